This is an optimization exercise on Yosys and OpenROAD, whose aim is small area, not a production implementation.
Function was checked by simulation only, so behaviour that the tests miss may differ from the original.
The runs stand in the order in which they began. Some may have run side by side, so a run need not build on the results above it, and the first need not be the original design.
Some runs may be left out. An edit can pass the tests and still lose a function that they never use.

File: flow/run.sh
#!/bin/bash
# synth_recipe.tcl (not shown) runs the flow's synth.tcl, then flattens the netlist and writes it again
# the make line also repeats each setting of config.mk as NAME=value (left out here)
make -C /OpenROAD-flow-scripts/flow DESIGN_CONFIG=/design/flow/config.mk WORK_HOME=/design/flow/orfs CLKGATE_MAP_FILE= SYNTH_SCRIPT=/design/flow/synth_recipe.tcl finish
File: flow/config.mk
export PLATFORM = sky130hd
export DESIGN_NAME = ahb_tgt_mem
export DESIGN_NICKNAME = ahb_tgt_mem
export VERILOG_FILES = /design/flow/design.v
export SDC_FILE = /design/flow/constraint.sdc
export NUM_CORES = 4
export LEC_CHECK = 0
export CAP_MARGIN = 20
export CORE_MARGIN = 2
export CORE_UTILIZATION = 40
export SLEW_MARGIN = 20
File: flow/constraint.sdc
create_clock -name core_clock -period 10.0 [get_ports {AFT_CLK}]
set_input_delay 2.0000 -clock core_clock [delete_from_list [all_inputs] [get_ports {AFT_CLK}]]
set_output_delay 2.0000 -clock core_clock [all_outputs]
set_load 0.01 [all_outputs]
File: flow/design.v
package ahb_tgt_mem_pkg;
  typedef enum logic [1:0] {
    IDLE,
    WAIT,
    RESP
  } tgt_state_t;
  localparam logic [31:0] TGT_ERR_RDATA = 32'hBADD_ADD5;
  function automatic logic [31:0] tgt_offset(input logic [31:0] addr,
                                             input logic [31:0] base);
    tgt_offset = addr - base;
  endfunction
endpackage
module ahb_tgt_ram #(
  parameter int unsigned DEPTH_WORDS = 64,
  localparam int unsigned IDX_W = $clog2(DEPTH_WORDS)
) (
  input  logic             clk,
  input  logic             rst_n,
  input  logic             we,
  input  logic             re,
  input  logic [3:0]       be,
  input  logic [IDX_W-1:0] idx,
  input  logic [31:0]      wdata,
  output logic [31:0]      rdata
);
  logic [31:0] mem [DEPTH_WORDS];
  always_ff @(posedge clk) begin
    if (!rst_n) begin
      for (int unsigned i = 0; i < DEPTH_WORDS; i++) mem[i] <= '0;
      rdata <= '0;
    end else begin
      if (we) begin
        for (int unsigned b = 0; b < 4; b++)
          if (be[b]) mem[idx][8*b +: 8] <= wdata[8*b +: 8];
      end
      if (re) rdata <= mem[idx];
    end
  end
endmodule
module ahb_tgt_mem #(
  parameter logic [31:0] ADDR_BASE   = 32'h0000_8000,
  parameter int unsigned DEPTH_WORDS = 64,
  parameter int unsigned WAIT_STATES = 2
) (
  input  logic          AFT_CLK,
  input  logic          nRST,
  input  logic          bus_ren,
  input  logic          bus_wen,
  input  logic [31:0]   bus_addr,
  input  logic [31:0]   bus_wdata,
  input  logic [3:0]    bus_strobe,
  output logic [31:0]   bus_rdata,
  output logic          bus_request_stall,
  output logic          bus_error
);
  localparam int unsigned IDX_W = $clog2(DEPTH_WORDS);
  ahb_tgt_mem_pkg::tgt_state_t state;
  logic [3:0]       cnt;
  logic             cap_wr;
  logic [31:0]      cap_wdata;
  logic [3:0]       cap_strobe;
  logic [IDX_W-1:0] cap_idx;
  logic             cap_oor;
  logic [31:0]      offset;
  logic             req;
  logic             ram_we;
  logic             ram_re;
  logic [31:0]      ram_rdata;
  assign req    = bus_ren | bus_wen;
  assign offset = ahb_tgt_mem_pkg::tgt_offset(bus_addr, ADDR_BASE);
  always_ff @(posedge AFT_CLK) begin
    if (!nRST) begin
      state      <= ahb_tgt_mem_pkg::IDLE;
      cnt        <= '0;
      cap_wr     <= 1'b0;
      cap_wdata  <= '0;
      cap_strobe <= '0;
      cap_idx    <= '0;
    end else begin
      case (state)
        ahb_tgt_mem_pkg::IDLE: begin
          if (req) begin
            cap_wr     <= bus_wen;
            cap_wdata  <= bus_wdata;
            cap_strobe <= bus_strobe;
            cap_idx    <= IDX_W'(offset >> 2);
            cnt        <= 4'(WAIT_STATES);
            state      <= (WAIT_STATES == 0) ? ahb_tgt_mem_pkg::RESP : ahb_tgt_mem_pkg::WAIT;
          end
        end
        ahb_tgt_mem_pkg::WAIT: begin
          cnt <= cnt - 4'd1;
          if (!req)              state <= ahb_tgt_mem_pkg::IDLE;
          else if (cnt == 4'd1)  state <= ahb_tgt_mem_pkg::RESP;
        end
        ahb_tgt_mem_pkg::RESP:    state <= ahb_tgt_mem_pkg::IDLE;
        default: state <= ahb_tgt_mem_pkg::IDLE;
      endcase
    end
  end
  assign ram_we = (state == ahb_tgt_mem_pkg::RESP) &&  cap_wr && !cap_oor;
  assign ram_re = (state == ahb_tgt_mem_pkg::RESP) && !cap_wr;
  ahb_tgt_ram #(.DEPTH_WORDS(DEPTH_WORDS)) u_ram (
    .clk   (AFT_CLK),
    .rst_n (nRST),
    .we    (ram_we),
    .re    (ram_re),
    .be    (cap_strobe),
    .idx   (cap_idx),
    .wdata (cap_wdata),
    .rdata (ram_rdata)
  );
  assign bus_request_stall = nRST && req && (state != ahb_tgt_mem_pkg::RESP);
  logic err_rd_q;
  always_ff @(posedge AFT_CLK) begin
    if (!nRST) begin
      cap_oor  <= 1'b0;
      err_rd_q <= 1'b0;
    end else begin
      if (state == ahb_tgt_mem_pkg::IDLE && req) cap_oor <= (offset >= 32'(4 * DEPTH_WORDS));
      if (ram_re)               err_rd_q <= cap_oor;
    end
  end
  assign bus_rdata = err_rd_q ? ahb_tgt_mem_pkg::TGT_ERR_RDATA : ram_rdata;
  assign bus_error = nRST && (state == ahb_tgt_mem_pkg::RESP) && cap_oor;
endmodule
==> results.yml, run 1 <==
status:
  status: "timing/DRC/antenna clean"
yosys:
  synth_cell_types: 90
  ys_seq_area_frac: 0.643
  synth-edff-count: 2048
  synth_cells: 7445
  synthArstFlopShare: 0
  synth_fa_ha_area_frac: 0.000382
  syn_avg_cell_area_sq_um: 13.2
  synth-xor-area-share: 0.000178
  ys_seq_elements: 2131
  muxShareOfSynthArea: 0.0673
  synth-simple-area-share: 0.166
  synth.cell_area_sq_um: 98300
  synthFlopType: "edfxtp_1"
  synth_comb_area_leader: "simple AND/OR/NAND/NOR gates"
  synth_nets: 7520
  synth_compound_area_frac: 0.0937
  ys_warn_count: 2
critical_path:
  r2r_slack_ns: 4.83
  worstReg2RegStart: "cap_idx[2]"
  cp-endpoint: "bus_request_stall"
  critPathKind: "in -> out"
  reg2reg_depth: 8
  crit_fanout: 4
  r2r_end: "u_ram.rdata[6]"
  startpoint: "bus_wen"
  crit_path_start_kind: "input pin"
  cp_data_required_time_ns: 8.00
  critPathArrivalTime_ns: 3.89
  critPathCaptureType: "primary output"
drt:
  wl_per_cell_um: 31.7
  vias: 65209
  ant_nets: 0
  wirelength_um: 342000
  drt_iter0_drc: 9095
  viasPerCell: 6.04
  firstDrtPassIters: 6
  drc: 0
floorplan:
  rows: 181
  start_util: 0.403
  fp.dieW_um: 500
  die_area_sq_um: 250000
  core_area_sq_um: 244000
  ioPinCount: 106
  die_height_um: 500
place:
  port_buffers: 103
  place_congestion: 0.879
  dp_slack_ns: 3.95
  hpwl_um: 210000
clocking:
  ctsHoldBuffers: 0
  cts_sinks: 2131
  ctsHtreeMaxLevel: 4
  cts_tree: "built"
  clock_path_buffers: 3
  cts_inserted_buffers: 222
  cts_root_buffer: "clkbuf_16"
  post_cts_buffers: 0
  cts_resized: 0
  clk_latency_ns: 0.90
  clk_pin_slew_worst_paths_ns: 0.06
sta:
  clock_skew_ns: 0.0647
  finalHoldViolations: 0
  maxSlewHeadroom: 0.151
  worstMarginPinSlew_ns: 1.27
  finalCriticalPeriod_ns: 5.89
  slew_violations: 0
  fin_ws_ns: 4.11
  rsz0062_at_grt: "false"
  period_share: 0.589
  setup_viol: 0
  fin_setup_tns_ns: 0
  fmax_mhz: 170
final_layout:
  nNetsFinal: 7462
  seq_area_sq_um: 63200
  multi_input_area_sq_um: 32300
  drive_gt1_frac: 0.126
  syn_to_final_growth_pct: 11.8
  fill_cells: 21658
global_route:
  grtUsageTotal: 0.268
  grt_pass1_wl_um: 477000
  antenna_found_initial: 26
  overflow: 0
  grt_max_degree: 164
  grt_pass1_vias: 62554
hold_path:
  min_path_type: "reg -> reg"
flow_run:
  maxCapViolCount: 0
## state kept, by name, indices dropped and copies added (netlist names)
register / count
cap_idx: 6
cap_oor: 1
cap_strobe: 4
cap_wdata: 32
cap_wr: 1
cnt: 4
err_rd_q: 1
state: 2
u_ram.mem: 2048
u_ram.rdata: 32
## cell usage after synthesis (8+ instances only)
| master | n | share of area |
|---|---|---|
| a221oi_1 | 267 | 0.024 |
| o221ai_1 | 11 | 0.00098 |
| nand2b_1 | 8 | 0.00051 |
| clkbuf_1 | 385 | 0.015 |
| nand2_1 | 252 | 0.0096 |
| mux2_2 | 138 | 0.016 |
| a211o_1 | 9 | 0.00080 |
| a221o_1 | 30 | 0.0031 |
| o21ai_0 | 379 | 0.019 |
| nand3_1 | 23 | 0.0012 |
| dfxtp_1 | 83 | 0.017 |
| a22oi_1 | 163 | 0.012 |
| and2_1 | 2054 | 0.13 |
| buf_1 | 26 | 0.00099 |
| buf_4 | 45 | 0.0034 |
| nor3_1 | 24 | 0.0012 |
| a22o_1 | 41 | 0.0037 |
| or2_2 | 23 | 0.0015 |
| o22a_1 | 10 | 0.00089 |
| nor4_1 | 9 | 0.00057 |
| edfxtp_1 | 2048 | 0.63 |
| o2bb2ai_1 | 19 | 0.0017 |
| a222oi_1 | 14 | 0.0014 |
| mux4_2 | 125 | 0.029 |
| o22ai_1 | 96 | 0.0061 |
| a21boi_0 | 45 | 0.0034 |
| nor2_1 | 382 | 0.015 |
| a211oi_1 | 17 | 0.0013 |
| a21oi_1 | 131 | 0.0067 |
| a31oi_1 | 31 | 0.0020 |
| buf_6 | 20 | 0.0023 |
| buf_2 | 162 | 0.0083 |
| nor2b_1 | 19 | 0.0012 |
| mux2i_1 | 220 | 0.022 |
## worst min-delay path by stage
stage                     slack (ns)  depth (start not counted)       endpoint     startpoint
after floorplan                 0.44                          2  cap_strobe[0]  cap_strobe[0]
after global placement          0.45                          2  cap_wdata[20]  cap_wdata[20]
after detailed placement        0.46                          2  cap_wdata[20]  cap_wdata[20]
after CTS                       0.47                          2  cap_wdata[20]  cap_wdata[20]
after global routing            0.49                          2  cap_wdata[13]  cap_wdata[13]
final                           0.46                          2  cap_wdata[13]  cap_wdata[13]
## area by class of cell
class | count | share of cell area
multi-input combinational | 4666 | 0.294
antenna | 6 | 0.000137
sequential | 2131 | 0.576
timing repair buffer | 357 | 0.0278
clock inverter | 130 | 0.0100
tap | 3202 | 0.0365
inverter | 9 | 0.000399
clock buffer | 290 | 0.0552
## per-stage QoR
step	cells	util	hold slack, ns	instance area (sq um)
after floorplan	7445	-	0.444	98300
after global placement	10358	0.421	0.452	103000
after detailed placement	10363	0.421	0.456	103000
after CTS	10783	0.451	0.465	110000
after global routing	10787	0.451	0.490	110000
final	10791	0.451	0.463	110000
## placed cells by master (no fill, tap or decap), types with 152 or more instances in the layout
cell type,synthesis,routed
a22oi_1,163,163
buf_4,45,239
a221oi_1,267,267
o21ai_0,379,228
edfxtp_1,2048,2048
clkbuf_16,0,230
o21ai_1,1,152
nand2_1,252,247
nor2_1,382,374
mux2i_1,220,220
and2_1,2054,2051
## critical path: stages
cell and delay, ns:
clkdlybuf4s50_1 0.48, nor2_1 0.17, nor3b_1 0.56, clkdlybuf4s50_1 0.67
## layer usage
layer | GRT usage | part of all wire | vias to the layer above
met5 | 0 | 0.00030 | -
met4 | 0.134 | 0.057 | 16
met3 | 0.0628 | 0.11 | 735
met2 | 0.407 | 0.45 | 3998
met1 | 0.359 | 0.39 | 33055
li1 | - | - | 27405
## logic make-up (layout without fill, tap and decap cells)
family,after synthesis,in the layout
AND/OR/NAND/NOR,2847,2847
adder cells (fa/ha/maj),3,3
other,0,6
AO/OA/AOI/OAI,1328,1328
XOR/XNOR,2,2
multiplexers,486,486
buffers and inverters,648,786
flip-flops,2131,2131
Power of run 1 is not shown: the default activity estimate is doubtful for this run.
==> inputs of run 2 (changes only) <==
==> flow/design.v (replaced) <==
package ahb_tgt_mem_pkg;
  typedef enum logic [1:0] {
    IDLE  = 2'd0,
    WAIT1 = 2'd1,
    WAIT2 = 2'd2,
    RESP  = 2'd3
  } tgt_state_t;
  localparam logic [31:0] TGT_ERR_RDATA = 32'hBADD_ADD5;
endpackage
module ahb_tgt_ram #(
  parameter int NW = 64,
  parameter int TS = 4
) (
  input  logic          clk,
  input  logic          rst_n,
  input  logic [NW/TS-1:0] wsel,    
  input  logic [3:0]    wbe,     
  input  logic [31:0]   wdata,   
  input  logic [NW/TS-1:0] rsel,    
  output logic [31:0]   rdata    
);
  localparam int NT = NW / TS;
  logic [31:0] ring [NW];
  logic [NW-1:0] vld;
  logic [31:0]   tap_d [NT];
  logic [NT-1:0] tap_v;
  always_comb begin
    rdata = '0;
    for (int j = 0; j < NT; j++) begin
      tap_v[j] = vld[TS*j] | wsel[j];
      for (int b = 0; b < 4; b++)
        tap_d[j][8*b +: 8] = (wsel[j] & (wbe[b] | ~vld[TS*j])) ? wdata[8*b +: 8]
                                                              : ring[TS*j][8*b +: 8];
      rdata = rdata | ({32{rsel[j] & tap_v[j]}} & tap_d[j]);
    end
  end
  always_ff @(posedge clk) begin
    for (int p = 0; p < NW; p++) begin
      if (p % TS == 1) begin
        ring[p] <= tap_d[p / TS];
        vld[p]  <= rst_n & tap_v[p / TS];
      end else begin
        ring[p] <= ring[(p + NW - 1) % NW];
        vld[p]  <= rst_n & vld[(p + NW - 1) % NW];
      end
    end
  end
endmodule
module ahb_tgt_mem #(
  parameter logic [31:0] ADDR_BASE   = 32'h0000_8000,
  parameter int unsigned DEPTH_WORDS = 64,
  parameter int unsigned WAIT_STATES = 2
) (
  input  logic          AFT_CLK,
  input  logic          nRST,
  input  logic          bus_ren,
  input  logic          bus_wen,
  input  logic [31:0]   bus_addr,
  input  logic [31:0]   bus_wdata,
  input  logic [3:0]    bus_strobe,
  output logic [31:0]   bus_rdata,
  output logic          bus_request_stall,
  output logic          bus_error
);
  localparam int unsigned TS = 4;
  localparam int unsigned NT = 64 / TS;
  localparam int unsigned TB = $clog2(TS);
  ahb_tgt_mem_pkg::tgt_state_t state;
  logic        req;
  logic        idle, resp, accept;
  logic [5:0]  t;             
  logic        cap_wr, cap_oor;
  logic [5:0]  cap_idx;
  logic [3:0]  cap_be;
  logic [31:0] cap_d;         
  logic        pend_v;
  logic [5:0]  pend_idx;
  logic [3:0]  pend_be;
  logic [31:0] pend_d;
  logic [31:0] rdata_q;
  logic        in_oor;
  logic [31:0] in_wd;
  logic        rd_on;
  logic [5:0]  r_idx, r_u, w_u;
  logic [NT-1:0] rsel, wsel;
  logic [31:0] tap_rd;
  assign req    = bus_ren | bus_wen;
  assign idle   = (state == ahb_tgt_mem_pkg::IDLE);
  assign resp   = (state == ahb_tgt_mem_pkg::RESP);
  assign accept = idle & req;
  assign in_oor = (bus_addr[31:8] != 24'h000080);
  for (genvar b = 0; b < 4; b++) begin : g_wd
    assign in_wd[8*b +: 8] = bus_wdata[8*b +: 8] & {8{bus_strobe[b] & bus_wen}};
  end
  assign r_idx = idle ? bus_addr[7:2] : cap_idx;
  assign rd_on = idle ? (req & ~bus_wen & ~in_oor) : (~cap_wr & ~cap_oor);
  assign r_u   = r_idx + t;
  assign w_u   = pend_idx + t;
  always_comb begin
    for (int j = 0; j < NT; j++) begin
      rsel[j] = rd_on  & (r_u[TB-1:0] == '0) & (r_u[5:TB] == j[5-TB:0]);
      wsel[j] = pend_v & (w_u[TB-1:0] == '0) & (w_u[5:TB] == j[5-TB:0]);
    end
  end
  ahb_tgt_ram #(.NW(64), .TS(TS)) u_ram (
    .clk   (AFT_CLK),
    .rst_n (nRST),
    .wsel  (wsel),
    .wbe   (pend_be),
    .wdata (pend_d),
    .rsel  (rsel),
    .rdata (tap_rd)
  );
  always_ff @(posedge AFT_CLK) begin
    t <= nRST ? t + 6'd1 : 6'd0;
    if (!nRST) begin
      state <= ahb_tgt_mem_pkg::IDLE;
    end else begin
      case (state)
        ahb_tgt_mem_pkg::IDLE:  if (req) state <= ahb_tgt_mem_pkg::WAIT1;
        ahb_tgt_mem_pkg::WAIT1: state <= req ? ahb_tgt_mem_pkg::WAIT2 : ahb_tgt_mem_pkg::IDLE;
        ahb_tgt_mem_pkg::WAIT2: state <= req ? ahb_tgt_mem_pkg::RESP  : ahb_tgt_mem_pkg::IDLE;
        default:                state <= ahb_tgt_mem_pkg::IDLE;
      endcase
    end
    if (accept) begin
      cap_wr  <= bus_wen;
      cap_oor <= in_oor;
      cap_idx <= bus_addr[7:2];
      cap_be  <= bus_strobe;
    end
    if (accept)        cap_d <= in_wd | tap_rd;
    else if (|rsel)    cap_d <= tap_rd;
    if (!nRST)
      pend_v <= 1'b0;
    else if (resp & cap_wr & ~cap_oor)
      pend_v <= 1'b1;
    else if (|wsel)
      pend_v <= 1'b0;
    if (resp & cap_wr) begin
      pend_idx <= cap_idx;
      pend_be  <= cap_be;
      pend_d   <= cap_d;
    end
    if (!nRST)
      rdata_q <= '0;
    else if (resp & ~cap_wr)
      rdata_q <= cap_oor ? ahb_tgt_mem_pkg::TGT_ERR_RDATA : (cap_d | tap_rd);
  end
  assign bus_rdata         = rdata_q;
  assign bus_request_stall = nRST & req & ~resp;
  assign bus_error         = nRST & resp & cap_oor;
endmodule
==> run 2 against run 1 <==
- setup slack lost 1.4 ns
- final cell count shrank 40%
- routed wire length shrank 51%
- first-iteration DRC count shrank 65%
- still clean on timing, DRC and antenna
- sequential cell count grew 108
- utilization grew 2.5 points
- synthesized cell count shrank 45%
- global-route usage shrank 4.9 points
- via count shrank 50%
- non-clock buffer count shrank 158
- register-to-register slack lost 1.4 ns
==> results.yml, run 2 <==
yosys:
  yosys.cell_count.top_type: "dfxtp_1"
  synth_nets: 4176
  ys_top_cells_by_area: "dfxtp_1 73%, mux2_2 8.0%, edfxtp_1 4.4%, nand2_1 1.5%, a22oi_1 1.4%"
  synthArstFlopShare: 0
  synth_area_leader_cell: "dfxtp_1"
  ys_warn_count: 4
  synth_cells: 4090
  syn_avg_cell_area_sq_um: 14.5
  synth-edff-count: 86
  synth_top_cell_area_share: 0.728
  synth.cell_area_sq_um: 59200
  synth_cell_types: 91
  ys_seq_area_frac: 0.772
  synth_common_cells: "2,153 x dfxtp_1, 423 x mux2_2, 234 x nand2_1"
  ys_seq_elements: 2239
  synthFlopType: "dfxtp_1"
floorplan:
  die_height_um: 389
  rows: 141
  start_util: 0.402
  core_area_sq_um: 147000
  fp.dieW_um: 389
  die_area_sq_um: 151000
  ioPinCount: 106
global_route:
  grt_pass1_wl_um: 234000
  grt_max_degree: 89
  grtUsageTotal: 0.219
  overflow: 0
  grt_pass1_vias: 31821
  antenna_found_initial: 14
critical_path:
  critPathArrivalTime_ns: 8.01
  critPathKind: "in -> reg"
  crit_path_start_kind: "input pin"
  cp_data_required_time_ns: 10.71
  crit_fanout: 20
  critPathCaptureType: "flip-flop"
sta:
  fmax_mhz: 137
  finalCriticalPeriod_ns: 7.30
  worstMarginPinSlew_ns: 1.23
  slew_violations: 0
  timing.hold.ws_ns: 0.308
  finalHoldViolations: 0
  clock_skew_ns: 0.0282
  setup_viol: 0
  rsz0062_at_grt: "false"
  fin_setup_tns_ns: 0
  period_share: 0.730
  maxSlewHeadroom: 0.177
drt:
  ant_nets: 0
  drt_iter0_drc: 3218
  viasPerCell: 5.08
  drc: 0
  firstDrtPassIters: 6
  wl_per_cell_um: 26.0
  wirelength_um: 168000
  vias: 32825
clocking:
  clock_path_buffers: 3
  clk_latency_ns: 0.83
  cts_root_buffer: "clkbuf_16"
  clk_pin_slew_worst_paths_ns: 0.07
  cts_inserted_buffers: 200
  cts_resized: 0
  ctsHtreeMaxLevel: 4
  cts_sinks: 2239
  cts_tree: "built"
  ctsHoldBuffers: 0
  post_cts_buffers: 0
final_layout:
  largestRegisters: "u_ram.ring: 2048 flops, u_ram.vld: 64 flops"
  syn_to_final_growth_pct: 18.3
  largest_reg_flops: 2048
  max_flop_register: "u_ram.ring"
  fill_cells: 12723
  drive_gt1_frac: 0.212
  nNetsFinal: 4441
  final_cell_mix: "2,153 x dfxtp_1, 423 x mux2_2, 234 x nand2_1, 206 x clkbuf_16, 114 x a22oi_1"
  layout_commonest_cell: "dfxtp_1"
  final_cell_area_sq_um: 70000
  fin_util: 0.475
place:
  port_buffers: 103
  placed_cell_area_sq_um: 63100
  hpwl_um: 107000
  place_congestion: 0.919
flow_run:
  maxCapViolCount: 0
status:
  status: "timing/DRC/antenna clean"
hold_path:
  min_path_type: "reg -> reg"
run 2: cell count changes after synthesis, sizes merged, moves of 50 or more:
cell / previous run / this run
o21ai: 380 / 78
edfxtp: 2048 / 86
a22oi: 164 / 114
a221oi: 269 / 16
and2: 2055 / 63
nor2: 384 / 81
a21oi: 131 / 66
mux4: 125 / 0
dfxtp: 83 / 2153
clkbuf: 385 / 93
mux2i: 220 / 28
o22ai: 96 / 6
buf: 254 / 43
mux2: 141 / 434
run 2: per-layer routing:
layer,vias to the layer above,wire [um],GRT usage
li1,14734,-,-
met1,16452,74900,0.300
met2,1286,73300,0.330
met3,339,12100,0.0465
met4,14,7380,0.102
met5,-,73,0
run 2: final timing paths:
check	startpoint	to	slack [ns]	cells past startpoint
max	bus_addr[4]	rdata_q[24]	2.70	14
min	u_ram.ring[27][0]	u_ram.ring[28][0]	0.31	0
max reg2reg	state[1]	rdata_q[24]	3.48	15
min reg2reg	u_ram.ring[27][0]	u_ram.ring[28][0]	0.31	0
run 2: logic make-up (layout without fill, tap and decap cells):
| kind of cell | after synthesis | in the layout | synth area share |
|---|---|---|---|
| flip-flops | 2239 | 2239 | 0.772 |
| AND/OR/NAND/NOR | 642 | 642 | 0.0543 |
| AO/OA/AOI/OAI | 523 | 523 | 0.0672 |
| multiplexers | 462 | 462 | 0.0874 |
| buffers and inverters | 191 | 625 | 0.0131 |
| XOR/XNOR | 19 | 19 | 0.00319 |
| adder cells (fa/ha/maj) | 14 | 14 | 0.00321 |
| other | 0 | 3 | 0 |
run 2: final cells by class:
type | count | area (sq um) | area share
diodes | 3 | 7.51 | 0.000107
multi-input cells | 1660 | 13000 | 0.186
flip-flops and latches | 2239 | 45700 | 0.653
well taps | 1930 | 2410 | 0.0345
repair buffers | 199 | 1750 | 0.0250
clock inverters | 82 | 1010 | 0.0144
inverters | 55 | 206 | 0.00295
clock buffers | 289 | 5920 | 0.0845
run 2: critical path: stages:
cell             delay (ns)
clkdlybuf4s50_1        0.43
mux2_2                 0.31
ha_1                   0.38
a21oi_1                0.29
a21oi_1                0.12
a211oi_1               0.73
xor2_4                 0.88
nand3_1                0.74
nor2_4                 0.73
buf_4                  0.50
a22o_1                 0.20
a221oi_1               0.05
and4_1                 0.34
a311oi_1               0.26
run 2: stage by stage:
stage	worst slack [ns]	cells
CTS	2.83	6454
floorplan	4.48	4090
detailed placement	1.99	6083
global route	2.67	6454
finish	2.70	6457
global placement	1.99	6082
Power of run 2 is not shown: the default activity estimate is doubtful for this run.
==> inputs of run 3 (changes only) <==
--- a/flow/design.v
+++ b/flow/design.v
@@ -11,38 +11,29 @@
   parameter int NW = 64,
   parameter int TS = 4
 ) (
-  input  logic          clk,
-  input  logic          rst_n,
+  input  logic             clk,
+  input  logic             clr,
   input  logic [NW/TS-1:0] wsel,    
-  input  logic [3:0]    wbe,     
-  input  logic [31:0]   wdata,   
+  input  logic [3:0]       wbe,     
+  input  logic [31:0]      wdata,
   input  logic [NW/TS-1:0] rsel,    
-  output logic [31:0]   rdata    
+  output logic [31:0]      rdata    
 );
   localparam int NT = NW / TS;
   logic [31:0] ring [NW];
-  logic [NW-1:0] vld;
-  logic [31:0]   tap_d [NT];
-  logic [NT-1:0] tap_v;
+  logic [31:0] tap_d [NT];
   always_comb begin
     rdata = '0;
     for (int j = 0; j < NT; j++) begin
-      tap_v[j] = vld[TS*j] | wsel[j];
       for (int b = 0; b < 4; b++)
-        tap_d[j][8*b +: 8] = (wsel[j] & (wbe[b] | ~vld[TS*j])) ? wdata[8*b +: 8]
-                                                              : ring[TS*j][8*b +: 8];
-      rdata = rdata | ({32{rsel[j] & tap_v[j]}} & tap_d[j]);
+        tap_d[j][8*b +: 8] = (clr | (wsel[j] & wbe[b])) ? wdata[8*b +: 8] : ring[TS*j][8*b +: 8];
+      rdata = rdata | ({32{rsel[j]}} & tap_d[j]);
     end
   end
   always_ff @(posedge clk) begin
     for (int p = 0; p < NW; p++) begin
-      if (p % TS == 1) begin
-        ring[p] <= tap_d[p / TS];
-        vld[p]  <= rst_n & tap_v[p / TS];
-      end else begin
-        ring[p] <= ring[(p + NW - 1) % NW];
-        vld[p]  <= rst_n & vld[(p + NW - 1) % NW];
-      end
+      if (p % TS == 1) ring[p] <= tap_d[p / TS];
+      else             ring[p] <= ring[(p + NW - 1) % NW];
     end
   end
 endmodule
@@ -78,6 +69,8 @@
   logic [3:0]  pend_be;
   logic [31:0] pend_d;
   logic [31:0] rdata_q;
+  logic [TB:0]   clr_cnt;
+  logic          clr;
   logic        in_oor;
   logic [31:0] in_wd;
   logic        rd_on;
@@ -89,9 +82,8 @@
   assign resp   = (state == ahb_tgt_mem_pkg::RESP);
   assign accept = idle & req;
   assign in_oor = (bus_addr[31:8] != 24'h000080);
-  for (genvar b = 0; b < 4; b++) begin : g_wd
-    assign in_wd[8*b +: 8] = bus_wdata[8*b +: 8] & {8{bus_strobe[b] & bus_wen}};
-  end
+  assign in_wd  = bus_wdata & {32{bus_wen}};
+  assign clr    = (clr_cnt != '0);
   assign r_idx = idle ? bus_addr[7:2] : cap_idx;
   assign rd_on = idle ? (req & ~bus_wen & ~in_oor) : (~cap_wr & ~cap_oor);
   assign r_u   = r_idx + t;
@@ -104,7 +96,7 @@
   end
   ahb_tgt_ram #(.NW(64), .TS(TS)) u_ram (
     .clk   (AFT_CLK),
-    .rst_n (nRST),
+    .clr   (clr),
     .wsel  (wsel),
     .wbe   (pend_be),
     .wdata (pend_d),
@@ -113,6 +105,7 @@
   );
   always_ff @(posedge AFT_CLK) begin
     t <= nRST ? t + 6'd1 : 6'd0;
+    clr_cnt <= nRST ? clr_cnt - (TB+1)'(clr_cnt != '0) : (TB+1)'(TS);
     if (!nRST) begin
       state <= ahb_tgt_mem_pkg::IDLE;
     end else begin
@@ -140,8 +133,11 @@
     if (resp & cap_wr) begin
       pend_idx <= cap_idx;
       pend_be  <= cap_be;
-      pend_d   <= cap_d;
     end
+    if (!nRST)
+      pend_d <= '0;
+    else if (resp & cap_wr)
+      pend_d <= cap_d;
     if (!nRST)
       rdata_q <= '0;
     else if (resp & ~cap_wr)
--- a/flow/config.mk
+++ b/flow/config.mk
@@ -7,5 +7,8 @@
 export LEC_CHECK = 0
 export CAP_MARGIN = 20
 export CORE_MARGIN = 2
-export CORE_UTILIZATION = 40
+export CORE_UTILIZATION = 70
+export CTS_BUF_LIST = sky130_fd_sc_hd__clkbuf_8
+export CTS_CLUSTER_DIAMETER = 60
+export CTS_CLUSTER_SIZE = 16
 export SLEW_MARGIN = 20
==> run 3 against run 2 <==
- still clean
- design area down 11%
- register-to-register slack improved by 0.27 ns
- sequential share of layout area grew 5.6 points
- die area down 44%
- sequential cell count fell by 61
- highest routed layer unchanged
==> results.yml, run 3 <==
status:
  status: "timing/DRC/antenna clean"
clocking:
  ctsHoldBuffers: 0
  clock_path_buffers: 3
  cts_tree: "built"
  cts_inserted_buffers: 155
  cts_sinks: 2178
  clk_latency_ns: 0.86
  post_cts_buffers: 0
  cts_resized: 0
  cts_root_buffer: "clkbuf_8"
  clk_pin_slew_worst_paths_ns: 0.10
  ctsHtreeMaxLevel: 4
floorplan:
  ioPinCount: 106
  rows: 105
  die_area_sq_um: 84600
  start_util: 0.704
  fp.dieW_um: 291
  die_height_um: 291
  core_area_sq_um: 81800
yosys:
  synth_nets: 3969
  ys_top_cells_by_area: "dfxtp_1 74%, mux2_2 9.1%, edfxtp_1 2.8%, a22oi_1 1.9%, nand2_1 1.3%"
  ys_seq_elements: 2178
  syn_avg_cell_area_sq_um: 14.8
  synthArstFlopShare: 0
  synth_common_cells: "2,124 x dfxtp_1, 466 x mux2_2, 203 x nand2_1"
  ys_seq_area_frac: 0.766
  synthFlopType: "dfxtp_1"
  synth_cells: 3882
  synth.cell_area_sq_um: 57600
  ys_warn_count: 4
  yosys.cell_count.top_type: "dfxtp_1"
  synth-edff-count: 54
  synth_cell_types: 92
  synth_top_cell_area_share: 0.738
  synth_area_leader_cell: "dfxtp_1"
global_route:
  grtUsageTotal: 0.316
  grt_pass1_wl_um: 196000
  overflow: 0
  grt_max_degree: 55
  grt_pass1_vias: 30625
  antenna_found_initial: 7
final_layout:
  layout_commonest_cell: "dfxtp_1"
  largest_reg_flops: 2048
  drive_gt1_frac: 0.202
  multi_input_area_sq_um: 12600
  fill_cells: 5100
  nNetsFinal: 4120
  syn_to_final_growth_pct: 8.21
  seq_area_sq_um: 44100
  final_cell_mix: "2,124 x dfxtp_1, 466 x mux2_2, 203 x nand2_1, 157 x clkbuf_8, 146 x a22oi_1"
  max_flop_register: "u_ram.ring"
sta:
  worstMarginPinSlew_ns: 1.21
  fmax_mhz: 143
  slew_violations: 0
  finalHoldViolations: 0
  timing.hold.ws_ns: 0.312
  rsz0062_at_grt: "false"
  finalCriticalPeriod_ns: 6.97
  clock_skew_ns: 0.0338
  maxSlewHeadroom: 0.193
  setup_viol: 0
  fin_ws_ns: 3.03
  period_share: 0.697
  fin_setup_tns_ns: 0
drt:
  ant_nets: 0
  wirelength_um: 134000
  firstDrtPassIters: 5
  viasPerCell: 5.91
  drc: 0
  vias: 30424
  wl_per_cell_um: 26.1
  drt_iter0_drc: 2658
critical_path:
  worstReg2RegStart: "state[0]"
  slowest_stage: "xor2_1"
  cp_data_required_time_ns: 10.61
  critPathArrivalTime_ns: 7.58
  startpoint: "bus_addr[2]"
  critPathCaptureType: "flip-flop"
  crit_chain: "clkdlybuf4s50_1 -> mux2_2 -> ha_1 -> fa_1 -> a21o_1 -> a21oi_1 -> xor2_1 -> a2111oi_2 -> buf_4 -> and2_1 -> buf_4 -> a222oi_1 -> o41a_1 -> nand4b_1 -> a21o_1"
  cpPeakStageDelay_ns: 0.88
  crit_path_start_kind: "input pin"
  critPathKind: "in -> reg"
  crit_fanout: 13
place:
  port_buffers: 103
  hpwl_um: 81400
  place_congestion: 0.863
  dp_slack_ns: 2.38
hold_path:
  worstHoldStart: "u_ram.ring[43][8]"
  min_path_type: "reg -> reg"
flow_run:
  maxCapViolCount: 0
## run 3: changes by cell type after synthesis, moves of 25 or more
cell      change
nor2_1       -54
a21boi_0     +26
nand2_1      -31
and2_1       -29
a21o_1       +25
nand2b_1     -43
mux2_2       +43
clkbuf_1     +26
nand3_1      -39
a21oi_1      -55
dfxtp_1      -29
o21ai_0      -28
a22oi_1      +32
edfxtp_1     -32
## run 3: worst paths after layout
path	endpoint	slack [ns]	cells past startpoint
worst max-delay path	cap_d[26]	3.03	15
worst min register to register	u_ram.ring[44][8]	0.31	0
worst min-delay path	u_ram.ring[44][8]	0.31	0
worst max register to register	cap_d[26]	3.75	15
## run 3: cell type report
class	count	share of cell area
diodes	1	0.0000401
clock buffers	157	0.0347
clock inverters	45	0.00478
inverters	48	0.00289
multi-input cells	1476	0.203
flip-flops and latches	2178	0.708
well taps	1070	0.0215
repair buffers	174	0.0255
## run 3: critical path, delay by kind of cell
kind            cells  cell delay [ns]
xor+xnor            1             0.88
mux                 1             0.31
compound gates      6             1.63
simple gates        2             0.87
buf+inv             3             1.18
fa+ha+maj           2             0.69
## run 3: per-stage QoR
stage,instances,util,area (sq um)
floorplan,3882,-,57600
global placement,4944,0.731,59800
detailed placement,4944,0.731,59800
CTS,5146,0.761,62300
global route,5149,0.762,62300
finish,5149,0.762,62300
## run 3: cells by family after synthesis
logic type,Yosys count,share of synthesized area
DFF,2178,0.766
muxes,506,0.0981
AOI/OAI and AO/OA,475,0.0690
and+or+nand+nor,462,0.0425
buffers and inverters,228,0.0166
xor gates and xnor gates,18,0.00417
adders and majority gates,15,0.00352
## run 3: layer usage
layer  track usage  wire, um  vias to the layer above
met5             0        41                        -
met4         0.125      4890                        6
met3        0.0583      9670                      303
met2         0.483     60100                     1221
met1         0.450     59600                    15222
li1              -         -                    13672
Power of run 3 is not shown: the default activity estimate is doubtful for this run.
==> inputs of run 4 (changes only) <==
--- a/flow/design.v
+++ b/flow/design.v
@@ -22,17 +22,21 @@
   localparam int NT = NW / TS;
   logic [31:0] ring [NW];
   logic [31:0] tap_d [NT];
+  logic [31:0] tap_raw [NT];
   always_comb begin
     rdata = '0;
     for (int j = 0; j < NT; j++) begin
       for (int b = 0; b < 4; b++)
-        tap_d[j][8*b +: 8] = (clr | (wsel[j] & wbe[b])) ? wdata[8*b +: 8] : ring[TS*j][8*b +: 8];
+        tap_raw[j][8*b +: 8] = ~((clr | (wsel[j] & wbe[b]))
+                                 ? (wdata[8*b +: 8] ^ {8{j % 2 == 0}})
+                                 : ring[TS*j][8*b +: 8]);
+      tap_d[j] = tap_raw[j] ^ {32{j % 2 == 1}};
       rdata = rdata | ({32{rsel[j]}} & tap_d[j]);
     end
   end
   always_ff @(posedge clk) begin
     for (int p = 0; p < NW; p++) begin
-      if (p % TS == 1) ring[p] <= tap_d[p / TS];
+      if (p % TS == 1) ring[p] <= tap_raw[p / TS];
       else             ring[p] <= ring[(p + NW - 1) % NW];
     end
   end
==> run 4 against run 3 <==
- still clean on timing, DRC and antenna
- die area down 1.8%
- area after synthesis decreased by 1.8%
- design area shrank 1.5%
==> results.yml, run 4 <==
status:
  status: "timing/DRC/antenna clean"
final_layout:
  drive_gt1_frac: 0.0886
  nNetsFinal: 4364
  fill_cells: 5029
  layout_commonest_cell: "dfxtp_1"
  final_cell_mix: "2,124 x dfxtp_1, 273 x mux2i_1, 223 x nand2_1, 221 x nor2_1, 164 x a21oi_1"
  instances_no_fill: 5384
  largest_reg_flops: 2048
  max_flop_register: "u_ram.ring"
  syn_to_final_growth_pct: 8.51
floorplan:
  die_height_um: 288
  rows: 104
  die_area_sq_um: 83100
  fp.dieW_um: 288
  ioPinCount: 106
  start_util: 0.705
  core_area_sq_um: 80300
sta:
  clock_skew_ns: 0.0506
  finalHoldViolations: 0
  fin_setup_tns_ns: 0
  worstMarginPinSlew_ns: 1.30
  fmax_mhz: 146
  slew_violations: 0
  rsz0062_at_grt: "false"
  maxSlewHeadroom: 0.129
  setup_viol: 0
  finalCriticalPeriod_ns: 6.87
  period_share: 0.687
yosys:
  yosys.cell_count.top_type: "dfxtp_1"
  ys_top_cells_by_area: "dfxtp_1 75%, mux2i_1 4.8%, edfxtp_1 2.9%, nor2_1 1.5%, nand2_1 1.5%"
  synthArstFlopShare: 0
  synthFlopType: "dfxtp_1"
  ys_seq_area_frac: 0.780
  synth_area_leader_cell: "dfxtp_1"
  synth_common_cells: "2,124 x dfxtp_1, 273 x mux2i_1, 225 x nor2_1"
  synth-edff-count: 54
  ys_seq_elements: 2178
  synth_cells: 4139
  synth_cell_types: 87
  ys_warn_count: 5
  synth.cell_area_sq_um: 56600
  synth_nets: 4226
  synth_top_cell_area_share: 0.751
  syn_avg_cell_area_sq_um: 13.7
drt:
  drc: 0
  drt_iter0_drc: 2461
  viasPerCell: 5.72
  wl_per_cell_um: 24.6
  ant_nets: 0
  vias: 30821
  firstDrtPassIters: 5
  wirelength_um: 132000
critical_path:
  cpPeakStageDelay_ns: 0.94
  critPathCaptureType: "flip-flop"
  slowest_stage: "a211oi_2"
  critPathArrivalTime_ns: 7.63
  crit_chain: "clkdlybuf4s50_1 -> mux2_2 -> ha_1 -> fa_1 -> nor4b_1 -> nand2_1 -> or3_1 -> a211oi_2 -> nand3_2 -> buf_4 -> o22ai_1 -> a2111oi_0 -> nand3_1 -> o21ai_0 -> a21boi_0"
  crit_path_start_kind: "input pin"
  critPathKind: "in -> reg"
  cp_data_required_time_ns: 10.76
  crit_fanout: 16
hold_path:
  min_path_type: "reg -> reg"
place:
  port_buffers: 103
  dp_cells: 5180
  hpwl_um: 79200
  place_congestion: 0.818
clocking:
  post_cts_buffers: 0
  clk_pin_slew_worst_paths_ns: 0.10
  ctsHtreeMaxLevel: 4
  ctsHoldBuffers: 0
  cts_sinks: 2178
  cts_inserted_buffers: 155
  cts_resized: 0
  cts_root_buffer: "clkbuf_8"
  clk_latency_ns: 0.85
  cts_tree: "built"
  clock_path_buffers: 3
global_route:
  antenna_found_initial: 6
  grt_max_degree: 74
  grt_busiest_layer: "met2"
  grt_pass1_wl_um: 189000
  grt_use_met2: 0.485
  overflow: 0
  grt.met1_usage: 0.454
  grt_util_met3: 0.0535
  grt_pass1_vias: 29335
  grtUsageTotal: 0.316
flow_run:
  maxCapViolCount: 0
run 4: worst paths after layout:
path                                  startpoint  slack [ns]  depth (start not counted)          endpoint
worst max register to register          state[1]        3.79                         15        rdata_q[9]
worst min register to register  u_ram.ring[6][9]        0.30                          0  u_ram.ring[7][9]
worst min-delay path            u_ram.ring[6][9]        0.30                          0  u_ram.ring[7][9]
worst max-delay path                 bus_addr[2]        3.13                         15        rdata_q[9]
run 4: cell type report:
type	instances	area [sq um]	share of cell area
inverters	74	278	0.00452
diodes	2	5.00	0.0000815
clock inverters	46	324	0.00528
well taps	1060	1330	0.0216
flip-flops and latches	2178	44100	0.719
repair buffers	187	1680	0.0273
clock buffers	156	2150	0.0350
multi-input cells	1681	11500	0.187
run 4: routing by layer:
layer	share of wire	vias up	wire length, um
met5	0.000083	-	11
met4	0.033	2	4370
met3	0.062	251	8210
met2	0.45	1091	59000
met1	0.46	15216	60700
li1	-	14261	-
run 4: critical path: cells and delay by family:
kind                     cells  cell delay [ns]
AO/OA/AOI/OAI                5             1.50
adder cells (fa/ha/maj)      2             0.72
buffers and inverters        2             1.05
multiplexers                 1             0.31
AND/OR/NAND/NOR              5             2.00
run 4: kinds of logic (layout without fill, tap and decap cells):
kind of cell | Yosys count | after routing | share of synthesized area
mux | 287 | 287 | 0.0511
buf+inv | 280 | 463 | 0.0211
flops | 2178 | 2178 | 0.780
simple gates | 626 | 626 | 0.0489
xor+xnor | 18 | 18 | 0.00391
compound gates | 735 | 735 | 0.0913
other cells | 0 | 2 | 0
fa+ha+maj | 15 | 15 | 0.00358
run 4: stage by stage:
step | hold WS, ns | utilization | setup WS, ns | cell area, sq um
after floorplan | 0.310 | - | 4.47 | 56600
after global placement | 0.310 | 0.733 | 2.27 | 58900
after detailed placement | 0.312 | 0.734 | 2.33 | 58900
after CTS | 0.291 | 0.764 | 3.20 | 61400
after global routing | 0.297 | 0.765 | 3.10 | 61400
final | 0.298 | 0.765 | 3.13 | 61400
Power of run 4 is not shown: the default activity estimate is doubtful for this run.
==> inputs of run 5 (changes only) <==
==> flow/flow/run.sh (new file) <==
#!/bin/bash
# Layout flow: the standard flow (standard.sh, unchanged synthesis), with
# two layout choices changed through ORFS's own variables:
#  - port buffers are sky130_fd_sc_hd__buf_1 instead of the resizer's default
#    (every input and output port still gets its buffer);
#  - CTS inserts no dummy loads.
# Each tool's full output goes to the ORFS logs under orfs/logs/; make's
# output goes to flow_make.log here.
set -euo pipefail
export BUFFER_PORTS_ARGS="-buffer_cell sky130_fd_sc_hd__buf_1"
export CTS_ARGS="-sink_clustering_enable -repair_clock_nets -dont_use_dummy_load -sink_clustering_size 16 -sink_clustering_max_diameter 60 -buf_list sky130_fd_sc_hd__clkbuf_8"
bash standard.sh > flow_make.log 2>&1
==> flow/standard.sh (new file) <==
#!/bin/bash
# synth_recipe.tcl (not shown) runs the flow's synth.tcl, then flattens the netlist and writes it again
# the make line also repeats each setting of config.mk as NAME=value (left out here)
make -C /OpenROAD-flow-scripts/flow DESIGN_CONFIG=/design/flow/config.mk WORK_HOME=/design/flow/orfs CLKGATE_MAP_FILE= SYNTH_SCRIPT=/design/flow/synth_recipe.tcl "${@:-finish}"
--- a/flow/config.mk
+++ b/flow/config.mk
@@ -5,10 +5,10 @@
 export SDC_FILE = /design/flow/constraint.sdc
 export NUM_CORES = 4
 export LEC_CHECK = 0
-export CAP_MARGIN = 20
+export CAP_MARGIN = 0
 export CORE_MARGIN = 2
 export CORE_UTILIZATION = 70
 export CTS_BUF_LIST = sky130_fd_sc_hd__clkbuf_8
 export CTS_CLUSTER_DIAMETER = 60
 export CTS_CLUSTER_SIZE = 16
-export SLEW_MARGIN = 20
+export SLEW_MARGIN = 0
removed: flow/run.sh
==> run 5 against run 4 <==
- still clean on timing, DRC and antenna
- sequential share of layout area up 1.2 points
- area after synthesis unchanged
- worst hold slack worse by 0.023 ns
- register-to-register slack got worse by 0.02 ns
==> results.yml, run 5 <==
clocking:
  clk_latency_ns: 0.84
  cts_tree: "built"
  cts_sinks: 2178
  clock_path_buffers: 3
  cts_root_buffer: "clkbuf_8"
  post_cts_buffers: 0
  ctsHoldBuffers: 0
  cts_resized: 0
  cts_inserted_buffers: 155
  ctsHtreeMaxLevel: 4
  clk_pin_slew_worst_paths_ns: 0.10
drt:
  viasPerCell: 5.72
  firstDrtPassIters: 7
  wirelength_um: 132000
  vias: 30516
  drc: 0
  drt_iter0_drc: 2516
  wl_per_cell_um: 24.7
  ant_nets: 0
yosys:
  yosys.cell_count.top_type: "dfxtp_1"
  synth.cell_area_sq_um: 56600
  muxShareOfSynthArea: 0.0511
  synth-edff-count: 54
  synth_comb_area_leader: "compound AO/OA/AOI/OAI gates"
  synth-xor-area-share: 0.00391
  ys_top_cells_by_area: "dfxtp_1 75%, mux2i_1 4.8%, edfxtp_1 2.9%, nor2_1 1.5%, nand2_1 1.5%"
  synth_nets: 4226
  synthArstFlopShare: 0
  synth_top_cell_area_share: 0.751
  synth_cells: 4139
  synth_area_leader_cell: "dfxtp_1"
  ys_seq_area_frac: 0.780
  synth-simple-area-share: 0.0489
  synthFlopType: "dfxtp_1"
  synth_compound_area_frac: 0.0913
  ys_warn_count: 5
  ys_seq_elements: 2178
  syn_avg_cell_area_sq_um: 13.7
  synth_cell_types: 87
  synth_common_cells: "2,124 x dfxtp_1, 273 x mux2i_1, 225 x nor2_1"
  synth_fa_ha_area_frac: 0.00358
critical_path:
  critPathCaptureType: "flip-flop"
  crit_chain: "buf_1 -> mux2_2 -> ha_1 -> fa_1 -> nor4b_1 -> nand2_1 -> or3_1 -> a211oi_2 -> nand3_2 -> buf_4 -> o22ai_1 -> a2111oi_0 -> nand3_1 -> o21ai_0 -> a21boi_0"
  crit_fanout: 16
  crit_path_start_kind: "input pin"
  reg2reg_depth: 15
  slowest_stage: "a211oi_2"
  critPathArrivalTime_ns: 7.34
  cp_data_required_time_ns: 10.77
  cpPeakStageDelay_ns: 0.95
  r2r_slack_ns: 3.77
  r2r_end: "rdata_q[9]"
  worstReg2RegStart: "state[1]"
  critPathKind: "in -> reg"
status:
  status: "timing/DRC/antenna clean"
final_layout:
  final_cell_mix: "2,124 x dfxtp_1, 273 x mux2i_1, 223 x nand2_1, 221 x nor2_1, 163 x a21oi_1"
  multi_input_area_sq_um: 11500
  fill_cells: 5167
  final_cell_area_sq_um: 60400
  largest_reg_flops: 2048
  layout_commonest_cell: "dfxtp_1"
  max_flop_register: "u_ram.ring"
  seq_area_sq_um: 44100
  syn_to_final_growth_pct: 6.67
  nNetsFinal: 4360
  drive_gt1_frac: 0.0843
hold_path:
  min_path_type: "reg -> reg"
  worstHoldStart: "u_ram.ring[54][18]"
  hold_end: "u_ram.ring[55][18]"
  whs_path_depth: 0
sta:
  finalHoldViolations: 0
  timing.hold.ws_ns: 0.276
  period_share: 0.657
  fin_setup_tns_ns: 0
  maxSlewHeadroom: 0.103
  rsz0062_at_grt: "false"
  fmax_mhz: 152
  finalCriticalPeriod_ns: 6.57
  clock_skew_ns: 0.0862
  setup_viol: 0
  worstMarginPinSlew_ns: 1.34
  slew_violations: 0
floorplan:
  ioPinCount: 106
  fp.dieW_um: 288
  die_area_sq_um: 83100
  die_height_um: 288
  start_util: 0.705
  rows: 104
  core_area_sq_um: 80300
place:
  place_congestion: 0.825
  port_buffers: 103
  placed_cell_area_sq_um: 58200
  hpwl_um: 78100
global_route:
  antenna_found_initial: 9
  grt_max_degree: 87
  overflow: 0
  grt_pass1_vias: 28994
  grt_pass1_wl_um: 188000
  grtUsageTotal: 0.315
flow_run:
  maxCapViolCount: 0
[run 5: cell counts after synthesis]
No cell type changed its count.
[run 5: stage by stage]
step                      utilization  setup slack, ns  instances
final                           0.752             3.43       5336
after CTS                       0.752             3.58       5331
after global routing            0.752             3.28       5335
after global placement          0.725             2.68       5176
after floorplan                     -             4.47       4139
after detailed placement        0.725             2.70       5176
[run 5: worst max-delay path, delay by kind of cell]
kind / cells / cell delay [ns]
AO/OA/AOI/OAI: 5 / 1.53
adder cells (fa/ha/maj): 2 / 0.70
buffers and inverters: 2 / 0.70
multiplexers: 1 / 0.29
AND/OR/NAND/NOR: 5 / 2.06
[run 5: cell type report]
type                       instances  share of cell area
multi-input combinational       1681               0.190
tap                             1060              0.0220
timing repair buffer             183              0.0164
inverter                          74             0.00460
sequential                      2178               0.731
clock buffer                     155              0.0353
antenna                            5            0.000207
[run 5: worst max-delay path by stage]
| stage | startpoint | end | depth (start not counted) |
|---|---|---|---|
| floorplan | bus_addr[2] | cap_d[5] | 15 |
| global placement | bus_addr[2] | rdata_q[9] | 15 |
| detailed placement | bus_addr[2] | rdata_q[9] | 15 |
| CTS | bus_addr[2] | rdata_q[9] | 15 |
| global route | bus_addr[2] | rdata_q[9] | 15 |
| finish | bus_addr[2] | rdata_q[9] | 15 |
[run 5: metal layers]
layer  wire, um  share of wire  track usage
met1      59900           0.45        0.455
met3       8950          0.068       0.0554
met4       5170          0.039        0.133
met5          0              0            0
met2      57600           0.44        0.474
[run 5: cells by family after synthesis]
family                   after synthesis
XOR/XNOR                              18
buffers and inverters                280
flip-flops                          2178
multiplexers                         287
adder cells (fa/ha/maj)               15
AND/OR/NAND/NOR                      626
AO/OA/AOI/OAI                        735
Power of run 5 is not shown: the default activity estimate is doubtful for this run.
==> inputs of run 6 (changes only) <==
--- a/flow/flow/run.sh
+++ b/flow/flow/run.sh
@@ -8,5 +8,5 @@
 # output goes to flow_make.log here.
 set -euo pipefail
 export BUFFER_PORTS_ARGS="-buffer_cell sky130_fd_sc_hd__buf_1"
-export CTS_ARGS="-sink_clustering_enable -repair_clock_nets -dont_use_dummy_load -sink_clustering_size 16 -sink_clustering_max_diameter 60 -buf_list sky130_fd_sc_hd__clkbuf_8"
+export CTS_ARGS="-sink_clustering_enable -repair_clock_nets -dont_use_dummy_load -sink_clustering_size 20 -sink_clustering_max_diameter 50 -buf_list sky130_fd_sc_hd__clkbuf_8"
 bash standard.sh > flow_make.log 2>&1
==> run 6 against run 5 <==
- synthesized cell count is the same
- via count decreased by 0.45%
- worst hold slack worse by 0.0010 ns
- final cell count is 0.24% lower
- sequential cell count did not move
- maximum frequency is 0.17% higher
- critical path depth is the same
- register-to-register slack better by 0.03 ns
- clock-buffer cell count is 14 lower
- routed wire length is 0.39% lower
- highest routed layer unchanged
==> results.yml, run 6 <==
status:
  status: "timing/DRC/antenna clean"
critical_path:
  path_delay_family: "simple AND/OR/NAND/NOR gates"
  r2r_slack_ns: 3.80
  cp_num_buf_inv: 2
  slowest_stage: "a211oi_2"
  cp_data_required_time_ns: 10.76
  cpPeakStageDelay_ns: 0.94
  crit_fanout: 16
  critPathKind: "in -> reg"
  crit_path_start_kind: "input pin"
  crit_chain: "buf_1 -> mux2_2 -> ha_1 -> fa_1 -> nor4b_1 -> nand2_1 -> or3_1 -> a211oi_2 -> nand3_2 -> buf_4 -> o22ai_1 -> a2111oi_0 -> nand3_1 -> o21ai_0 -> a21boi_0"
  critPathArrivalTime_ns: 7.32
  critPathCaptureType: "flip-flop"
yosys:
  yosys.cell_count.top_type: "dfxtp_1"
  synth_top_cell_area_share: 0.751
  synth-edff-count: 54
  synth_common_cells: "2,124 x dfxtp_1, 273 x mux2i_1, 225 x nor2_1"
  synthArstFlopShare: 0
  syn_avg_cell_area_sq_um: 13.7
  synth_nets: 4226
  ys_warn_count: 5
  synthFlopType: "dfxtp_1"
  synth_cells: 4139
  synth_fa_ha_area_frac: 0.00358
  synth_cell_types: 87
  synth_area_leader_cell: "dfxtp_1"
  synth-simple-area-share: 0.0489
  synth-xor-area-share: 0.00391
  ys_seq_elements: 2178
  muxShareOfSynthArea: 0.0511
  synth.cell_area_sq_um: 56600
  synth_comb_area_leader: "compound AO/OA/AOI/OAI gates"
  ys_top_cells_by_area: "dfxtp_1 75%, mux2i_1 4.8%, edfxtp_1 2.9%, nor2_1 1.5%, nand2_1 1.5%"
  synth_compound_area_frac: 0.0913
  ys_seq_area_frac: 0.780
global_route:
  grt_pass1_wl_um: 186000
  grt_use_met2: 0.469
  grt.met1_usage: 0.455
  overflow: 0
  grtUsageTotal: 0.313
  grt_max_degree: 87
  grt_util_met3: 0.0483
  grt_busiest_layer: "met2"
  grt_pass1_vias: 28633
  antenna_found_initial: 7
drt:
  drt_iter0_drc: 2467
  wirelength_um: 131000
  vias: 30378
  firstDrtPassIters: 5
  ant_nets: 0
  wl_per_cell_um: 24.6
  viasPerCell: 5.71
  drc: 0
floorplan:
  fp.dieW_um: 288
  core_area_sq_um: 80300
  rows: 104
  start_util: 0.705
  die_height_um: 288
  die_area_sq_um: 83100
  ioPinCount: 106
flow_run:
  maxCapViolCount: 0
sta:
  fin_ws_ns: 3.44
  maxSlewHeadroom: 0.109
  finalHoldViolations: 0
  slew_violations: 0
  fmax_mhz: 152
  period_share: 0.656
  worstMarginPinSlew_ns: 1.33
  clock_skew_ns: 0.124
  finalCriticalPeriod_ns: 6.56
  setup_viol: 0
  rsz0062_at_grt: "false"
  timing.hold.ws_ns: 0.275
  fin_setup_tns_ns: 0
final_layout:
  syn_to_final_growth_pct: 6.33
  layout_commonest_cell: "dfxtp_1"
  nNetsFinal: 4346
  max_flop_register: "u_ram.ring"
  largest_reg_flops: 2048
  fill_cells: 5217
  final_cell_mix: "2,124 x dfxtp_1, 273 x mux2i_1, 223 x nand2_1, 221 x nor2_1, 163 x a21oi_1"
  instances_no_fill: 5323
  drive_gt1_frac: 0.0813
clocking:
  cts_resized: 0
  cts_root_buffer: "clkbuf_8"
  cts_inserted_buffers: 141
  cts_tree: "built"
  ctsHtreeMaxLevel: 4
  post_cts_buffers: 0
  ctsHoldBuffers: 0
  cts_sinks: 2178
  clk_pin_slew_worst_paths_ns: 0.11
  clock_path_buffers: 3
  clk_latency_ns: 0.85
place:
  hpwl_um: 78100
  dp_slack_ns: 2.70
  place_congestion: 0.825
  port_buffers: 103
  dp_cells: 5176
hold_path:
  min_path_type: "reg -> reg"
run 6: cells by family (layout without fill, tap and decap cells):
logic type | count (synthesis) | after routing
flops | 2178 | 2178
compound gates | 735 | 735
simple gates | 626 | 626
mux | 287 | 287
buf+inv | 280 | 398
xor+xnor | 18 | 18
fa+ha+maj | 15 | 15
other cells | 0 | 6
run 6: path summary, 6_finish.rpt:
check / to / cells past startpoint / from
worst min-delay path: u_ram.ring[7][28] / 0 / u_ram.ring[6][28]
worst max register to register: rdata_q[9] / 15 / state[1]
worst max-delay path: rdata_q[9] / 15 / bus_addr[2]
worst min register to register: u_ram.ring[7][28] / 0 / u_ram.ring[6][28]
run 6: final cells by class:
type                    count  area, sq um  share of cell area
flip-flops and latches   2178        44100               0.734
clock buffers             141         1940              0.0323
multi-input cells        1681        11500               0.191
well taps                1060         1330              0.0220
inverters                  74          278             0.00462
diodes                      6         15.0            0.000250
repair buffers            183          991              0.0165
run 6: metrics by stage:
step                       util  instance area, sq um
after global routing      0.749                 60200
after global placement    0.725                 58200
after detailed placement  0.725                 58200
after CTS                 0.749                 60200
final                     0.749                 60200
after floorplan               -                 56600
run 6: worst register-to-register path: stages, from the launching register on:
cell       delay [ns]
dfxtp_1          0.41
nor2_2           0.45
mux2_2           0.41
ha_1             0.21
fa_1             0.49
nor4b_1          0.30
nand2_1          0.10
or3_1            0.45
a211oi_2         0.94
nand3_2          0.86
buf_4            0.58
o22ai_1          0.23
a2111oi_0        0.11
nand3_1          0.34
o21ai_0          0.13
a21boi_0         0.15
run 6: routing by layer:
metal / up-vias / part of all wire
met5: - / 0
met4: 0 / 0.042
met3: 277 / 0.065
met2: 1035 / 0.43
met1: 14876 / 0.46
li1: 14190 / -
Power of run 6 is not shown: the default activity estimate is doubtful for this run.
==> inputs of run 7 (changes only) <==
==> flow/flow/run.sh (replaced) <==
#!/bin/bash
# Layout flow: the standard flow (standard.sh, unchanged synthesis), with
# two layout choices changed through ORFS's own variables:
#  - port buffers are sky130_fd_sc_hd__buf_1 instead of the resizer's default
#    (every input and output port still gets its buffer);
#  - CTS inserts no dummy loads;
#  - at global route, gates off the critical paths are downsized
#    (ORFS's RECOVER_POWER step).
# Each tool's full output goes to the ORFS logs under orfs/logs/; make's
# output goes to flow_make.log here.
set -euo pipefail
export BUFFER_PORTS_ARGS="-buffer_cell sky130_fd_sc_hd__buf_1"
export CTS_ARGS="-sink_clustering_enable -repair_clock_nets -dont_use_dummy_load -sink_clustering_size 20 -sink_clustering_max_diameter 50 -buf_list sky130_fd_sc_hd__clkbuf_8"
export RECOVER_POWER=100
bash standard.sh > flow_make.log 2>&1
==> run 7 against run 6 <==
- the layout now fails its checks (capacitance limit, slew limit)
- sequential share of layout area increased by 0.56 points
- clock skew increased by 0.0015 ns
- design area decreased by 0.75%
- maximum frequency decreased by 19%
- setup slack got worse by 1.5 ns
- sequential cell count unchanged
- non-clock buffer count unchanged
==> results.yml, run 7 <==
final_layout:
  final_cell_mix: "2,124 x dfxtp_1, 273 x mux2i_1, 223 x nand2_1, 221 x nor2_1, 164 x a21oi_1"
  fill_cells: 5301
  syn_to_final_growth_pct: 5.53
  largest_reg_flops: 2048
  seq_area_sq_um: 44100
  drive_gt1_frac: 0.0613
  layout_commonest_cell: "dfxtp_1"
  nNetsFinal: 4346
  multi_input_area_sq_um: 11200
  max_flop_register: "u_ram.ring"
sta:
  period_share: 0.809
  rsz0062_at_grt: "false"
  clock_skew_ns: 0.125
  fin_setup_tns_ns: 0
  worstMarginPinSlew_ns: 4.86
  finalCriticalPeriod_ns: 8.09
  fmax_mhz: 124
  slew_violations: 419
  finalHoldViolations: 0
  maxSlewHeadroom: -2.24
  setup_viol: 0
critical_path:
  cpPeakStageDelay_ns: 3.38
  crit_chain: "clkbuf_4 -> clkbuf_1 -> nand2_1 -> nor2_1 -> buf_1"
  r2r_slack_ns: 2.40
  cp_data_required_time_ns: 8.00
  critPathKind: "in -> out"
  critPathCaptureType: "primary output"
  startpoint: "nRST"
  slowest_stage: "clkbuf_1"
  crit_fanout: 86
  critPathArrivalTime_ns: 6.09
  crit_path_start_kind: "input pin"
  worstReg2RegStart: "state[1]"
yosys:
  synthFlopType: "dfxtp_1"
  synth.cell_area_sq_um: 56600
  syn_avg_cell_area_sq_um: 13.7
  synth_cells: 4139
  synth_common_cells: "2,124 x dfxtp_1, 273 x mux2i_1, 225 x nor2_1"
  yosys.cell_count.top_type: "dfxtp_1"
  synthArstFlopShare: 0
  synth-edff-count: 54
  synth_top_cell_area_share: 0.751
  ys_warn_count: 5
  synth_nets: 4226
  synth_cell_types: 87
  ys_seq_area_frac: 0.780
  ys_seq_elements: 2178
  synth_area_leader_cell: "dfxtp_1"
  ys_top_cells_by_area: "dfxtp_1 75%, mux2i_1 4.8%, edfxtp_1 2.9%, nor2_1 1.5%, nand2_1 1.5%"
drt:
  firstDrtPassIters: 5
  wirelength_um: 131000
  drc: 0
  wl_per_cell_um: 24.6
  drt_iter0_drc: 2439
  vias: 30350
  ant_nets: 0
  viasPerCell: 5.70
floorplan:
  rows: 104
  die_height_um: 288
  ioPinCount: 106
  fp.dieW_um: 288
  core_area_sq_um: 80300
  die_area_sq_um: 83100
  start_util: 0.705
status:
  status: "finished with violations"
  violations: "capacitance limit, slew limit"
clocking:
  cts_inserted_buffers: 141
  cts_sinks: 2178
  clock_path_buffers: 3
  ctsHoldBuffers: 0
  cts_tree: "built"
  post_cts_buffers: 0
  cts_resized: 0
  clk_latency_ns: 0.85
  clk_pin_slew_worst_paths_ns: 0.11
  cts_root_buffer: "clkbuf_8"
  ctsHtreeMaxLevel: 4
flow_run:
  maxCapViolCount: 24
global_route:
  grt_pass1_wl_um: 186000
  overflow: 0
  grt_pass1_vias: 28633
  antenna_found_initial: 7
  grt_max_degree: 87
  grtUsageTotal: 0.313
hold_path:
  min_path_type: "reg -> reg"
  worstHoldStart: "u_ram.ring[6][28]"
place:
  place_congestion: 0.825
  port_buffers: 103
  hpwl_um: 78100
-- run 7: cell counts after synthesis --
No cell type changed its count.
-- run 7: worst max-delay path: cells and delay by family --
kind	cells	cell delay, ns
simple gates	2	0.40
buf+inv	3	3.67
-- run 7: per-layer routing --
layer | up-vias | GRT usage | share of wire
met4 | 0 | 0.139 | 0.044
li1 | 14181 | - | -
met5 | - | 0 | 0
met1 | 14833 | 0.455 | 0.46
met3 | 300 | 0.0483 | 0.066
met2 | 1036 | 0.469 | 0.43
-- run 7: cell families after synthesis --
group	after synthesis	share of synthesized area
AO/OA/AOI/OAI	735	0.0913
XOR/XNOR	18	0.00391
adder cells (fa/ha/maj)	15	0.00358
buffers and inverters	280	0.0211
flip-flops	2178	0.780
multiplexers	287	0.0511
AND/OR/NAND/NOR	626	0.0489
-- run 7: final timing paths --
kind | to | cells past startpoint
min reg2reg | u_ram.ring[7][28] | 0
max reg2reg | cap_d[27] | 15
max | bus_error | 5
min | u_ram.ring[7][28] | 0
-- run 7: area by class of cell --
type                            count  area share
Multi-Input combinational cell   1681       0.187
Timing Repair Buffer              183      0.0136
Antenna cell                        8    0.000335
Inverter                           74     0.00465
Sequential cell                  2178       0.739
Tap cell                         1060      0.0222
Clock buffer                      141      0.0325
-- run 7: per-stage QoR --
stage | utilization | area [sq um] | hold WS [ns] | std cells | worst slack, ns
global route | 0.744 | 59700 | 0.277 | 5322 | 1.82
floorplan | - | 56600 | 0.310 | 4139 | 4.47
detailed placement | 0.725 | 58200 | 0.312 | 5176 | 2.70
CTS | 0.749 | 60200 | 0.267 | 5317 | 3.58
finish | 0.744 | 59700 | 0.273 | 5325 | 1.91
global placement | 0.725 | 58200 | 0.309 | 5176 | 2.68
Power of run 7 is not shown: the default activity estimate is doubtful for this run.
==> inputs of run 8 (changes only) <==
==> flow/flow/run.sh (replaced) <==
#!/bin/bash
# Layout flow: the standard flow (standard.sh, unchanged synthesis), with
# layout choices changed through ORFS's own variables:
#  - port buffers are sky130_fd_sc_hd__buf_1 instead of the resizer's default
#    (every input and output port still gets its buffer);
#  - CTS inserts no dummy loads, with its own sink clustering;
# and one step added after placement: flow/downsize.tcl lowers the drive
# strength of logic cells where slew, capacitance and timing allow.
# Each tool's full output goes to the ORFS logs under orfs/logs/ and to the
# *.log files here.
set -euo pipefail
export BUFFER_PORTS_ARGS="-buffer_cell sky130_fd_sc_hd__buf_1"
export CTS_ARGS="-sink_clustering_enable -repair_clock_nets -dont_use_dummy_load -sink_clustering_size 20 -sink_clustering_max_diameter 50 -buf_list sky130_fd_sc_hd__clkbuf_8"
bash standard.sh place > flow_make_place.log 2>&1
R=orfs/results/${FLOW_PLATFORM}/ahb_tgt_mem/base
cp $R/3_place.odb $R/3_place_before_downsize.odb
IN_ODB=$R/3_place_before_downsize.odb IN_SDC=$R/3_place.sdc OUT_ODB=$R/3_place.odb \
  LIB_FILE=$FLOW_HOME/platforms/${FLOW_PLATFORM}/lib/sky130_fd_sc_hd__tt_025C_1v80.lib \
  PLATFORM_DIR=$FLOW_HOME/platforms/${FLOW_PLATFORM} \
  openroad -no_init -exit flow/downsize.tcl > downsize.log 2>&1
touch $R/3_place.odb
bash standard.sh > flow_make.log 2>&1
==> flow/flow/downsize.tcl (new file) <==
read_db $::env(IN_ODB)
read_liberty $::env(LIB_FILE)
read_sdc $::env(IN_SDC)
source $::env(PLATFORM_DIR)/setRC.tcl
set_max_transition 1.2 [current_design]
estimate_parasitics -placement
report_design_area
set db [ord::get_db]
set v0 [expr {[sta::max_slew_violation_count] + [sta::max_capacitance_violation_count]}]
puts "violations before: $v0"
set n 0
set saved 0
foreach inst [[ord::get_db_block] getInsts] {
  set m [$inst getMaster]
  set mn [$m getName]
  if {![regexp {^(sky130_fd_sc_hd__[a-z0-9]+)_([0-9]+)$} $mn -> base sz]} continue
  if {$sz <= 1} continue
  if {[regexp {df|clk|dly|tap|conb|fill|decap|probe|lpflow} $base]} continue
  foreach try {1 2} {
    if {$try >= $sz} break
    set nm [$db findMaster ${base}_$try]
    if {$nm eq "NULL"} continue
    set a0 [expr {[$m getWidth] * [$m getHeight]}]
    set a1 [expr {[$nm getWidth] * [$nm getHeight]}]
    if {$a1 >= $a0} continue
    set name [$inst getName]
    replace_cell $name ${base}_$try
    estimate_parasitics -placement
    set v1 [expr {[sta::max_slew_violation_count] + [sta::max_capacitance_violation_count]}]
    if {$v1 > $v0 || [sta::worst_slack_cmd max] < 0.5} {
      replace_cell $name $mn
      estimate_parasitics -placement
    } else {
      incr n
      set saved [expr {$saved + ($a0 - $a1) / 1e6}]
      break
    }
  }
}
puts "downsized $n cells, saved $saved um2"
report_design_area
puts "violations after: [expr {[sta::max_slew_violation_count] + [sta::max_capacitance_violation_count]}]"
report_worst_slack -max
report_worst_slack -min
detailed_placement
check_placement
write_db $::env(OUT_ODB)
==> run 8 against run 7 <==
- the run now finishes clean
- maximum frequency rose by 23%
- sequential cell count unchanged
- critical path depth grew 10
- area after synthesis unchanged
- highest routed layer unchanged
- design area increased by 0.78%
- synthesized cell count stayed put
- via count is 0.43% higher
- worst hold slack lost 0.018 ns
- clock skew increased by 0.010 ns
- sequential share of layout area fell by 0.57 points
==> results.yml, run 8 <==
status:
  status: "timing/DRC/antenna clean"
yosys:
  synth_nets: 4226
  ys_seq_elements: 2178
  synth_common_cells: "2,124 x dfxtp_1, 273 x mux2i_1, 225 x nor2_1"
  synth_area_leader_cell: "dfxtp_1"
  syn_avg_cell_area_sq_um: 13.7
  synthFlopType: "dfxtp_1"
  synth_cell_types: 87
  ys_top_cells_by_area: "dfxtp_1 75%, mux2i_1 4.8%, edfxtp_1 2.9%, nor2_1 1.5%, nand2_1 1.5%"
  ys_warn_count: 5
  synth.cell_area_sq_um: 56600
  synthArstFlopShare: 0
  yosys.cell_count.top_type: "dfxtp_1"
  synth_cells: 4139
  synth_top_cell_area_share: 0.751
  ys_seq_area_frac: 0.780
  synth-edff-count: 54
place:
  dp_cells: 5176
  port_buffers: 103
  hpwl_um: 78100
  placed_cell_area_sq_um: 58200
  place_congestion: 0.825
sta:
  period_share: 0.656
  worstMarginPinSlew_ns: 1.30
  fmax_mhz: 152
  maxSlewHeadroom: 0.134
  fin_setup_tns_ns: 0
  clock_skew_ns: 0.135
  rsz0062_at_grt: "false"
  finalHoldViolations: 0
  slew_violations: 0
  setup_viol: 0
  finalCriticalPeriod_ns: 6.56
clocking:
  cts_resized: 0
  ctsHtreeMaxLevel: 4
  clock_path_buffers: 3
  clk_latency_ns: 0.85
  cts_sinks: 2178
  cts_tree: "built"
  cts_root_buffer: "clkbuf_8"
  post_cts_buffers: 0
  cts_inserted_buffers: 142
  clk_pin_slew_worst_paths_ns: 0.10
  ctsHoldBuffers: 0
drt:
  vias: 30479
  drc: 0
  wl_per_cell_um: 24.5
  drt_iter0_drc: 2531
  ant_nets: 0
  wirelength_um: 130000
  viasPerCell: 5.73
  firstDrtPassIters: 5
final_layout:
  layout_commonest_cell: "dfxtp_1"
  final_cell_mix: "2,124 x dfxtp_1, 273 x mux2i_1, 223 x nand2_1, 221 x nor2_1, 163 x a21oi_1"
  largest_reg_flops: 2048
  drive_gt1_frac: 0.0815
  fill_cells: 5183
  fin_util: 0.750
  instances_no_fill: 5323
  max_flop_register: "u_ram.ring"
  syn_to_final_growth_pct: 6.35
  final_cell_area_sq_um: 60200
  nNetsFinal: 4347
hold_path:
  min_path_type: "reg -> reg"
  whs_path_depth: 0
  hold_end: "u_ram.ring[2][7]"
  worstHoldStart: "u_ram.ring[1][7]"
critical_path:
  crit_fanout: 16
  startpoint: "bus_addr[2]"
  cp_data_required_time_ns: 10.76
  reg2reg_depth: 15
  r2r_slack_ns: 3.75
  critPathCaptureType: "flip-flop"
  critPathKind: "in -> reg"
  critPathArrivalTime_ns: 7.33
  r2r_end: "rdata_q[9]"
  crit_path_start_kind: "input pin"
  worstReg2RegStart: "state[1]"
floorplan:
  die_height_um: 288
  fp.dieW_um: 288
  core_area_sq_um: 80300
  rows: 104
  die_area_sq_um: 83100
  ioPinCount: 106
  start_util: 0.705
global_route:
  grt_pass1_wl_um: 186000
  grt_max_degree: 87
  grtUsageTotal: 0.312
  overflow: 0
  grt_pass1_vias: 28617
  antenna_found_initial: 8
flow_run:
  maxCapViolCount: 0
## run 8: cell counts after synthesis
No cell type changed its count.
## run 8: routing by layer
layer / global-route usage / wire length [um] / up-vias
li1: - / - / 14199
met4: 0.138 / 5140 / 0
met2: 0.470 / 57100 / 1012
met1: 0.452 / 60300 / 14978
met3: 0.0482 / 7900 / 290
met5: 0 / 0 / -
## run 8: how the worst max path moves through the flow
stage	slack, ns	to
final	3.44	rdata_q[9]
after detailed placement	2.70	rdata_q[9]
after CTS	3.57	rdata_q[9]
after global placement	2.68	rdata_q[9]
after global routing	3.26	rdata_q[9]
after floorplan	4.47	cap_d[5]
## run 8: layout make-up
class	count	area [sq um]	share of cell area
sequential	2178	44100	0.734
multi-input combinational	1681	11500	0.191
clock buffer	142	1950	0.0325
tap	1060	1330	0.0220
timing repair buffer	183	991	0.0165
inverter	74	278	0.00462
antenna	5	12.5	0.000208
## run 8: kinds of logic (layout without fill, tap and decap cells)
logic type	count (synthesis)	count (layout)	share of synthesized area
other	0	5	0
flip-flops	2178	2178	0.780
adder cells (fa/ha/maj)	15	15	0.00358
buffers and inverters	280	399	0.0211
XOR/XNOR	18	18	0.00391
AND/OR/NAND/NOR	626	626	0.0489
AO/OA/AOI/OAI	735	735	0.0913
multiplexers	287	287	0.0511
## run 8: metrics by stage
stage               hold WS, ns  worst slack [ns]
floorplan                 0.310              4.47
global placement          0.309              2.68
detailed placement        0.312              2.70
CTS                       0.240              3.57
global route              0.236              3.26
finish                    0.255              3.44
## run 8: critical path: stages
cell and delay, ns:
buf_1 0.13, mux2_2 0.29, ha_1 0.21, fa_1 0.49, nor4b_1 0.30, nand2_1 0.10, or3_1 0.45, a211oi_2 0.96
nand3_2 0.86, buf_4 0.57, o22ai_1 0.20, a2111oi_0 0.10, nand3_1 0.32, o21ai_0 0.12, a21boi_0 0.15
Power of run 8 is not shown: the default activity estimate is doubtful for this run.
==> inputs of run 9 (changes only) <==
--- a/flow/flow/downsize.tcl
+++ b/flow/flow/downsize.tcl
@@ -27,7 +27,7 @@
     replace_cell $name ${base}_$try
     estimate_parasitics -placement
     set v1 [expr {[sta::max_slew_violation_count] + [sta::max_capacitance_violation_count]}]
-    if {$v1 > $v0 || [sta::worst_slack_cmd max] < 0.5} {
+    if {$v1 > $v0 || [sta::worst_slack_cmd max] < 0.5e-9} {
       replace_cell $name $mn
       estimate_parasitics -placement
     } else {
==> run 9 against run 8 <==
- still clean
- area after synthesis unchanged
- worst hold slack lost 0.0057 ns
- die area unchanged
- critical path depth unchanged
- routed wire length hardly changed
- clock-buffer cell count is the same
- final cell count about the same
- setup slack lost 0.66 ns
- critical endpoint is now cap_d[24]
==> results.yml, run 9 <==
drt:
  drt_iter0_drc: 2435
  ant_nets: 0
  drc: 0
  viasPerCell: 5.73
  firstDrtPassIters: 7
  vias: 30469
  wl_per_cell_um: 24.5
  wirelength_um: 131000
yosys:
  ys_warn_count: 5
  synth-edff-count: 54
  synth_comb_area_leader: "compound AO/OA/AOI/OAI gates"
  muxShareOfSynthArea: 0.0511
  synth-simple-area-share: 0.0489
  synth.cell_area_sq_um: 56600
  synth_cell_types: 87
  synth_common_cells: "2,124 x dfxtp_1, 273 x mux2i_1, 225 x nor2_1"
  synth-xor-area-share: 0.00391
  ys_seq_area_frac: 0.780
  synthFlopType: "dfxtp_1"
  synth_nets: 4226
  syn_avg_cell_area_sq_um: 13.7
  synth_area_leader_cell: "dfxtp_1"
  synth_top_cell_area_share: 0.751
  ys_seq_elements: 2178
  ys_top_cells_by_area: "dfxtp_1 75%, mux2i_1 4.8%, edfxtp_1 2.9%, nor2_1 1.5%, nand2_1 1.5%"
  synthArstFlopShare: 0
  synth_fa_ha_area_frac: 0.00358
  synth_compound_area_frac: 0.0913
  yosys.cell_count.top_type: "dfxtp_1"
  synth_cells: 4139
critical_path:
  reg2reg_depth: 15
  slowest_stage: "buf_2"
  path_delay_family: "compound AO/OA/AOI/OAI gates"
  cp_data_required_time_ns: 10.60
  cpPeakStageDelay_ns: 1.00
  critPathCaptureType: "flip-flop"
  crit_chain: "buf_1 -> mux2_2 -> ha_1 -> a211oi_1 -> o21a_1 -> nor4_1 -> or2_2 -> buf_2 -> nand3_1 -> buf_2 -> o22ai_1 -> a221o_1 -> a2111oi_0 -> nand3_1 -> a21o_1"
  cp.depth: 15
  crit_path_start_kind: "input pin"
  cp_num_buf_inv: 3
  critPathKind: "in -> reg"
  crit_fanout: 23
  critPathArrivalTime_ns: 7.82
clocking:
  cts_resized: 0
  ctsHtreeMaxLevel: 4
  cts_tree: "built"
  clk_latency_ns: 0.85
  post_cts_buffers: 0
  ctsHoldBuffers: 0
  cts_root_buffer: "clkbuf_8"
  cts_sinks: 2178
  cts_inserted_buffers: 142
  clock_path_buffers: 3
  clk_pin_slew_worst_paths_ns: 0.11
floorplan:
  rows: 104
  start_util: 0.705
  fp.dieW_um: 288
  ioPinCount: 106
  core_area_sq_um: 80300
  die_height_um: 288
  die_area_sq_um: 83100
global_route:
  antenna_found_initial: 8
  grt_max_degree: 87
  overflow: 0
  grtUsageTotal: 0.312
  grt_pass1_wl_um: 186000
  grt_pass1_vias: 28667
place:
  port_buffers: 103
  hpwl_um: 78100
  place_congestion: 0.825
  placed_cell_area_sq_um: 58200
  dp_slack_ns: 2.70
final_layout:
  multi_input_area_sq_um: 11000
  nNetsFinal: 4347
  max_flop_register: "u_ram.ring"
  syn_to_final_growth_pct: 5.15
  largest_reg_flops: 2048
  seq_area_sq_um: 44100
  final_cell_mix: "2,124 x dfxtp_1, 274 x mux2i_1, 225 x nor2_1, 223 x nand2_1, 167 x a21oi_1"
  fill_cells: 5339
  drive_gt1_frac: 0.0559
  final_cell_area_sq_um: 59500
  layout_commonest_cell: "dfxtp_1"
hold_path:
  min_path_type: "reg -> reg"
  whs_path_depth: 0
sta:
  fmax_mhz: 138
  fin_ws_ns: 2.77
  worstMarginPinSlew_ns: 1.34
  fin_setup_tns_ns: 0
  slew_violations: 0
  maxSlewHeadroom: 0.107
  clock_skew_ns: 0.135
  finalCriticalPeriod_ns: 7.23
  period_share: 0.723
  rsz0062_at_grt: "false"
  setup_viol: 0
  finalHoldViolations: 0
status:
  status: "timing/DRC/antenna clean"
flow_run:
  maxCapViolCount: 0
==> run 9: path summary, 6_finish.rpt <==
| kind | startpoint | slack, ns | to |
|---|---|---|---|
| worst max-delay path | bus_addr[3] | 2.77 | cap_d[24] |
| worst min-delay path | u_ram.ring[1][7] | 0.25 | u_ram.ring[2][7] |
| worst max register to register | state[1] | 2.93 | cap_d[24] |
| worst min register to register | u_ram.ring[1][7] | 0.25 | u_ram.ring[2][7] |
==> run 9: metrics by stage <==
stage | std cells | hold WS, ns | utilization
detailed placement | 5176 | 0.312 | 0.725
CTS | 5318 | 0.240 | 0.741
finish | 5321 | 0.249 | 0.741
floorplan | 4139 | 0.310 | -
global placement | 5176 | 0.309 | 0.725
global route | 5319 | 0.236 | 0.741
==> run 9: layout make-up <==
type | instances | area share
Inverter | 74 | 0.00467
Antenna cell | 3 | 0.000126
Sequential cell | 2178 | 0.742
Clock buffer | 142 | 0.0328
Timing Repair Buffer | 183 | 0.0125
Tap cell | 1060 | 0.0223
Multi-Input combinational cell | 1681 | 0.186
==> run 9: metal layers <==
metal	up-vias	routed length (um)	track usage	part of all wire
li1	14195	-	-	-
met1	14983	60000	0.451	0.46
met2	986	56400	0.468	0.43
met3	303	8420	0.0497	0.064
met4	2	5770	0.142	0.044
met5	-	13	0	0.00010
==> run 9: logic make-up (layout without fill, tap and decap cells) <==
group	Yosys count	after routing
compound gates	735	735
xor+xnor	18	18
fa+ha+maj	15	15
buf+inv	280	399
flops	2178	2178
mux	287	287
other cells	0	3
simple gates	626	626
Power of run 9 is not shown: the default activity estimate is doubtful for this run.
==> inputs of run 10 (changes only) <==
==> flow/flow/run.sh (replaced) <==
#!/bin/bash
# Layout flow: the standard flow (standard.sh) with these changes:
#  - synthesis: the standard flow's own synthesis script, with ORFS's abc step given the
#    area-oriented script flow/amap.abc (flow/abc_override.tcl); everything
#    else in synthesis, the registers included, is as standard.sh makes it;
#  - port buffers are sky130_fd_sc_hd__buf_1 instead of the resizer's default
#    (every input and output port still gets its buffer);
#  - CTS inserts no dummy loads, with its own sink clustering;
#  - after placement, flow/downsize.tcl lowers the drive strength of logic
#    cells where slew, capacitance and timing allow.
# Each tool's full output goes to the ORFS logs under orfs/logs/ and to the
# *.log files here.
set -euo pipefail
HERE=$(pwd)
export BUFFER_PORTS_ARGS="-buffer_cell sky130_fd_sc_hd__buf_1"
export CTS_ARGS="-sink_clustering_enable -repair_clock_nets -dont_use_dummy_load -sink_clustering_size 20 -sink_clustering_max_diameter 50 -buf_list sky130_fd_sc_hd__clkbuf_8"
export MY_ABC_SCRIPT=$HERE/flow/amap.abc
cat flow/abc_override.tcl synth_recipe.tcl > synth_amap.tcl
sed -E "s#SYNTH_SCRIPT=[^ ]+#SYNTH_SCRIPT=$HERE/synth_amap.tcl#" standard.sh > standard_amap.sh
grep -q "SYNTH_SCRIPT=$HERE/synth_amap.tcl" standard_amap.sh
bash standard_amap.sh synth > flow_make_synth.log 2>&1
grep -q "abc_override" orfs/logs/${FLOW_PLATFORM}/ahb_tgt_mem/base/1_2_yosys.log
bash standard_amap.sh place > flow_make_place.log 2>&1
R=orfs/results/${FLOW_PLATFORM}/ahb_tgt_mem/base
cp $R/3_place.odb $R/3_place_before_downsize.odb
IN_ODB=$R/3_place_before_downsize.odb IN_SDC=$R/3_place.sdc OUT_ODB=$R/3_place.odb \
  LIB_FILE=$FLOW_HOME/platforms/${FLOW_PLATFORM}/lib/sky130_fd_sc_hd__tt_025C_1v80.lib \
  PLATFORM_DIR=$FLOW_HOME/platforms/${FLOW_PLATFORM} \
  openroad -no_init -exit flow/downsize.tcl > downsize.log 2>&1
touch $R/3_place.odb
bash standard_amap.sh > flow_make.log 2>&1
==> flow/flow/abc_override.tcl (new file) <==
# Prepended to the standard flow's synthesis script (synth_recipe.tcl): ORFS's synthesis
# runs unchanged except that its one abc call (combinational mapping only;
# registers are mapped before it and abc leaves them alone) gets the script
# named by MY_ABC_SCRIPT, an area-oriented one, instead of ORFS's delay-oriented
# abc_speed.script.
proc abc {args} {
  set i [lsearch -exact $args -script]
  if {$i >= 0 && [info exists ::env(MY_ABC_SCRIPT)]} {
    lset args [expr {$i + 1}] $::env(MY_ABC_SCRIPT)
  }
  puts "abc_override: abc $args"
  yosys abc {*}$args
}
==> flow/flow/amap.abc (new file) <==
strash
dc2
dch -f
amap -F 4 -A 8
strash
dch -f
amap -F 4 -A 8
topo
stime -c
dnsize -c
==> run 10 against run 9 <==
- final cell count fell by 7.1%
- sequential cell count did not move
- clock-buffer cell count did not move
- setup slack got worse by 0.44 ns
- global-route usage rose by 5.2 points
- first-iteration DRC count rose by 72%
- critical path depth rose by 4
- worst hold slack improved by 0.015 ns
- utilization rose by 2.0 points
- area after synthesis fell by 7.0%
- sequential share of layout area rose by 3.7 points
==> results.yml, run 10 <==
yosys:
  synth_common_cells: "2,124 x dfxtp_1, 559 x o22ai_1, 167 x o21ai_0"
  synth_nets: 3708
  synth_area_leader_cell: "dfxtp_1"
  synth.cell_area_sq_um: 52600
  synthFlopType: "dfxtp_1"
  syn_avg_cell_area_sq_um: 14.5
  synth-edff-count: 54
  synth_top_cell_area_share: 0.808
  synth_cell_types: 46
  ys_top_cells_by_area: "dfxtp_1 81%, o22ai_1 6.6%, edfxtp_1 3.1%, o21ai_0 1.6%, clkinv_1 1.2%"
  ys_seq_elements: 2178
  synthArstFlopShare: 0
  synth_cells: 3621
  ys_warn_count: 5
  yosys.cell_count.top_type: "dfxtp_1"
  ys_seq_area_frac: 0.838
floorplan:
  die_area_sq_um: 77400
  rows: 100
  die_height_um: 278
  core_area_sq_um: 74400
  ioPinCount: 106
  fp.dieW_um: 278
  start_util: 0.707
hold_path:
  min_path_type: "reg -> reg"
  whs_path_depth: 0
  worstHoldStart: "u_ram.ring[39][7]"
  hold_end: "u_ram.ring[40][7]"
sta:
  maxSlewHeadroom: 0.0519
  slew_violations: 0
  period_share: 0.767
  fmax_mhz: 130
  worstMarginPinSlew_ns: 1.39
  fin_setup_tns_ns: 0
  clock_skew_ns: 0.106
  timing.hold.ws_ns: 0.264
  finalCriticalPeriod_ns: 7.67
  fin_ws_ns: 2.33
  setup_viol: 0
  finalHoldViolations: 0
  rsz0062_at_grt: "false"
critical_path:
  reg2reg_depth: 19
  crit_chain: "nor2_1 -> clkinv_1 -> buf_2 -> a22o_1 -> ha_1 -> fa_1 -> nor2_1 -> nor4b_1 -> a31oi_1 -> nand2b_1 -> or2_0 -> or3_2 -> buf_1 -> o22ai_1 -> a21oi_1 -> o211ai_1 -> a221o_1 -> a2111oi_0 -> o21ai_0"
  crit_top_cell: "nor2_1"
  slowest_stage: "buf_1"
  worstReg2RegStart: "state[0]"
  critPathKind: "reg -> reg"
  critPathArrivalTime_ns: 8.20
  crit_path_start_kind: "flip-flop"
  r2r_slack_ns: 2.33
  critPathCaptureType: "flip-flop"
  r2r_end: "cap_d[22]"
  cp_data_required_time_ns: 10.53
  path_delay_family: "compound AO/OA/AOI/OAI gates"
  crit_fanout: 22
  cp_num_buf_inv: 3
  cpPeakStageDelay_ns: 0.95
final_layout:
  layout_commonest_cell: "dfxtp_1"
  drive_gt1_frac: 0.0466
  final_cell_area_sq_um: 56700
  largest_reg_flops: 2048
  final_cell_mix: "2,124 x dfxtp_1, 559 x o22ai_1, 176 x buf_1, 161 x clkinv_1, 142 x clkbuf_8"
  syn_to_final_growth_pct: 7.67
  max_flop_register: "u_ram.ring"
  nNetsFinal: 4060
clocking:
  cts_tree: "built"
  cts_sinks: 2178
  cts_resized: 0
  post_cts_buffers: 0
  cts_root_buffer: "clkbuf_8"
  clock_path_buffers: 3
  ctsHtreeMaxLevel: 4
  clk_latency_ns: 0.86
  ctsHoldBuffers: 0
  cts_inserted_buffers: 142
  clk_pin_slew_worst_paths_ns: 0.11
drt:
  wirelength_um: 142000
  ant_nets: 0
  vias: 31780
  drt_iter0_drc: 4191
  firstDrtPassIters: 6
  viasPerCell: 6.43
  drc: 0
  wl_per_cell_um: 28.8
place:
  place_congestion: 0.898
  port_buffers: 103
  placed_cell_area_sq_um: 55100
  dp_slack_ns: 2.74
  hpwl_um: 83600
global_route:
  grt_use_met2: 0.518
  grt_max_degree: 66
  grt.met1_usage: 0.518
  grt_pass1_vias: 30667
  grtUsageTotal: 0.364
  overflow: 0
  antenna_found_initial: 5
  grt_pass1_wl_um: 202000
  grt_busiest_layer: "met2"
  grt_util_met3: 0.0986
status:
  status: "timing/DRC/antenna clean"
flow_run:
  maxCapViolCount: 0
==> run 10: cell count changes after synthesis, moves of 128 or more <==
cell	delta
mux2i_1	-273
clkinv_1	+163
nor2_1	-128
nand2_1	-144
o22ai_1	+456
clkbuf_1	-138
==> run 10: area by class of cell <==
class                           count  area [sq um]
Fill cell                        4717         17800
Multi-Input combinational cell   1280          7930
Clock buffer                      142          1950
Tap cell                          969          1210
Antenna cell                        3          7.51
Timing Repair Buffer              208           826
Sequential cell                  2178         44100
Inverter                          163           612
==> run 10: how the worst max path moves through the flow <==
stage	from	endpoint	slack (ns)	cells past startpoint
2_1_floorplan	bus_addr[21]	rdata_q[14]	3.47	14
3_3_place_gp	bus_addr[3]	cap_d[22]	2.88	18
3_5_place_dp	bus_addr[3]	cap_d[22]	2.74	18
4_1_cts	state[0]	cap_d[22]	2.67	19
5_1_grt	state[0]	cap_d[22]	2.17	20
6_report	state[0]	cap_d[22]	2.33	19
==> run 10: routing by layer <==
| layer | up-vias | part of all wire |
|---|---|---|
| met5 | - | 0.00016 |
| met4 | 4 | 0.054 |
| met3 | 529 | 0.12 |
| met2 | 2285 | 0.42 |
| met1 | 15370 | 0.41 |
| li1 | 13592 | - |
==> run 10: per-stage QoR <==
stage,instances,util
2_1_floorplan,3621,-
3_3_place_gp,4798,0.741
3_5_place_dp,4798,0.741
4_1_cts,4940,0.761
5_1_grt,4942,0.761
6_report,4943,0.761
==> run 10: cell families (layout without fill, tap and decap cells) <==
kind of cell / Yosys count / after routing / share of synthesized area
buffers and inverters: 163 / 513 / 0.0116
AND/OR/NAND/NOR: 257 / 257 / 0.0221
flip-flops: 2178 / 2178 / 0.838
adder cells (fa/ha/maj): 15 / 15 / 0.00385
other: 0 / 3 / 0
XOR/XNOR: 1 / 1 / 0.000166
AO/OA/AOI/OAI: 1007 / 1007 / 0.124
==> run 10: worst reg2reg max path, cell delays in order, from the launching register on <==
cell and delay, ns:
dfxtp_1 0.34, nor2_1 0.12, clkinv_1 0.68, buf_2 0.62, a22o_1 0.31, ha_1 0.22
fa_1 0.51, nor2_1 0.06, nor4b_1 0.15, a31oi_1 0.26, nand2b_1 0.19, or2_0 0.20
or3_2 0.90, buf_1 0.96, o22ai_1 0.22, a21oi_1 0.16, o211ai_1 0.10, a221o_1 0.28
a2111oi_0 0.88, o21ai_0 0.24
Power of run 10 is not shown: the default activity estimate is doubtful for this run.
==> inputs of run 11 (changes only) <==
--- a/flow/design.v
+++ b/flow/design.v
@@ -91,6 +91,13 @@
   assign r_idx = idle ? bus_addr[7:2] : cap_idx;
   assign rd_on = idle ? (req & ~bus_wen & ~in_oor) : (~cap_wr & ~cap_oor);
   assign r_u   = r_idx + t;
+  logic cap_hold, pend_ld, pend_hold, rd_ld, rd_err, rd_hold;
+  assign cap_hold  = ~accept & ~(|rsel);
+  assign pend_ld   = nRST & resp & cap_wr;
+  assign pend_hold = nRST & ~(resp & cap_wr);
+  assign rd_ld     = nRST & resp & ~cap_wr & ~cap_oor;
+  assign rd_err    = nRST & resp & ~cap_wr & cap_oor;
+  assign rd_hold   = nRST & ~(resp & ~cap_wr);
   assign w_u   = pend_idx + t;
   always_comb begin
     for (int j = 0; j < NT; j++) begin
@@ -126,8 +133,6 @@
       cap_idx <= bus_addr[7:2];
       cap_be  <= bus_strobe;
     end
-    if (accept)        cap_d <= in_wd | tap_rd;
-    else if (|rsel)    cap_d <= tap_rd;
     if (!nRST)
       pend_v <= 1'b0;
     else if (resp & cap_wr & ~cap_oor)
@@ -138,14 +143,10 @@
       pend_idx <= cap_idx;
       pend_be  <= cap_be;
     end
-    if (!nRST)
-      pend_d <= '0;
-    else if (resp & cap_wr)
-      pend_d <= cap_d;
-    if (!nRST)
-      rdata_q <= '0;
-    else if (resp & ~cap_wr)
-      rdata_q <= cap_oor ? ahb_tgt_mem_pkg::TGT_ERR_RDATA : (cap_d | tap_rd);
+    cap_d   <= ({32{accept}} & in_wd) | tap_rd | ({32{cap_hold}} & cap_d);
+    pend_d  <= ({32{pend_ld}} & cap_d) | ({32{pend_hold}} & pend_d);
+    rdata_q <= ({32{rd_ld}} & (cap_d | tap_rd)) | ({32{rd_err}} & ahb_tgt_mem_pkg::TGT_ERR_RDATA)
+             | ({32{rd_hold}} & rdata_q);
   end
   assign bus_rdata         = rdata_q;
   assign bus_request_stall = nRST & req & ~resp;
==> run 11 against run 10 <==
- synthesized cell count up 1.6%
- utilization decreased by 0.16 points
- critical path depth is 1 lower
- final cell count is 0.91% higher
- via count down 0.63%
- routed wire length fell by 1.9%
- die area fell by 0.31%
- maximum frequency increased by 5.0%
- highest routed layer unchanged
- sequential cell count unchanged
==> results.yml, run 11 <==
hold_path:
  worstHoldStart: "u_ram.ring[6][12]"
  min_path_type: "reg -> reg"
  whs_path_depth: 0
  hold_end: "u_ram.ring[7][12]"
critical_path:
  r2r_end: "rdata_q[14]"
  r2r_slack_ns: 3.14
  cp_data_required_time_ns: 10.69
  crit_fanout: 17
  crit_path_start_kind: "input pin"
  worstReg2RegStart: "state[0]"
  critPathCaptureType: "flip-flop"
  reg2reg_depth: 19
  critPathArrivalTime_ns: 8.00
  critPathKind: "in -> reg"
final_layout:
  largest_reg_flops: 2048
  multi_input_area_sq_um: 7940
  layout_commonest_cell: "dfxtp_1"
  nNetsFinal: 4106
  final_cell_mix: "2,156 x dfxtp_1, 616 x o22ai_1, 207 x clkinv_1, 170 x buf_1, 140 x clkbuf_8"
  drive_gt1_frac: 0.0448
  instances_no_fill: 4988
  max_flop_register: "u_ram.ring"
  fill_cells: 4790
  seq_area_sq_um: 43800
  syn_to_final_growth_pct: 7.59
floorplan:
  die_height_um: 278
  start_util: 0.706
  die_area_sq_um: 77200
  ioPinCount: 106
  core_area_sq_um: 74300
  fp.dieW_um: 278
  rows: 100
global_route:
  grt_max_degree: 66
  grt_pass1_vias: 30563
  grt_util_met3: 0.108
  grtUsageTotal: 0.357
  grt_pass1_wl_um: 197000
  antenna_found_initial: 2
  overflow: 0
  grt_use_met2: 0.528
  grt_busiest_layer: "met2"
  grt.met1_usage: 0.478
yosys:
  synth-xor-area-share: 0.000167
  ys_warn_count: 5
  synth_comb_area_leader: "compound AO/OA/AOI/OAI gates"
  synth_compound_area_frac: 0.124
  synth_fa_ha_area_frac: 0.00386
  ys_seq_elements: 2178
  synth-edff-count: 22
  synth_area_leader_cell: "dfxtp_1"
  ys_top_cells_by_area: "dfxtp_1 82%, o22ai_1 7.3%, o21ai_0 1.7%, clkinv_1 1.5%, edfxtp_1 1.3%"
  synth_nets: 3766
  synthFlopType: "dfxtp_1"
  syn_avg_cell_area_sq_um: 14.3
  synth.cell_area_sq_um: 52500
  synth_top_cell_area_share: 0.822
  ys_seq_area_frac: 0.835
  yosys.cell_count.top_type: "dfxtp_1"
  synth-simple-area-share: 0.0224
  synth_common_cells: "2,156 x dfxtp_1, 616 x o22ai_1, 208 x clkinv_1"
  synth_cell_types: 39
  synthArstFlopShare: 0
  synth_cells: 3679
  muxShareOfSynthArea: 0
sta:
  fin_setup_tns_ns: 0
  slew_violations: 0
  finalHoldViolations: 0
  period_share: 0.731
  rsz0062_at_grt: "false"
  worstMarginPinSlew_ns: 1.24
  finalCriticalPeriod_ns: 7.31
  timing.hold.ws_ns: 0.285
  clock_skew_ns: 0.0787
  setup_viol: 0
  maxSlewHeadroom: 0.166
  fin_ws_ns: 2.69
  fmax_mhz: 137
clocking:
  cts_inserted_buffers: 140
  clk_pin_slew_worst_paths_ns: 0.10
  cts_sinks: 2178
  clock_path_buffers: 3
  ctsHoldBuffers: 0
  cts_root_buffer: "clkbuf_8"
  clk_latency_ns: 0.83
  ctsHtreeMaxLevel: 4
  cts_tree: "built"
  cts_resized: 0
  post_cts_buffers: 0
place:
  dp_cells: 4846
  hpwl_um: 82700
  dp_slack_ns: 2.54
  port_buffers: 103
  place_congestion: 0.897
drt:
  drc: 0
  firstDrtPassIters: 9
  vias: 31579
  ant_nets: 0
  wirelength_um: 140000
  wl_per_cell_um: 28.0
  drt_iter0_drc: 4022
  viasPerCell: 6.33
status:
  status: "timing/DRC/antenna clean"
flow_run:
  maxCapViolCount: 0
## run 11: metrics by stage
step | area [sq um] | util
after global routing | 56500 | 0.760
after global placement | 54900 | 0.739
after CTS | 56500 | 0.760
final | 56500 | 0.760
after detailed placement | 54900 | 0.739
after floorplan | 52500 | -
## run 11: cell type report
type                            instances  share of cell area
Sequential cell                      2178               0.776
Antenna cell                            2           0.0000886
Clock buffer                          140              0.0341
Inverter                              208              0.0138
Tap cell                              969              0.0215
Multi-Input combinational cell       1293               0.141
Timing Repair Buffer                  198              0.0138
## run 11: kinds of logic (layout without fill, tap and decap cells)
family                     after synthesis  after routing
AOI/OAI and AO/OA                     1021           1021
DFF                                   2178           2178
and+or+nand+nor                        256            256
other                                    0              2
adders and majority gates               15             15
xor gates and xnor gates                 1              1
buffers and inverters                  208            546
## run 11: how the worst max path moves through the flow
stage            startpoint           to  slack [ns]  depth (start not counted)
3_5_place_dp   bus_addr[17]   rdata_q[7]        2.54                         18
3_3_place_gp   bus_addr[21]   rdata_q[7]        2.61                         18
5_1_grt         bus_addr[2]     cap_d[7]        2.62                         20
4_1_cts         bus_addr[2]  rdata_q[30]        3.07                         19
6_report        bus_addr[2]  rdata_q[14]        2.69                         18
2_1_floorplan  bus_addr[21]  rdata_q[16]        3.30                         13
## run 11: critical path: stages
cell      delay [ns]
buf_1           0.16
a22o_1          0.24
ha_1            0.21
fa_1            0.43
nand2_1         0.09
nand2b_1        0.06
a21oi_1         0.17
nand2_1         0.07
o21ai_0         0.07
buf_1           0.47
clkinv_1        0.43
nand2_1         0.69
clkinv_1        0.87
buf_2           0.72
a221o_1         0.46
or3_1           0.36
o21ai_0         0.35
o21ai_0         0.14
## run 11: routing by layer
layer / part of all wire / wire length (um)
met5: 0.00026 / 36
met4: 0.056 / 7830
met3: 0.12 / 16100
met2: 0.43 / 59900
met1: 0.40 / 55800
Power of run 11 is not shown: the default activity estimate is doubtful for this run.
==> inputs of run 12 (changes only) <==
--- a/flow/design.v
+++ b/flow/design.v
@@ -98,6 +98,8 @@
   assign rd_ld     = nRST & resp & ~cap_wr & ~cap_oor;
   assign rd_err    = nRST & resp & ~cap_wr & cap_oor;
   assign rd_hold   = nRST & ~(resp & ~cap_wr);
+  logic [31:0] cap_nx;
+  assign cap_nx = ({32{accept}} & in_wd) | tap_rd | ({32{cap_hold}} & cap_d);
   assign w_u   = pend_idx + t;
   always_comb begin
     for (int j = 0; j < NT; j++) begin
@@ -143,9 +145,9 @@
       pend_idx <= cap_idx;
       pend_be  <= cap_be;
     end
-    cap_d   <= ({32{accept}} & in_wd) | tap_rd | ({32{cap_hold}} & cap_d);
+    cap_d   <= cap_nx;
     pend_d  <= ({32{pend_ld}} & cap_d) | ({32{pend_hold}} & pend_d);
-    rdata_q <= ({32{rd_ld}} & (cap_d | tap_rd)) | ({32{rd_err}} & ahb_tgt_mem_pkg::TGT_ERR_RDATA)
+    rdata_q <= ({32{rd_ld}} & cap_nx) | ({32{rd_err}} & ahb_tgt_mem_pkg::TGT_ERR_RDATA)
              | ({32{rd_hold}} & rdata_q);
   end
   assign bus_rdata         = rdata_q;
==> run 12 against run 11 <==
- still clean
- via count fell by 0.41%
- maximum frequency fell by 0.73%
- sequential cell count did not move
- clock-buffer cell count fell by 1
- critical path type is now reg -> reg
- highest routed layer unchanged
==> results.yml, run 12 <==
clocking:
  cts_tree: "built"
  ctsHtreeMaxLevel: 4
  cts_sinks: 2178
  clock_path_buffers: 3
  ctsHoldBuffers: 0
  post_cts_buffers: 0
  cts_resized: 0
  clk_pin_slew_worst_paths_ns: 0.11
  cts_root_buffer: "clkbuf_8"
  clk_latency_ns: 0.83
  cts_inserted_buffers: 139
final_layout:
  layout_commonest_cell: "dfxtp_1"
  seq_area_sq_um: 43800
  drive_gt1_frac: 0.0432
  nNetsFinal: 4075
  max_flop_register: "u_ram.ring"
  largest_reg_flops: 2048
  syn_to_final_growth_pct: 7.64
  final_cell_mix: "2,156 x dfxtp_1, 613 x o22ai_1, 229 x clkinv_1, 183 x buf_1, 139 x clkbuf_8"
  fill_cells: 4686
  multi_input_area_sq_um: 7770
critical_path:
  cp-endpoint: "rdata_q[30]"
  cp_num_buf_inv: 5
  crit_fanout: 9
  reg2reg_depth: 20
  path_delay_family: "compound AO/OA/AOI/OAI gates"
  cpPeakStageDelay_ns: 1.00
  slowest_stage: "a2111oi_0"
  worstReg2RegStart: "t[0]"
  r2r_slack_ns: 2.64
  critPathKind: "reg -> reg"
  crit_path_start_kind: "flip-flop"
  cp.depth: 20
  startpoint: "t[0]"
  r2r_end: "rdata_q[30]"
  critPathCaptureType: "flip-flop"
  critPathArrivalTime_ns: 7.99
  crit_top_cell: "clkinv_1"
  cp_data_required_time_ns: 10.63
  crit_chain: "ha_1 -> clkinv_1 -> fa_1 -> nor2_1 -> or2_0 -> a21oi_1 -> o21ai_0 -> clkinv_1 -> or2_0 -> nor2_1 -> clkinv_1 -> o21ai_0 -> buf_1 -> clkinv_1 -> o22ai_1 -> nor2_1 -> nor4_1 -> nand4_1 -> a2111oi_0 -> o22ai_1"
sta:
  rsz0062_at_grt: "false"
  fin_setup_tns_ns: 0
  setup_viol: 0
  finalCriticalPeriod_ns: 7.36
  worstMarginPinSlew_ns: 1.31
  clock_skew_ns: 0.0766
  period_share: 0.736
  slew_violations: 0
  maxSlewHeadroom: 0.107
  finalHoldViolations: 0
  fmax_mhz: 136
yosys:
  ys_seq_area_frac: 0.837
  ys_warn_count: 5
  synth_cell_types: 41
  synth.cell_area_sq_um: 52400
  synth_area_leader_cell: "dfxtp_1"
  synth_common_cells: "2,156 x dfxtp_1, 613 x o22ai_1, 229 x clkinv_1"
  ys_top_cells_by_area: "dfxtp_1 82%, o22ai_1 7.3%, clkinv_1 1.6%, edfxtp_1 1.3%, o21ai_0 1.0%"
  synth_top_cell_area_share: 0.824
  synth_nets: 3730
  syn_avg_cell_area_sq_um: 14.4
  synth-edff-count: 22
  yosys.cell_count.top_type: "dfxtp_1"
  synthArstFlopShare: 0
  synth_cells: 3643
  synthFlopType: "dfxtp_1"
  ys_seq_elements: 2178
place:
  hpwl_um: 83600
  place_congestion: 0.902
  port_buffers: 103
floorplan:
  fp.dieW_um: 278
  core_area_sq_um: 74300
  rows: 100
  die_area_sq_um: 77000
  die_height_um: 278
  ioPinCount: 106
  start_util: 0.705
global_route:
  grt_pass1_wl_um: 203000
  grt_max_degree: 66
  grtUsageTotal: 0.369
  overflow: 0
  antenna_found_initial: 6
  grt_pass1_vias: 30706
drt:
  drc: 0
  wirelength_um: 144000
  vias: 31451
  ant_nets: 0
  drt_iter0_drc: 4433
  wl_per_cell_um: 28.9
  viasPerCell: 6.34
  firstDrtPassIters: 7
status:
  status: "timing/DRC/antenna clean"
hold_path:
  whs_path_depth: 0
  min_path_type: "reg -> reg"
flow_run:
  maxCapViolCount: 0
run 12: cell types whose count changed in the layout (fill, tap and decap cells not counted), sizes merged, moves of 18 or more:
cell     change
a31oi       -32
a22o        -39
clkinv      +22
a2111oi     +18
o21ai       -67
a22oi       +21
run 12: per-layer routing:
layer | track usage | vias up | wire length, um
li1 | - | 13557 | -
met1 | 0.501 | 15051 | 57500
met2 | 0.528 | 2240 | 59700
met3 | 0.118 | 594 | 17700
met4 | 0.203 | 9 | 8530
met5 | 0.00313 | - | 87
run 12: how the worst min path moves through the flow:
stage                             startpoint  slack [ns]            endpoint
after floorplan            u_ram.ring[63][0]        0.31    u_ram.ring[0][0]
after global placement    u_ram.ring[54][16]        0.31  u_ram.ring[55][16]
after detailed placement  u_ram.ring[63][31]        0.31   u_ram.ring[0][31]
after CTS                  u_ram.ring[13][1]        0.28   u_ram.ring[14][1]
after global routing       u_ram.ring[33][2]        0.29   u_ram.ring[34][2]
final                     u_ram.ring[58][24]        0.28  u_ram.ring[59][24]
run 12: area by class of cell:
| class | instances | share of cell area |
|---|---|---|
| well taps | 969 | 0.0215 |
| clock buffers | 139 | 0.0339 |
| diodes | 3 | 0.000133 |
| inverters | 229 | 0.0152 |
| multi-input cells | 1236 | 0.138 |
| repair buffers | 204 | 0.0141 |
| flip-flops and latches | 2178 | 0.777 |
run 12: metrics by stage:
step / cell area [sq um] / hold WS (ns) / setup WS (ns) / util / instances
6_report: 56400 / 0.279 / 2.64 / 0.759 / 4958
5_1_grt: 56400 / 0.290 / 2.51 / 0.759 / 4957
4_1_cts: 56400 / 0.278 / 2.90 / 0.759 / 4955
3_5_place_dp: 54900 / 0.312 / 2.76 / 0.738 / 4816
3_3_place_gp: 54900 / 0.310 / 2.89 / 0.738 / 4816
2_1_floorplan: 52400 / 0.310 / 3.40 / - / 3643
run 12: kinds of logic (layout without fill, tap and decap cells):
logic type,after synthesis,count (layout),share of synthesized area
xor gates and xnor gates,1,1,0.000167
adders and majority gates,15,15,0.00387
other,0,3,0
AOI/OAI and AO/OA,958,958,0.120
DFF,2178,2178,0.837
and+or+nand+nor,262,262,0.0230
buffers and inverters,229,572,0.0164
run 12: worst reg2reg max path, cell delays in order (launching register included):
cell	delay, ns
dfxtp_1	0.42
ha_1	0.21
clkinv_1	0.09
fa_1	0.40
nor2_1	0.14
or2_0	0.12
a21oi_1	0.08
o21ai_0	0.59
clkinv_1	0.30
or2_0	0.29
nor2_1	0.14
clkinv_1	0.24
o21ai_0	0.23
buf_1	0.84
clkinv_1	0.94
o22ai_1	0.51
nor2_1	0.10
nor4_1	0.21
nand4_1	0.15
a2111oi_0	1.00
o22ai_1	0.19
Power of run 12 is not shown: the default activity estimate is doubtful for this run.
==> inputs of run 13 (changes only) <==
--- a/flow/design.v
+++ b/flow/design.v
@@ -21,18 +21,23 @@
 );
   localparam int NT = NW / TS;
   logic [31:0] ring [NW];
-  logic [31:0] tap_d [NT];
   logic [31:0] tap_raw [NT];
+  logic [31:0] rd_even, rd_odd_n;
+  logic        odd_sel;
   always_comb begin
-    rdata = '0;
+    rd_even  = '0;
+    rd_odd_n = '0;
+    odd_sel  = 1'b0;
     for (int j = 0; j < NT; j++) begin
       for (int b = 0; b < 4; b++)
         tap_raw[j][8*b +: 8] = ~((clr | (wsel[j] & wbe[b]))
                                  ? (wdata[8*b +: 8] ^ {8{j % 2 == 0}})
                                  : ring[TS*j][8*b +: 8]);
-      tap_d[j] = tap_raw[j] ^ {32{j % 2 == 1}};
-      rdata = rdata | ({32{rsel[j]}} & tap_d[j]);
+      if (j % 2 == 0) rd_even  = rd_even  | ({32{rsel[j]}} & tap_raw[j]);
+      else            rd_odd_n = rd_odd_n | ({32{rsel[j]}} & tap_raw[j]);
+      if (j % 2 == 1) odd_sel  = odd_sel | rsel[j];
     end
+    rdata = rd_even | ({32{odd_sel}} & ~rd_odd_n);
   end
   always_ff @(posedge clk) begin
     for (int p = 0; p < NW; p++) begin
==> run 13 against run 12 <==
- first-iteration DRC count grew 13%
- non-clock buffer count unchanged
- synthesized cell count is 3.2% lower
- maximum frequency decreased by 5.1%
- routed wire length decreased by 0.71%
- setup slack worse by 0.39 ns
==> results.yml, run 13 <==
clocking:
  clk_latency_ns: 0.83
  ctsHtreeMaxLevel: 4
  clk_pin_slew_worst_paths_ns: 0.11
  cts_root_buffer: "clkbuf_8"
  cts_tree: "built"
  cts_resized: 0
  clock_path_buffers: 3
  cts_sinks: 2178
  post_cts_buffers: 0
  cts_inserted_buffers: 138
  ctsHoldBuffers: 0
place:
  hpwl_um: 81900
  port_buffers: 103
  dp_cells: 4700
  place_congestion: 0.886
sta:
  maxSlewHeadroom: 0.0448
  timing.hold.ws_ns: 0.295
  slew_violations: 0
  clock_skew_ns: 0.0648
  setup_viol: 0
  fin_setup_tns_ns: 0
  rsz0062_at_grt: "false"
  finalCriticalPeriod_ns: 7.76
  worstMarginPinSlew_ns: 1.43
  finalHoldViolations: 0
  fmax_mhz: 129
  period_share: 0.776
drt:
  drt_iter0_drc: 5017
  firstDrtPassIters: 9
  wl_met1_um: 57800
  wirelength_um: 142000
  ant_nets: 0
  viasPerCell: 6.48
  routed.top_layer: "met4"
  wl_per_cell_um: 29.4
  vias: 31347
  drc: 0
  wl_met2_um: 58200
  wl_met3_um: 19700
floorplan:
  fp.dieW_um: 277
  start_util: 0.704
  ioPinCount: 106
  rows: 100
  core_area_sq_um: 74100
  die_height_um: 277
  die_area_sq_um: 76600
yosys:
  synth_nets: 3614
  yosys.cell_count.top_type: "dfxtp_1"
  synthArstFlopShare: 0
  synth.cell_area_sq_um: 52100
  ys_seq_area_frac: 0.841
  ys_seq_elements: 2178
  synth_area_leader_cell: "dfxtp_1"
  ys_top_cells_by_area: "dfxtp_1 83%, o22ai_1 6.7%, a222oi_1 1.9%, clkinv_1 1.6%, edfxtp_1 1.3%"
  ys_warn_count: 4
  synth-edff-count: 22
  synth_cells: 3527
  synthFlopType: "dfxtp_1"
  synth_common_cells: "2,156 x dfxtp_1, 557 x o22ai_1, 220 x clkinv_1"
  syn_avg_cell_area_sq_um: 14.8
  synth_cell_types: 35
  synth_top_cell_area_share: 0.828
global_route:
  antenna_found_initial: 1
  grtUsageTotal: 0.366
  overflow: 0
  grt_pass1_vias: 30417
  grt_max_degree: 66
  grt_pass1_wl_um: 201000
hold_path:
  min_path_type: "reg -> reg"
critical_path:
  crit_fanout: 9
  crit_path_start_kind: "input pin"
  critPathArrivalTime_ns: 8.41
  critPathCaptureType: "flip-flop"
  critPathKind: "in -> reg"
  crit_top_cell: "buf_1"
  cp_data_required_time_ns: 10.65
  cp_num_buf_inv: 3
  slowest_stage: "nor4_1"
  cpPeakStageDelay_ns: 0.97
  path_delay_family: "simple AND/OR/NAND/NOR gates"
  crit_chain: "buf_1 -> or4_1 -> or4_1 -> nor3_1 -> buf_1 -> a31oi_1 -> nor4_1 -> nor2b_1 -> nand2_1 -> nor2_1 -> buf_1 -> a22oi_1 -> nand3_1 -> a221oi_1 -> a2111oi_0 -> o221ai_1"
final_layout:
  largest_reg_flops: 2048
  drive_gt1_frac: 0.0465
  fill_cells: 4716
  instances_no_fill: 4839
  syn_to_final_growth_pct: 7.73
  max_flop_register: "u_ram.ring"
  layout_commonest_cell: "dfxtp_1"
  nNetsFinal: 3958
  final_cell_mix: "2,156 x dfxtp_1, 557 x o22ai_1, 220 x clkinv_1, 179 x buf_1, 138 x clkbuf_8"
status:
  status: "timing/DRC/antenna clean"
flow_run:
  maxCapViolCount: 0
-- run 13: cell types whose count changed after synthesis, moves of 13 or more --
cell / change
o22ai_1: -56
nand4_1: +27
a22oi_1: +48
a22o_1: +13
o21ai_0: -25
nor2_1: -63
a222oi_1: +87
o2111ai_1: -24
a2111oi_0: -30
nand2_1: -34
-- run 13: cell families (layout without fill, tap and decap cells) --
| logic type | after synthesis | in the layout | share of synthesized area |
|---|---|---|---|
| flops | 2178 | 2178 | 0.841 |
| compound gates | 943 | 943 | 0.123 |
| buf+inv | 220 | 562 | 0.0158 |
| simple gates | 170 | 170 | 0.0165 |
| fa+ha+maj | 15 | 15 | 0.00389 |
| xor+xnor | 1 | 1 | 0.000168 |
| other cells | 0 | 1 | 0 |
-- run 13: final timing paths --
| path | from | end | slack [ns] | cells past startpoint |
|---|---|---|---|---|
| worst min register to register | u_ram.ring[14][7] | u_ram.ring[15][7] | 0.29 | 0 |
| worst max register to register | state[1] | rdata_q[13] | 3.01 | 15 |
| worst max-delay path | bus_addr[21] | rdata_q[13] | 2.24 | 16 |
| worst min-delay path | u_ram.ring[14][7] | u_ram.ring[15][7] | 0.29 | 0 |
-- run 13: metal layers --
metal / GRT usage / up-vias
met5: 0 / -
met4: 0.170 / 0
met3: 0.129 / 481
met2: 0.506 / 2384
met1: 0.519 / 15162
li1: - / 13320
-- run 13: final cells by class --
class,instances,area [sq um],area share
clock buffers,138,1900,0.0338
multi-input cells,1129,7570,0.135
well taps,969,1210,0.0216
repair buffers,204,807,0.0144
diodes,1,2.50,0.0000446
flip-flops and latches,2178,43800,0.781
inverters,220,826,0.0147
-- run 13: stage by stage --
stage | area [sq um] | setup WS (ns) | utilization
3_3_place_gp | 54700 | 2.52 | 0.738
3_5_place_dp | 54700 | 2.48 | 0.738
5_1_grt | 56100 | 2.15 | 0.758
6_report | 56100 | 2.24 | 0.758
4_1_cts | 56100 | 2.46 | 0.758
2_1_floorplan | 52100 | 3.54 | -
Power of run 13 is not shown: the default activity estimate is doubtful for this run.
==> inputs of run 14 (changes only) <==
--- a/flow/design.v
+++ b/flow/design.v
@@ -78,7 +78,6 @@
   logic [3:0]  pend_be;
   logic [31:0] pend_d;
   logic [31:0] rdata_q;
-  logic [TB:0]   clr_cnt;
   logic          clr;
   logic        in_oor;
   logic [31:0] in_wd;
@@ -92,7 +91,6 @@
   assign accept = idle & req;
   assign in_oor = (bus_addr[31:8] != 24'h000080);
   assign in_wd  = bus_wdata & {32{bus_wen}};
-  assign clr    = (clr_cnt != '0);
   assign r_idx = idle ? bus_addr[7:2] : cap_idx;
   assign rd_on = idle ? (req & ~bus_wen & ~in_oor) : (~cap_wr & ~cap_oor);
   assign r_u   = r_idx + t;
@@ -123,7 +121,7 @@
   );
   always_ff @(posedge AFT_CLK) begin
     t <= nRST ? t + 6'd1 : 6'd0;
-    clr_cnt <= nRST ? clr_cnt - (TB+1)'(clr_cnt != '0) : (TB+1)'(TS);
+    clr <= ~nRST | (clr & (t != 6'(TS - 1)));
     if (!nRST) begin
       state <= ahb_tgt_mem_pkg::IDLE;
     end else begin
==> run 14 against run 13 <==
- first-iteration DRC count decreased by 1.1%
- final cell count down 0.66%
- still clean
- routed wire length decreased by 1.1%
- via count decreased by 1.0%
- design area decreased by 0.13%
- non-clock buffer count down 12
- critical path depth decreased by 2
- synthesized cell count decreased by 0.37%
==> results.yml, run 14 <==
status:
  status: "timing/DRC/antenna clean"
final_layout:
  layout_commonest_cell: "dfxtp_1"
  nNetsFinal: 3932
  syn_to_final_growth_pct: 7.74
  fill_cells: 4642
  max_flop_register: "u_ram.ring"
  largest_reg_flops: 2048
  drive_gt1_frac: 0.0476
  final_cell_mix: "2,154 x dfxtp_1, 556 x o22ai_1, 223 x clkinv_1, 169 x buf_1, 139 x clkbuf_8"
sta:
  worstMarginPinSlew_ns: 1.41
  slew_violations: 0
  fin_setup_tns_ns: 0
  finalHoldViolations: 0
  clock_skew_ns: 0.0948
  setup_viol: 0
  fmax_mhz: 150
  rsz0062_at_grt: "false"
  finalCriticalPeriod_ns: 6.66
  maxSlewHeadroom: 0.0558
  period_share: 0.666
critical_path:
  critPathArrivalTime_ns: 7.34
  crit_path_start_kind: "flip-flop"
  startpoint: "state[1]"
  cp_data_required_time_ns: 10.67
  worstReg2RegStart: "state[1]"
  reg2reg_depth: 14
  critPathKind: "reg -> reg"
  crit_fanout: 22
  critPathCaptureType: "flip-flop"
drt:
  firstDrtPassIters: 7
  vias: 31035
  ant_nets: 0
  viasPerCell: 6.46
  drt_iter0_drc: 4964
  drc: 0
  wl_per_cell_um: 29.3
  wirelength_um: 141000
clocking:
  cts_tree: "built"
  post_cts_buffers: 0
  clk_pin_slew_worst_paths_ns: 0.11
  ctsHoldBuffers: 0
  cts_resized: 0
  ctsHtreeMaxLevel: 4
  clock_path_buffers: 3
  cts_inserted_buffers: 139
  cts_sinks: 2176
  cts_root_buffer: "clkbuf_8"
  clk_latency_ns: 0.84
yosys:
  synth_cell_types: 37
  synth_nets: 3599
  synth-simple-area-share: 0.0167
  synth_fa_ha_area_frac: 0.00341
  muxShareOfSynthArea: 0
  synth-xor-area-share: 0
  synth-edff-count: 22
  syn_avg_cell_area_sq_um: 14.8
  synth_top_cell_area_share: 0.829
  synth_area_leader_cell: "dfxtp_1"
  synth_comb_area_leader: "compound AO/OA/AOI/OAI gates"
  synth.cell_area_sq_um: 52000
  synth_compound_area_frac: 0.122
  yosys.cell_count.top_type: "dfxtp_1"
  synthFlopType: "dfxtp_1"
  ys_seq_area_frac: 0.841
  synthArstFlopShare: 0
  ys_top_cells_by_area: "dfxtp_1 83%, o22ai_1 6.7%, a222oi_1 1.8%, clkinv_1 1.6%, edfxtp_1 1.3%"
  ys_warn_count: 4
  synth_common_cells: "2,154 x dfxtp_1, 556 x o22ai_1, 223 x clkinv_1"
  ys_seq_elements: 2176
  synth_cells: 3514
place:
  port_buffers: 103
  place_congestion: 0.901
  hpwl_um: 82200
global_route:
  grt_pass1_vias: 29882
  grtUsageTotal: 0.363
  overflow: 0
  grt_pass1_wl_um: 199000
  antenna_found_initial: 5
  grt_max_degree: 49
floorplan:
  rows: 99
  start_util: 0.710
  ioPinCount: 106
  die_area_sq_um: 76500
  die_height_um: 277
  core_area_sq_um: 73300
  fp.dieW_um: 277
hold_path:
  whs_path_depth: 0
  min_path_type: "reg -> reg"
  worstHoldStart: "u_ram.ring[6][8]"
flow_run:
  maxCapViolCount: 0
[run 14: cell count changes after synthesis, sizes merged, moves of 4 or more]
cell | previous run | this run
a221oi | 20 | 27
nand3 | 19 | 5
a31oi | 5 | 1
a222oi | 101 | 95
nand4 | 40 | 56
or3 | 8 | 20
nand2 | 39 | 23
a22o | 20 | 28
a41oi | 10 | 3
[run 14: worst max-delay path: stages (launching register included)]
cell and delay, ns:
dfxtp_1 0.32, nor2_1 0.52, clkinv_1 0.55, a22o_1 0.35
ha_1 0.21, fa_1 0.46, nor3_1 0.41, o21ai_0 0.27
nor2b_1 0.29, nand2_1 0.27, nor2_2 0.91, buf_2 1.02
a222oi_1 0.27, a311oi_1 0.50, o221ai_1 0.16
[run 14: cell type report]
class                           count  area (sq um)  area share
Clock buffer                      139          1910      0.0341
Tap cell                          959          1200      0.0214
Sequential cell                  2176         43800       0.781
Multi-Input combinational cell   1115          7580       0.135
Antenna cell                        3          7.51    0.000134
Timing Repair Buffer              192           752      0.0134
Inverter                          223           837      0.0149
[run 14: path summary, 6_finish.rpt]
check	endpoint	slack [ns]
max	rdata_q[27]	3.34
min	u_ram.ring[7][8]	0.26
max reg2reg	rdata_q[27]	3.34
min reg2reg	u_ram.ring[7][8]	0.26
[run 14: kinds of logic (layout without fill, tap and decap cells)]
| family | count (synthesis) | count (layout) |
|---|---|---|
| other cells | 0 | 3 |
| flops | 2176 | 2176 |
| fa+ha+maj | 13 | 13 |
| compound gates | 939 | 939 |
| buf+inv | 223 | 554 |
| simple gates | 163 | 163 |
[run 14: stage by stage]
stage          cell area (sq um)  hold slack [ns]  cells  utilization  setup slack, ns
3_3_place_gp               54500            0.310   4665        0.743             3.46
6_report                   56100            0.264   4807        0.765             3.34
2_1_floorplan              52000            0.310   3514            -             4.40
3_5_place_dp               54500            0.312   4665        0.743             3.46
5_1_grt                    56100            0.277   4807        0.765             3.15
4_1_cts                    56100            0.269   4804        0.764             3.56
[run 14: layer usage]
metal / track usage / vias up / part of all wire
met3: 0.113 / 544 / 0.13
met4: 0.191 / 4 / 0.054
li1: - / 13264 / -
met1: 0.504 / 14896 / 0.40
met2: 0.515 / 2327 / 0.42
met5: 0 / - / 0.00035
Power of run 14 is not shown: the default activity estimate is doubtful for this run.

==> re-timing with driven ports <==
In the flow no input, the clock included, has a driving cell. The finished layouts below were timed again as built, in two steps.
Step 1 sets driving cells, clkbuf_16 on the clock port and buf_2 on the other inputs (assumed; they add their load-dependent delay and slew).
Step 2, shift: input delay + t, output delay - t, t = (earliest + latest rising clock arrival at the registers) / 2. This alone moves slack from input paths to output paths.
a / b / c = ideal ports / drivers / drivers and shift; a / b = the first two.
run	shift t [ns]	slack for setup (ns)	worst hold slack (ns)	clock arrival spread, ns	slew at the worst register clock pin (ns)
run 1	0.961	4.114 / 4.092 / 4.092	0.463 / 0.463 / 0.463	0.065 / 0.065	0.07 / 0.07
run 2	0.893	2.702 / 2.758 / 1.864	0.308 / 0.308 / 0.308	0.034 / 0.035	0.07 / 0.07
run 3	0.910	3.028 / 3.070 / 2.160	0.312 / 0.312 / 0.312	0.035 / 0.034	0.11 / 0.11
run 4	0.890	3.129 / 3.170 / 2.280	0.298 / 0.298 / 0.298	0.052 / 0.052	0.10 / 0.10
run 5	0.863	3.427 / 3.470 / 2.607	0.276 / 0.276 / 0.276	0.086 / 0.087	0.10 / 0.10
run 6	0.857	3.438 / 3.482 / 2.625	0.275 / 0.275 / 0.275	0.124 / 0.124	0.11 / 0.11
run 7	0.861	1.915 / 1.892 / 1.207	0.273 / 0.273 / 0.273	0.125 / 0.125	0.11 / 0.11
run 8	0.843	3.435 / 3.475 / 2.632	0.255 / 0.255 / 0.255	0.145 / 0.145	0.12 / 0.12
run 9	0.840	2.774 / 2.820 / 1.981	0.249 / 0.249 / 0.249	0.145 / 0.145	0.11 / 0.11
run 10	0.871	2.331 / 2.331 / 1.996	0.264 / 0.264 / 0.264	0.106 / 0.106	0.11 / 0.11
run 11	0.857	2.692 / 2.735 / 1.878	0.285 / 0.285 / 0.285	0.079 / 0.079	0.12 / 0.12
run 12	0.862	2.638 / 2.638 / 1.905	0.279 / 0.279 / 0.279	0.080 / 0.080	0.12 / 0.12
run 13	0.857	2.244 / 2.286 / 1.429	0.295 / 0.295 / 0.295	0.066 / 0.065	0.11 / 0.11
run 14	0.855	3.336 / 3.336 / 2.641	0.264 / 0.264 / 0.264	0.095 / 0.095	0.11 / 0.11
The setup slack of run 3, which loses most, moves by +0.042 ns with the drivers and by -0.868 ns with both steps.
